Context: an optimization exercise on an open-source flow, tuned for small area. The choices shown serve that exercise and are no tape-out recipe.
Where RTL was checked, it was by simulation tests only, not by an equivalence proof against the original.
Order is by start time. A run may have started before the one above it ended, and the first run may already hold edits.
Not every run is shown, and edits may drop behaviour that the tests do not exercise.
No functional check of the RTL was part of runs 3 to 5.
Power figures rest on the tool's default switching activity, not on a simulated workload.

**flow/run.sh**
```bash
#!/bin/bash
# synth_recipe.tcl (not shown) runs the flow's synth.tcl, then flattens the netlist and writes it again
# the make line also repeats each setting of config.mk as NAME=value (left out here)
make -C /OpenROAD-flow-scripts/flow DESIGN_CONFIG=/design/flow/config.mk WORK_HOME=/design/flow/orfs CLKGATE_MAP_FILE= SYNTH_SCRIPT=/design/flow/synth_recipe.tcl finish
```
**flow/config.mk**
```make
export PLATFORM = sky130hd
export DESIGN_NAME = wvf_acq_top
export DESIGN_NICKNAME = wvf_acq_top
export VERILOG_FILES = /design/flow/design.v
export SDC_FILE = /design/flow/constraint.sdc
export NUM_CORES = 4
export LEC_CHECK = 0
export CAP_MARGIN = 20
export CORE_MARGIN = 2
export CORE_UTILIZATION = 40
export SLEW_MARGIN = 20
```
**flow/constraint.sdc**
```tcl
create_clock -name core_clock -period 8.0 [get_ports {lclk}]
set_input_delay 1.6000 -clock core_clock [delete_from_list [all_inputs] [get_ports {lclk}]]
set_output_delay 1.6000 -clock core_clock [all_outputs]
set_load 0.01 [all_outputs]
```
**flow/design.v**
```verilog
`default_nettype none
package wvf_pkg;
  localparam int ADC_W = 12;
  localparam int LTC_W = 24;
  localparam int PRE_LEN = 4;
  localparam int POST_LEN_W = 5;
  localparam int LEN_W = 6;
  localparam int WORD_W = 32;
  localparam int BUF_DEPTH = 64;
  localparam int CREDIT_W = 7;
  typedef union packed {
    struct packed {
      logic              kind;
      logic              sw_src;
      logic [LEN_W-1:0]  n_samp;
      logic [23:0]       trig_time;
    } hdr;
    struct packed {
      logic              kind;
      logic [18:0]       rsvd;
      logic [ADC_W-1:0]  sample;
    } samp;
  } rdout_word_u;
endpackage
`default_nettype wire
`default_nettype none
import wvf_pkg::*;
module trig_capture
(
  input  logic                  lclk,
  input  logic                  lclk_rst,
  input  logic [ADC_W-1:0]      i_adc_sample,
  input  logic [ADC_W-1:0]      i_thresh,
  input  logic                  i_trig_en,
  input  logic                  i_sw_trig,
  input  logic [POST_LEN_W-1:0] i_post_len,
  input  logic                  i_credit_return,
  output logic                  o_wr_en,
  output wvf_pkg::rdout_word_u           o_wr_word
);
  logic [LTC_W-1:0]    ltc;
  logic [ADC_W-1:0]    dly_line [PRE_LEN+1];
  logic                thresh_hit;
  logic                trig_fire;
  logic                trig_accept;
  logic [CREDIT_W-1:0] credit_cnt;
  logic [CREDIT_W-1:0] credit_need;
  logic                capt_busy;
  logic [LEN_W-1:0]    words_left;
  wvf_pkg::rdout_word_u         hdr_word;
  wvf_pkg::rdout_word_u         samp_word;
  always_ff @(posedge lclk) begin
    if (lclk_rst) begin
      ltc <= '0;
    end else begin
      ltc <= ltc + 1'b1;
    end
  end
  always_ff @(posedge lclk) begin
    if (lclk_rst) begin
      for (int i = 0; i <= PRE_LEN; i++) begin
        dly_line[i] <= '0;
      end
    end else begin
      dly_line[0] <= i_adc_sample;
      for (int i = 1; i <= PRE_LEN; i++) begin
        dly_line[i] <= dly_line[i-1];
      end
    end
  end
  assign thresh_hit = i_trig_en &&
                      (i_adc_sample >= i_thresh) &&
                      (dly_line[0] < i_thresh);
  assign trig_fire = thresh_hit || i_sw_trig;
  assign credit_need = CREDIT_W'(PRE_LEN + 1) + CREDIT_W'(i_post_len);
  assign trig_accept = trig_fire && !capt_busy && !o_wr_en &&
                       (credit_cnt >= credit_need);
  always_comb begin
    hdr_word = '0;
    hdr_word.hdr.kind = 1'b1;
    hdr_word.hdr.sw_src = i_sw_trig;
    hdr_word.hdr.n_samp = LEN_W'(PRE_LEN) + LEN_W'(i_post_len);
    hdr_word.hdr.trig_time = ltc[23:0];
  end
  always_comb begin
    samp_word = '0;
    samp_word.samp.kind = 1'b0;
    samp_word.samp.sample = dly_line[PRE_LEN];
  end
  always_ff @(posedge lclk) begin
    if (lclk_rst) begin
      capt_busy <= 1'b0;
      words_left <= '0;
      o_wr_en <= 1'b0;
    end else begin
      o_wr_en <= 1'b0;
      if (capt_busy) begin
        o_wr_en <= 1'b1;
        words_left <= words_left - 1'b1;
        if (words_left == LEN_W'(1)) begin
          capt_busy <= 1'b0;
        end
      end else if (trig_accept) begin
        o_wr_en <= 1'b1;
        capt_busy <= 1'b1;
        words_left <= hdr_word.hdr.n_samp;
      end
    end
  end
  always_ff @(posedge lclk) begin
    if (capt_busy) begin
      o_wr_word <= samp_word;
    end else if (trig_accept) begin
      o_wr_word <= hdr_word;
    end
  end
  always_ff @(posedge lclk) begin
    if (lclk_rst) begin
      credit_cnt <= CREDIT_W'(BUF_DEPTH);
    end else begin
      credit_cnt <= credit_cnt + CREDIT_W'(i_credit_return) - CREDIT_W'(o_wr_en);
    end
  end
endmodule
`default_nettype wire
`default_nettype none
import wvf_pkg::*;
module wvf_buffer
(
  input  logic        lclk,
  input  logic        lclk_rst,
  input  logic        i_wr_en,
  input  wvf_pkg::rdout_word_u i_wr_word,
  input  logic        i_pop,
  output logic        o_not_empty,
  output wvf_pkg::rdout_word_u o_head_word,
  output logic        o_credit_return
);
  logic [WORD_W-1:0]            mem [BUF_DEPTH];
  logic [$clog2(BUF_DEPTH)-1:0] wr_ptr;
  logic [$clog2(BUF_DEPTH)-1:0] rd_ptr;
  logic [$clog2(BUF_DEPTH):0]   fill_cnt;
  always_ff @(posedge lclk) begin
    if (i_wr_en) begin
      mem[wr_ptr] <= i_wr_word;
    end
  end
  always_ff @(posedge lclk) begin
    if (lclk_rst) begin
      wr_ptr <= '0;
      rd_ptr <= '0;
      fill_cnt <= '0;
    end else begin
      if (i_wr_en) begin
        wr_ptr <= wr_ptr + 1'b1;
      end
      if (i_pop) begin
        rd_ptr <= rd_ptr + 1'b1;
      end
      fill_cnt <= fill_cnt + ($clog2(BUF_DEPTH)+1)'(i_wr_en)
                           - ($clog2(BUF_DEPTH)+1)'(i_pop);
    end
  end
  assign o_not_empty = (fill_cnt != '0);
  assign o_head_word = mem[rd_ptr];
  always_ff @(posedge lclk) begin
    if (lclk_rst) begin
      o_credit_return <= 1'b0;
    end else begin
      o_credit_return <= i_pop;
    end
  end
endmodule
`default_nettype wire
`default_nettype none
import wvf_pkg::*;
module rdout_framer
(
  input  logic              lclk,
  input  logic              lclk_rst,
  input  logic              i_not_empty,
  input  wvf_pkg::rdout_word_u       i_head_word,
  output logic              o_pop,
  input  logic              i_rdout_ready,
  output logic              o_rdout_valid,
  output logic [WORD_W-1:0] o_rdout_word,
  output logic              o_rdout_last
);
  logic              out_valid;
  logic [WORD_W-1:0] out_word;
  logic              out_last;
  logic [LEN_W-1:0]  samp_left;
  logic              drain;
  assign drain = out_valid && i_rdout_ready;
  assign o_pop = i_not_empty && (!out_valid || i_rdout_ready);
  always_ff @(posedge lclk) begin
    if (lclk_rst) begin
      out_valid <= 1'b0;
      out_last <= 1'b0;
      samp_left <= '0;
    end else begin
      if (o_pop) begin
        out_valid <= 1'b1;
        if (i_head_word.hdr.kind) begin
          samp_left <= i_head_word.hdr.n_samp;
          out_last <= 1'b0;
        end else begin
          samp_left <= samp_left - 1'b1;
          out_last <= (samp_left == LEN_W'(1));
        end
      end else if (drain) begin
        out_valid <= 1'b0;
        out_last <= 1'b0;
      end
    end
  end
  always_ff @(posedge lclk) begin
    if (o_pop) begin
      out_word <= i_head_word;
    end
  end
  assign o_rdout_valid = out_valid;
  assign o_rdout_word = out_word;
  assign o_rdout_last = out_last;
endmodule
`default_nettype wire
`default_nettype none
import wvf_pkg::*;
module wvf_acq_top
(
  input  logic                  lclk,
  input  logic                  lclk_rst,
  input  logic [ADC_W-1:0]      i_adc_sample,
  input  logic [ADC_W-1:0]      i_thresh,
  input  logic                  i_trig_en,
  input  logic                  i_sw_trig,
  input  logic [POST_LEN_W-1:0] i_post_len,
  input  logic                  i_rdout_ready,
  output logic                  o_rdout_valid,
  output logic [WORD_W-1:0]     o_rdout_word,
  output logic                  o_rdout_last
);
  logic        wr_en;
  wvf_pkg::rdout_word_u wr_word;
  logic        credit_return;
  logic        not_empty;
  wvf_pkg::rdout_word_u head_word;
  logic        pop;
  trig_capture u_capture (
    .lclk            (lclk),
    .lclk_rst        (lclk_rst),
    .i_adc_sample    (i_adc_sample),
    .i_thresh        (i_thresh),
    .i_trig_en       (i_trig_en),
    .i_sw_trig       (i_sw_trig),
    .i_post_len      (i_post_len),
    .i_credit_return (credit_return),
    .o_wr_en         (wr_en),
    .o_wr_word       (wr_word)
  );
  wvf_buffer u_buffer (
    .lclk            (lclk),
    .lclk_rst        (lclk_rst),
    .i_wr_en         (wr_en),
    .i_wr_word       (wr_word),
    .i_pop           (pop),
    .o_not_empty     (not_empty),
    .o_head_word     (head_word),
    .o_credit_return (credit_return)
  );
  rdout_framer u_framer (
    .lclk          (lclk),
    .lclk_rst      (lclk_rst),
    .i_not_empty   (not_empty),
    .i_head_word   (head_word),
    .o_pop         (pop),
    .i_rdout_ready (i_rdout_ready),
    .o_rdout_valid (o_rdout_valid),
    .o_rdout_word  (o_rdout_word),
    .o_rdout_last  (o_rdout_last)
  );
endmodule
`default_nettype wire
```
==> flow_summary.toml, run 1 <==
[outcome]
status = "no timing/DRC/antenna violations"

[detailed_routing]
avgRoutedWirePerCell_um = 31.01
totalWireLength_um = 217800
vias = 40130
drt-initial-drc-count = 5015
drc = 0
drtAntennaViolNets = 0
vias_per_cell = 5.714
drt-pass1-iter-count = 5

[clock_tree]
cts_root_buffer = "clkbuf_16"
numCtsBuffers = 218
insertion_delay_ns = 0.87
hold_buffers = 0
cts_tree = "built"
post-cts-setup-buffers = 0
cts_resized = 0
clk_pin_slew_ns = 0.06
cts.sinks = 2245
htreeDepth = 4
cts_max_path_buffers = 3

[sta]
slew_violations = 0
rsz0062_at_grt = "false"
max_freq_ghz = 0.2306
fin_skew_ns = 0.06163
hold_violations = 0
period_share_pct = 54.22
setup_viol = 0
tightest_slew_ns = 1.178
relSlewSlack_pct = 21.46
final.setup.tns_ns = 0
post-route-min-period_ns = 4.337

[critical_path]
cp_slowest_cell = "buf_4"
cpPeakStageDelay_ns = 0.84
cpMostUsedCell = "a22oi_1"
crit_family = "buffers and inverters"
required_ns = 8.70
crit_chain = "buf_4 -> buf_4 -> mux4_2 -> a22oi_1 -> nand2_1 -> a22oi_1 -> o221ai_1 -> mux2_2 -> a22oi_1 -> nor2_1"
crit_type = "reg -> reg"
worstPathBufferInverterCount = 2
cp-end-kind = "flop"
path_max_fanout = 58
worstPathArrival_ns = 5.04
cp-start-kind = "flop"

[logic_synthesis]
synth_top_area_share_pct = 73.09
yosysSeqAreaShare_pct = 76.65
synth.lib_cells_used.distinct = 55
ys_seq_elements = 2245
yosys-top-cells-area = "edfxtp_1 73%, mux4_2 17%, dfxtp_1 3.6%, ha_1 0.80%, nor2_1 0.64%"
syn_nets = 3871
synth.avg_cell_area_um2 = 22.74
syn_area_um2 = 85950
yosysTopAreaCell = "edfxtp_1"
ys.flop_type = "edfxtp_1"
synth_edf_count = 2092
synthArstFlopShare_pct = 0
yosys_warnings = 4
synthCells = 3780

[place]
dp_hpwl_um = 118700
place_congestion = 0.7816
post_dp_cell_area_um2 = 90640
io_buffers = 67
dpl.cell_count = 6614

[power_and_ir_drop]
vdd_drop_max_v = 0.0002837
p_sw_share_pct = 26.70
power_switching_w = 0.008171
intPower_w = 0.02243
comb_power_share_pct = 21.1
p_per_area_nw_per_um2 = 313.6
p_clk_share_pct = 32.5
seqPwrFrac_pct = 46.4
p_leak_nw = 30.09

[worst_hold_path]
hold_class = "reg -> reg"

[global_route]
grt_usage_pct = 19.95
antenna_found_initial = 5
grt_pass1_vias = 40410
grt_pass1_wl_um = 307300
grt_max_degree = 132
globalRouteOverflowTotal = 0

[layout]
syn2layout_area_growth_pct = 13.55
multiInputGateArea_um2 = 19280
final_common_cell = "edfxtp_1"
drive_above_1_share_pct = 28.18
final_nets = 4087
final_cell_mix = "2,092 x edfxtp_1, 641 x mux4_2, 221 x clkbuf_16"
finalNonFillerCells = 7023
post-route-cell-area_um2 = 97590
final_util_pct = 45.56
regArea_um2 = 65960
nFillCells = 17640

[floorplan]
die_h_um = 467.5
floorplan.initialDensity_pct = 40.13
ios = 68
rows = 170
die_area_um2 = 218600
die_w_um = 467.5
coreArea_um2 = 214200

[run]
drv_cap = 0
[per-stage QoR]
step | hold WS [ns] | setup slack [ns] | power [W]
floorplan | 0.4138 | 3.078 | 0.01904
global placement | 0.4165 | 2.800 | 0.02094
detailed placement | 0.4204 | 2.873 | 0.02100
CTS | 0.4340 | 3.654 | 0.03090
global route | 0.4515 | 3.373 | 0.03173
finish | 0.4290 | 3.663 | 0.03060
[Yosys cell counts (4+ instances only)]
master and instances:
dfxtp_1 153, a211oi_1 7, a21oi_1 29, a21o_1 16, nand4_1 16, inv_1 46
nand2_1 44, buf_1 21, xor2_1 31, nor2_1 146, xnor2_1 14, edfxtp_1 2092
o21ai_0 20, mux2_2 21, clkbuf_1 79, or3_1 6, nand3_1 21, nor3_1 23
a22o_1 4, mux2i_1 36, buf_6 27, ha_1 55, and3_1 6, buf_2 48
nand2b_1 14, a22oi_1 22, buf_4 14, nor2b_1 75, mux4_2 641, a221oi_1 6
[worst register-to-register path, delay by kind of cell (launching register included)]
kind / cells / cell delay, ns
AND/OR/NAND/NOR: 2 / 0.17
AO/OA/AOI/OAI: 4 / 0.90
buffers and inverters: 2 / 1.53
multiplexers: 2 / 0.82
flip-flops: 1 / 0.78
[logic make-up (layout without fill, tap and decap cells)]
kind of cell               after synthesis  after routing  synth area share [%]
DFF                                   2245           2245                 76.65
muxes                                  698            698                 17.49
and+or+nand+nor                        368            368                 2.088
buffers and inverters                  238            642                 1.444
AOI/OAI and AO/OA                      129            129                 1.018
adders and majority gates               57             57                0.8472
xor gates and xnor gates                45             45                0.4586
other                                    0              1                     0
[state kept, by name (all words and copies together) (netlist names), named ones only]
name / cells
u_buffer.fill_cnt: 7
u_buffer.mem: 2048
u_buffer.o_credit_return: 1
u_buffer.rd_ptr: 6
u_buffer.wr_ptr: 6
u_capture.capt_busy: 1
u_capture.credit_cnt: 7
u_capture.dly_line: 60
u_capture.ltc: 24
u_capture.o_wr_en: 1
u_capture.o_wr_word: 32
u_capture.words_left: 6
u_framer.out_last: 1
u_framer.out_valid: 1
u_framer.out_word: 32
u_framer.samp_left: 6
[path summary, 6_finish.rpt]
| path | to | cells after the start | slack, ns | from |
|---|---|---|---|---|
| setup / recovery | u_framer.samp_left[2] | 10 | 3.66 | flop |
| hold / removal | u_capture.dly_line[3][7] | 1 | 0.43 | u_capture.dly_line[2][7] |
| setup reg to reg | u_framer.samp_left[2] | 10 | 3.66 | flop |
| hold reg to reg | u_capture.dly_line[3][7] | 1 | 0.43 | u_capture.dly_line[2][7] |
[area by class of cell]
type                       instances  area share, %
sequential                      2245          67.59
multi-input combinational       1297          19.76
clock buffer                     301          6.087
tap                             2838          3.639
timing repair buffer             187          1.736
clock inverter                   107          1.005
inverter                          47         0.1821
antenna                            1       0.002564
[routing by layer]
metal / share of wire, % / vias to the layer above / GRT usage, %
met2: 48 / 1653 / 31.69
met5: 0 / - / 0
li1: - / 16300 / -
met3: 7.9 / 253 / 3.938
met4: 2.0 / 0 / 4.746
met1: 42 / 21930 / 28.51
[power by group through the flow]
stage | clock, W | sequential (W) | combinational [W]
after CTS | 0.0101 | 0.0142 | 0.00658
after floorplan | 0 | 0.0145 | 0.00454
after detailed placement | 0 | 0.0144 | 0.00656
after global placement | 0 | 0.0144 | 0.00651
after global routing | 0.0106 | 0.0142 | 0.00694
final | 0.00996 | 0.0142 | 0.00646
==> run 2: changes to the inputs <==
==> flow/design.v (replaced) <==
`default_nettype none
package wvf_pkg;
  localparam int ADC_W = 12;
  localparam int LTC_W = 24;
  localparam int PRE_LEN = 4;
  localparam int POST_LEN_W = 5;
  localparam int LEN_W = 6;
  localparam int WORD_W = 32;
  localparam int BUF_DEPTH = 64;
  localparam int HDR_DEPTH = 12;
endpackage
`default_nettype wire
`default_nettype none
import wvf_pkg::*;
module wvf_acq_top
(
  input  logic                  lclk,
  input  logic                  lclk_rst,
  input  logic [ADC_W-1:0]      i_adc_sample,
  input  logic [ADC_W-1:0]      i_thresh,
  input  logic                  i_trig_en,
  input  logic                  i_sw_trig,
  input  logic [POST_LEN_W-1:0] i_post_len,
  input  logic                  i_rdout_ready,
  output logic                  o_rdout_valid,
  output logic [WORD_W-1:0]     o_rdout_word,
  output logic                  o_rdout_last
);
  localparam int HX_W = 1 + POST_LEN_W + (LTC_W - ADC_W);
  logic [LTC_W-1:0] ltc;
  logic [ADC_W-1:0] dly [PRE_LEN+1];
  logic             thresh_hit, trig_fire, trig_accept;
  logic             capt_busy, wr_en;
  logic [LEN_W-1:0] words_left;
  logic             store_en;
  logic [ADC_W-1:0] store_lo;
  always_ff @(posedge lclk) begin
    if (lclk_rst) ltc <= '0;
    else          ltc <= ltc + 1'b1;
  end
  always_ff @(posedge lclk) begin
    if (lclk_rst) begin
      for (int i = 0; i <= PRE_LEN; i++) dly[i] <= '0;
    end else begin
      dly[0] <= i_adc_sample;
      for (int i = 1; i <= PRE_LEN; i++) dly[i] <= dly[i-1];
    end
  end
  logic [6:0] pcnt;     
  logic       ret;      
  logic       pop;
  assign thresh_hit = i_trig_en && (i_adc_sample >= i_thresh) && (dly[0] < i_thresh);
  assign trig_fire  = thresh_hit || i_sw_trig;
  assign trig_accept = trig_fire && !capt_busy && !wr_en &&
                       ({1'b0, pcnt} + 8'(ret) + 8'(i_post_len) <= 8'(BUF_DEPTH - PRE_LEN - 1));
  always_ff @(posedge lclk) begin
    if (lclk_rst) begin
      capt_busy  <= 1'b0;
      words_left <= '0;
      wr_en      <= 1'b0;
    end else begin
      wr_en <= 1'b0;
      if (capt_busy) begin
        wr_en <= 1'b1;
        words_left <= words_left - 1'b1;
        if (words_left == LEN_W'(1)) capt_busy <= 1'b0;
      end else if (trig_accept) begin
        wr_en <= 1'b1;
        capt_busy <= 1'b1;
        words_left <= LEN_W'(PRE_LEN) + LEN_W'(i_post_len);
      end
    end
  end
  assign store_en = capt_busy || trig_accept;
  assign store_lo = capt_busy ? dly[PRE_LEN] : ltc[ADC_W-1:0];
  logic [ADC_W-1:0] mem [BUF_DEPTH];
  logic [HX_W-1:0]  hmem [HDR_DEPTH];
  logic [3:0]       hcnt;
  always_ff @(posedge lclk) begin
    if (store_en) begin
      mem[0] <= store_lo;
      for (int i = 1; i < BUF_DEPTH; i++) mem[i] <= mem[i-1];
    end
  end
  always_ff @(posedge lclk) begin
    if (trig_accept) begin
      hmem[0] <= {i_sw_trig, i_post_len, ltc[LTC_W-1:ADC_W]};
      for (int i = 1; i < HDR_DEPTH; i++) hmem[i] <= hmem[i-1];
    end
  end
  logic [ADC_W-1:0] head_lo;
  logic [HX_W-1:0]  head_hx;
  always_comb begin
    head_lo = '0;
    for (int i = 0; i < BUF_DEPTH; i++)
      if (pcnt == 7'(i + 1)) head_lo = head_lo | mem[i];
    head_hx = '0;
    for (int i = 0; i < HDR_DEPTH; i++)
      if (hcnt == 4'(i + 1)) head_hx = head_hx | hmem[i];
  end
  logic             out_valid, out_last, out_kind;
  logic [ADC_W-1:0] out_lo;
  logic [HX_W:0]    out_hx;      
  logic [LEN_W-1:0] samp_left;
  logic             is_hdr, hdr_pop;
  logic [LEN_W-1:0] head_n;
  assign is_hdr  = (samp_left == '0);
  assign pop     = (pcnt > 7'(wr_en)) && (!out_valid || i_rdout_ready);
  assign hdr_pop = pop && is_hdr;
  assign head_n  = LEN_W'(PRE_LEN) + LEN_W'(head_hx[HX_W-2 -: POST_LEN_W]);
  always_ff @(posedge lclk) begin
    if (lclk_rst) begin
      pcnt <= '0;
      hcnt <= '0;
      ret  <= 1'b0;
    end else begin
      pcnt <= pcnt + 7'(store_en) - 7'(pop);
      hcnt <= hcnt + 4'(trig_accept) - 4'(hdr_pop);
      ret  <= pop;
    end
  end
  always_ff @(posedge lclk) begin
    if (lclk_rst) begin
      out_valid <= 1'b0;
      out_last  <= 1'b0;
      samp_left <= '0;
    end else if (pop) begin
      out_valid <= 1'b1;
      if (is_hdr) begin
        samp_left <= head_n;
        out_last  <= 1'b0;
      end else begin
        samp_left <= samp_left - 1'b1;
        out_last  <= (samp_left == LEN_W'(1));
      end
    end else if (out_valid && i_rdout_ready) begin
      out_valid <= 1'b0;
      out_last  <= 1'b0;
    end
  end
  always_ff @(posedge lclk) begin
    if (pop) begin
      out_lo   <= head_lo;
      out_kind <= is_hdr;
      out_hx   <= is_hdr ? {head_hx[HX_W-1], head_n, head_hx[LTC_W-ADC_W-1:0]} : '0;
    end
  end
  assign o_rdout_valid = out_valid;
  assign o_rdout_word  = {out_kind, out_hx, out_lo};
  assign o_rdout_last  = out_last;
endmodule
`default_nettype wire
--- a/flow/config.mk
+++ b/flow/config.mk
@@ -5,7 +5,8 @@
 export SDC_FILE = /design/flow/constraint.sdc
 export NUM_CORES = 4
 export LEC_CHECK = 0
+export ABC_AREA = 1
 export CAP_MARGIN = 20
 export CORE_MARGIN = 2
-export CORE_UTILIZATION = 40
+export CORE_UTILIZATION = 60
 export SLEW_MARGIN = 20
==> flow_summary.toml, run 2 <==
[power_and_ir_drop]
p_sw_share_pct = 32.22
power_switching_w = 0.007213
p_clk_share_pct = 24.0
seqPwrFrac_pct = 57.8
intPower_w = 0.01518
comb_power_share_pct = 18.1
p_leak_nw = 17.99
vdd_drop_max_v = 0.0006838
p_per_area_nw_per_um2 = 456.6

[sta]
post-route-min-period_ns = 5.594
holdWs_ns = 0.4014
relSlewSlack_pct = 15.43
rsz0062_at_grt = "false"
fin_skew_ns = 0.02767
setup_viol = 0
period_share_pct = 69.93
final.setup.tns_ns = 0
tightest_slew_ns = 1.267
max_freq_ghz = 0.1788
hold_violations = 0
slew_violations = 0

[clock_tree]
cts_tree = "built"
post-cts-setup-buffers = 0
cts_root_buffer = "clkbuf_16"
cts_resized = 0
cts.sinks = 1128
htreeDepth = 3
numCtsBuffers = 109
insertion_delay_ns = 0.69
clk_pin_slew_ns = 0.06
hold_buffers = 0
cts_max_path_buffers = 3

[logic_synthesis]
synth_edf_count = 1016
yosys_warnings = 4
yosysSeqAreaShare_pct = 75.74
ys_seq_elements = 1128
synth.most_common_cell = "edfxtp_1"
synth.lib_cells_used.distinct = 47
synthCells = 3245
synth_top_area_share_pct = 70.56
syn_area_um2 = 43240
synth.cells.most_frequent = "1,016 x edfxtp_1, 778 x nand2_1, 259 x inv_1"
ys.flop_type = "edfxtp_1"
syn_nets = 3345
synth.avg_cell_area_um2 = 13.33
yosysTopAreaCell = "edfxtp_1"
synthArstFlopShare_pct = 0
yosys-top-cells-area = "edfxtp_1 71%, nand2_1 6.8%, dfxtp_1 5.2%, inv_1 2.2%, nor2_1 2.2%"

[layout]
largest_reg_flops = 768
largestRegisters = "mem: 768 flops, hmem: 216 flops, dly: 60 flops"
regMostFlops = "mem"
final_common_cell = "edfxtp_1"
final_nets = 3498
syn2layout_area_growth_pct = 13.39
final_cell_mix = "1,016 x edfxtp_1, 777 x nand2_1, 257 x inv_1"
drive_above_1_share_pct = 7.728

[worst_hold_path]
hold_class = "reg -> reg"

[floorplan]
die_w_um = 272.5
ios = 68
floorplan.initialDensity_pct = 60.59
coreArea_um2 = 71360
die_area_um2 = 74230
rows = 98
die_h_um = 272.5

[critical_path]
cpMostUsedCell = "nand2_1"
cp-end-kind = "flop"
cpPeakStageDelay_ns = 0.53
cp-start-kind = "input port"
path_max_fanout = 88
required_ns = 8.56
cp_slowest_cell = "nand2_8"
worstPathArrival_ns = 6.15
crit_type = "in -> reg"

[detailed_routing]
drc = 0
drt-pass1-iter-count = 8
avgRoutedWirePerCell_um = 28.88
totalWireLength_um = 128400
drtAntennaViolNets = 0
vias = 28290
drt-initial-drc-count = 4779
vias_per_cell = 6.362

[global_route]
grt_pass1_wl_um = 182300
globalRouteOverflowTotal = 0
antenna_found_initial = 4
grt_usage_pct = 34.52
grt_max_degree = 197
grt_pass1_vias = 26940

[run]
drv_cap = 0

[place]
dp_hpwl_um = 78290
place_congestion = 0.9486
io_buffers = 67

[outcome]
status = "no timing/DRC/antenna violations"
-- run 2: changes by cell type after synthesis, moves of 88 or more --
cell and delta:
nand4_1 +88, mux4_2 -641, edfxtp_1 -1076, nand3_1 +94, inv_1 +213, nor2_1 +105, nand2_1 +734
-- run 2: kinds of logic after synthesis --
logic type / Yosys count / synth area share (%)
buffers and inverters: 367 / 3.383
AO/OA/AOI/OAI: 330 / 5.640
AND/OR/NAND/NOR: 1347 / 13.11
XOR/XNOR: 7 / 0.1418
flip-flops: 1128 / 75.74
adder cells (fa/ha/maj): 66 / 1.979
-- run 2: final timing paths --
check	startpoint	endpoint	slack, ns	depth (start not counted)
max	i_post_len[0]	pcnt[6]	2.41	25
min	dly[3][1]	dly[4][1]	0.40	2
max reg2reg	pcnt[5]	pcnt[6]	2.96	19
min reg2reg	dly[3][1]	dly[4][1]	0.40	2
-- run 2: per-stage QoR --
stage	total power (W)	utilization, %	instances	cell area, um2	setup WS [ns]
final	0.02239	68.71	4447	49030	2.406
after detailed placement	0.01690	63.46	4237	45290	1.830
after global placement	0.01671	63.44	4236	45270	1.932
after global routing	0.02322	68.70	4444	49020	2.036
after floorplan	0.01514	-	3245	43260	0.1234
after CTS	0.02230	68.70	4444	49020	2.475
-- run 2: power groups by stage --
stage               Sequential (W)  Combinational, W  Clock [W]
global route                0.0132           0.00438    0.00563
CTS                         0.0129           0.00400    0.00542
global placement            0.0128           0.00389          0
finish                      0.0129           0.00406    0.00538
floorplan                   0.0126           0.00250          0
detailed placement          0.0129           0.00399          0
-- run 2: layout make-up --
type,instances,area (um2)
clock inverters,71,812.0
diodes,3,7.507
fillers,5037,22330
clock buffers,136,2922
well taps,950,1189
multi-input cells,1750,9075
repair buffers,135,1242
inverters,274,1032
flip-flops and latches,1128,32750
-- run 2: per-layer routing --
layer,GRT usage [%],vias to the layer above,share of wire [%]
met3,10.39,388,14
li1,-,11940,-
met2,49.53,2047,43
met1,49.28,13910,38
met5,1.861,-,0.23
met4,14.86,10,5.0
-- run 2: worst max-delay path, delay by kind of cell --
kind / cells / cell delay, ns
adder cells (fa/ha/maj): 4 / 1.57
AO/OA/AOI/OAI: 5 / 0.67
AND/OR/NAND/NOR: 12 / 1.52
buffers and inverters: 4 / 0.74
==> run 3: changes to the inputs <==
--- a/flow/design.v
+++ b/flow/design.v
@@ -38,18 +38,24 @@
     if (lclk_rst) ltc <= '0;
     else          ltc <= ltc + 1'b1;
   end
+  logic hist_v1, hist_v5;    
+  always_ff @(posedge lclk) begin
+    dly[0] <= i_adc_sample;
+    for (int i = 1; i <= PRE_LEN; i++) dly[i] <= dly[i-1];
+  end
   always_ff @(posedge lclk) begin
     if (lclk_rst) begin
-      for (int i = 0; i <= PRE_LEN; i++) dly[i] <= '0;
+      hist_v1 <= 1'b0;
+      hist_v5 <= 1'b0;
     end else begin
-      dly[0] <= i_adc_sample;
-      for (int i = 1; i <= PRE_LEN; i++) dly[i] <= dly[i-1];
+      hist_v1 <= 1'b1;
+      if (ltc[2]) hist_v5 <= 1'b1;
     end
   end
   logic [6:0] pcnt;     
   logic       ret;      
   logic       pop;
-  assign thresh_hit = i_trig_en && (i_adc_sample >= i_thresh) && (dly[0] < i_thresh);
+  assign thresh_hit = i_trig_en && (i_adc_sample >= i_thresh) && (hist_v1 ? (dly[0] < i_thresh) : (i_thresh != 0));
   assign trig_fire  = thresh_hit || i_sw_trig;
   assign trig_accept = trig_fire && !capt_busy && !wr_en &&
                        ({1'b0, pcnt} + 8'(ret) + 8'(i_post_len) <= 8'(BUF_DEPTH - PRE_LEN - 1));
@@ -72,7 +78,7 @@
     end
   end
   assign store_en = capt_busy || trig_accept;
-  assign store_lo = capt_busy ? dly[PRE_LEN] : ltc[ADC_W-1:0];
+  assign store_lo = capt_busy ? (hist_v5 ? dly[PRE_LEN] : '0) : ltc[ADC_W-1:0];
   logic [ADC_W-1:0] mem [BUF_DEPTH];
   logic [HX_W-1:0]  hmem [HDR_DEPTH];
   logic [3:0]       hcnt;
--- a/flow/config.mk
+++ b/flow/config.mk
@@ -5,8 +5,8 @@
 export SDC_FILE = /design/flow/constraint.sdc
 export NUM_CORES = 4
 export LEC_CHECK = 0
-export ABC_AREA = 1
 export CAP_MARGIN = 20
 export CORE_MARGIN = 2
-export CORE_UTILIZATION = 60
+export CORE_UTILIZATION = 40
+export CTS_BUF_LIST = sky130_fd_sc_hd__clkbuf_4
 export SLEW_MARGIN = 20
==> flow_summary.toml, run 3 <==
[layout]
syn2layout_area_growth_pct = 15.73
finalNonFillerCells = 4376
regArea_um2 = 32790
post-route-cell-area_um2 = 48210
largest_reg_flops = 768
multiInputGateArea_um2 = 8359
regMostFlops = "mem"
final_nets = 2899
final_cell_mix = "1,016 x edfxtp_1, 442 x clkbuf_4, 176 x a22oi_1"
nFillCells = 8954
drive_above_1_share_pct = 20.29
final_common_cell = "edfxtp_1"
largestRegisters = "mem: 768 flops, hmem: 216 flops, dly: 60 flops"

[global_route]
antenna_found_initial = 7
grt_pass1_vias = 26220
grt_max_degree = 219
grt_usage_pct = 23.56
globalRouteOverflowTotal = 0
grt_pass1_wl_um = 181400

[logic_synthesis]
synth_edf_count = 1016
synth.lib_cells_used.distinct = 73
ys.flop_type = "edfxtp_1"
synth_compound_area_share_pct = 10.94
syn_area_um2 = 41660
yosysSeqAreaShare_pct = 78.71
ys_seq_elements = 1130
yosys-top-cells-area = "edfxtp_1 73%, dfxtp_1 5.5%, a22oi_1 3.2%, a22o_1 2.3%, a221oi_1 2.2%"
synth_comb_area_leader = "compound AO/OA/AOI/OAI gates"
synth_top_area_share_pct = 73.24
synthAdderAreaFrac_pct = 2.054
synth_xor_area_share_pct = 0.6728
synth.most_common_cell = "edfxtp_1"
synthMuxAreaShare_pct = 0.5737
yosys.area_share.simple_pct = 5.352
synthArstFlopShare_pct = 0
yosysTopAreaCell = "edfxtp_1"
synth.cells.most_frequent = "1,016 x edfxtp_1, 176 x a22oi_1, 114 x dfxtp_1"
synth.avg_cell_area_um2 = 17.05
yosys_warnings = 4
syn_nets = 2543
synthCells = 2443

[sta]
setup_viol = 0
fin_skew_ns = 0.1468
period_share_pct = 61.73
hold_violations = 0
relSlewSlack_pct = 12.63
max_freq_ghz = 0.2025
post-route-min-period_ns = 4.939
slew_violations = 0
tightest_slew_ns = 1.311
final.setup.tns_ns = 0
rsz0062_at_grt = "false"
holdWs_ns = 0.3171

[clock_tree]
htreeDepth = 5
cts_max_path_buffers = 4
cts.sinks = 1130
cts_tree = "built"
cts_root_buffer = "clkbuf_4"
clk_pin_slew_ns = 0.06
numCtsBuffers = 306
insertion_delay_ns = 1.19
cts_resized = 0
hold_buffers = 0
post-cts-setup-buffers = 0

[power_and_ir_drop]
p_per_area_nw_per_um2 = 423.0
total_power_w = 0.02039
p_leak_nw = 15.99
vdd_drop_max_v = 0.0004071

[run]
drv_cap = 0

[floorplan]
ios = 68
die_h_um = 326.7
floorplan.initialDensity_pct = 40.31
die_area_um2 = 106700
coreArea_um2 = 103300
die_w_um = 326.7
rows = 118

[detailed_routing]
top_layer_used = "met5"
dr_wl_met2_um = 56900
drt-initial-drc-count = 4248
wl_met3_um = 16950
vias = 26550
totalWireLength_um = 128400
vias_per_cell = 6.066
drt-pass1-iter-count = 6
drc = 0
drtAntennaViolNets = 0
avgRoutedWirePerCell_um = 29.34
wl_met1_um = 49380

[place]
dpl.cell_count = 3870
io_buffers = 67
post_dp_cell_area_um2 = 44540
place_congestion = 0.9161
dp_hpwl_um = 77200

[worst_hold_path]
min_to = "dly[4][9]"
hold_class = "reg -> reg"
worstHoldPathCells = 0
worstHoldStart = "dly[3][9]"

[critical_path]
required_ns = 8.96
r2r_end = "pcnt[6]"
r2r_setup_slack_ns = 3.18
worstRegToRegCells = 18
cp-end-kind = "flop"
r2r-start = "pcnt[0]"
crit_type = "in -> reg"
path_max_fanout = 25
cp-start-kind = "input port"
worstPathArrival_ns = 5.90

[outcome]
status = "no timing/DRC/antenna violations"
==> run 3: logic make-up (layout without fill, tap and decap cells) <==
kind of cell	after synthesis	after routing
AO/OA/AOI/OAI	577	577
adder cells (fa/ha/maj)	66	66
buffers and inverters	176	720
multiplexers	22	22
other	0	9
flip-flops	1130	1130
AND/OR/NAND/NOR	440	440
XOR/XNOR	32	32
==> run 3: worst max path at each step <==
| stage | slack, ns | start | to |
|---|---|---|---|
| 2_1_floorplan | -0.25 | i_post_len[0] | pcnt[6] |
| 3_3_place_gp | 2.13 | i_post_len[0] | pcnt[6] |
| 3_5_place_dp | 1.94 | i_post_len[0] | pcnt[6] |
| 4_1_cts | 3.16 | i_post_len[0] | pcnt[6] |
| 5_1_grt | 2.82 | i_post_len[0] | pcnt[6] |
| 6_report | 3.06 | i_post_len[0] | pcnt[6] |
==> run 3: per-stage QoR <==
step / worst slack (ns) / utilization [%]
after global routing: 2.822 / 46.64
after CTS: 3.160 / 46.59
after detailed placement: 1.935 / 43.10
after global placement: 2.132 / 43.10
final: 3.061 / 46.65
after floorplan: -0.2488 / -
==> run 3: power breakdown <==
part           switching [W]  internal [W]  total (W)  leakage (nW)
Combinational        0.00286       0.00104    0.00390          3.72
Clock                0.00235       0.00261    0.00496          2.19
Sequential           0.00143        0.0101     0.0115          10.1
==> run 3: layout make-up <==
type | count | area share (%)
antenna | 9 | 0.04672
clock buffer | 442 | 6.883
clock inverter | 54 | 0.5995
inverter | 60 | 0.4672
multi-input combinational | 1137 | 17.34
sequential | 1130 | 68.02
tap | 1380 | 3.582
timing repair buffer | 164 | 3.062
==> run 3: worst max-delay path, cell delays in order <==
cell and delay, ns:
clkdlybuf4s50_1 0.48, fa_1 0.48, inv_1 0.09, fa_1 0.21, nor2b_1 0.06, o2111ai_1 0.23
and3_1 0.20, o221ai_1 0.11, nor4b_2 0.37, or2_4 0.48, ha_1 0.28, fa_1 0.20
nor2b_1 0.18, o21ai_0 0.09, and2_1 0.18, or2_2 0.27, a21oi_1 0.18, or3_1 0.13
a21oi_1 0.06
==> run 3: per-layer routing <==
layer  global-route usage, %  vias to the layer above
met5                       0                        -
met4                   10.68                        4
met3                   6.910                      356
met2                   34.52                     1961
met1                   32.49                    13360
li1                        -                    10870
==> run 4: changes to the inputs <==
--- a/flow/config.mk
+++ b/flow/config.mk
@@ -8,5 +8,7 @@
 export CAP_MARGIN = 20
 export CORE_MARGIN = 2
 export CORE_UTILIZATION = 40
-export CTS_BUF_LIST = sky130_fd_sc_hd__clkbuf_4
+export CTS_BUF_LIST = sky130_fd_sc_hd__clkbuf_8
+export CTS_CLUSTER_DIAMETER = 60
+export CTS_CLUSTER_SIZE = 16
 export SLEW_MARGIN = 20
==> flow_summary.toml, run 4 <==
[outcome]
status = "no timing/DRC/antenna violations"

[layout]
largest_reg_flops = 768
regMostFlops = "mem"
post-route-cell-area_um2 = 46540
final_cell_mix = "1,016 x edfxtp_1, 176 x a22oi_1, 113 x dfxtp_1"
final_common_cell = "edfxtp_1"
drive_above_1_share_pct = 10.88
syn2layout_area_growth_pct = 11.73
finalNonFillerCells = 4027
final_nets = 2687
final_util_pct = 45.04
largestRegisters = "mem: 768 flops, hmem: 216 flops, dly: 60 flops"

[logic_synthesis]
yosys.area_share.simple_pct = 5.352
synthCells = 2443
synth.lib_cells_used.distinct = 73
ys.flop_type = "edfxtp_1"
synth_edf_count = 1016
synth_comb_area_leader = "compound AO/OA/AOI/OAI gates"
synthMuxAreaShare_pct = 0.5737
synthArstFlopShare_pct = 0
ys_seq_elements = 1130
synth_xor_area_share_pct = 0.6728
syn_nets = 2543
synth_top_area_share_pct = 73.24
synth_compound_area_share_pct = 10.94
yosys_warnings = 4
synth.most_common_cell = "edfxtp_1"
synthAdderAreaFrac_pct = 2.054
synth.cells.most_frequent = "1,016 x edfxtp_1, 176 x a22oi_1, 114 x dfxtp_1"
yosysTopAreaCell = "edfxtp_1"
yosys-top-cells-area = "edfxtp_1 73%, dfxtp_1 5.5%, a22oi_1 3.2%, a22o_1 2.3%, a221oi_1 2.2%"
syn_area_um2 = 41660
synth.avg_cell_area_um2 = 17.05
yosysSeqAreaShare_pct = 78.71

[detailed_routing]
wl_met1_um = 48820
avgRoutedWirePerCell_um = 31.15
top_layer_used = "met5"
vias = 25080
drtAntennaViolNets = 0
vias_per_cell = 6.228
wl_met3_um = 15990
drt-initial-drc-count = 4184
drt-pass1-iter-count = 6
drc = 0
totalWireLength_um = 125400
dr_wl_met2_um = 55180

[clock_tree]
cts.sinks = 1130
post-cts-setup-buffers = 0
cts_resized = 0
numCtsBuffers = 94
htreeDepth = 3
hold_buffers = 0
cts_tree = "built"
insertion_delay_ns = 0.81
cts_max_path_buffers = 3
clk_pin_slew_ns = 0.09
cts_root_buffer = "clkbuf_8"

[sta]
tightest_slew_ns = 1.231
period_share_pct = 66.70
relSlewSlack_pct = 17.92
rsz0062_at_grt = "false"
hold_violations = 0
slew_violations = 0
holdWs_ns = 0.3203
setup_viol = 0
max_freq_ghz = 0.1874
post-route-min-period_ns = 5.336
fin_skew_ns = 0.1016

[global_route]
grt_pass1_vias = 24300
globalRouteOverflowTotal = 0
grt_pass1_wl_um = 176000
grt_max_degree = 219
antenna_found_initial = 3
grt_usage_pct = 22.89

[place]
dpl.cell_count = 3870
io_buffers = 67
post_dp_cell_area_um2 = 44540
dp_hpwl_um = 77200
place_congestion = 0.9161

[floorplan]
die_w_um = 326.7
ios = 68
rows = 118
die_area_um2 = 106700
floorplan.initialDensity_pct = 40.31
die_h_um = 326.7
coreArea_um2 = 103300

[critical_path]
required_ns = 8.60
cp-start-kind = "input port"
path_max_fanout = 25
worstPathArrival_ns = 5.93
crit_type = "in -> reg"
cp-end-kind = "flop"

[power_and_ir_drop]
p_per_area_nw_per_um2 = 406.6
vdd_drop_max_v = 0.0003694
p_leak_nw = 14.84

[worst_hold_path]
hold_class = "reg -> reg"

[run]
drv_cap = 0
[run 4: cell counts after synthesis]
No cell type changed its count.
[run 4: kinds of logic after synthesis]
family / after synthesis
flops: 1130
xor+xnor: 32
mux: 22
fa+ha+maj: 66
simple gates: 440
compound gates: 577
buf+inv: 176
[run 4: final timing paths]
kind	from	end	slack [ns]	cells past startpoint
max	i_post_len[0]	pcnt[6]	2.66	19
max reg2reg	pcnt[0]	pcnt[6]	3.08	18
min	dly[3][9]	dly[4][9]	0.32	0
min reg2reg	dly[3][9]	dly[4][9]	0.32	0
[run 4: cell type report]
type                    instances  area [um2]
clock buffers                  98        1349
fillers                      8964       56800
repair buffers                164        1476
flip-flops and latches       1130       32790
multi-input cells            1137        8359
clock inverters                57       613.1
inverters                      60       225.2
well taps                    1380        1727
diodes                          1       2.502
[run 4: layer usage]
layer | up-vias | global-route usage, %
met1 | 12780 | 32.36
met3 | 310 | 5.617
met5 | - | 0
li1 | 10210 | -
met2 | 1777 | 34.05
met4 | 2 | 9.095
[run 4: per-stage QoR]
step           worst slack [ns]  setup TNS, ns  power, W
4_1_cts                   2.762              0   0.01890
3_3_place_gp              2.132              0   0.01520
3_5_place_dp              1.935              0   0.01541
6_report                  2.664              0   0.01893
2_1_floorplan           -0.2488        -0.2488   0.01356
5_1_grt                   2.446              0   0.01965
[run 4: power by group]
| group | switching [W] | internal (W) | leakage (nW) |
|---|---|---|---|
| clock | 0.00203 | 0.00148 | 1.04 |
| combinational | 0.00286 | 0.00104 | 3.72 |
| sequential | 0.00142 | 0.0101 | 10.1 |
[run 4: critical path, stage by stage]
cell and delay, ns:
clkdlybuf4s50_1 0.49, fa_1 0.49, inv_1 0.09, fa_1 0.21
nor2b_1 0.06, o2111ai_1 0.23, and3_1 0.20, o221ai_1 0.11
nor4b_2 0.37, or2_4 0.48, ha_1 0.28, fa_1 0.20
nor2b_1 0.19, o21ai_0 0.09, and2_1 0.18, or2_2 0.27
a21oi_1 0.19, or3_1 0.13, a21oi_1 0.06
==> run 5: changes to the inputs <==
--- a/flow/config.mk
+++ b/flow/config.mk
@@ -8,7 +8,7 @@
 export CAP_MARGIN = 20
 export CORE_MARGIN = 2
 export CORE_UTILIZATION = 40
-export CTS_BUF_LIST = sky130_fd_sc_hd__clkbuf_8
+export CTS_BUF_LIST = sky130_fd_sc_hd__clkbuf_16
 export CTS_CLUSTER_DIAMETER = 60
-export CTS_CLUSTER_SIZE = 16
+export CTS_CLUSTER_SIZE = 30
 export SLEW_MARGIN = 20
==> flow_summary.toml, run 5 <==
[detailed_routing]
vias_per_cell = 6.269
drt-pass1-iter-count = 10
drc = 0
drtAntennaViolNets = 0
vias = 25280
avgRoutedWirePerCell_um = 31.09
drt-initial-drc-count = 4290
totalWireLength_um = 125400

[clock_tree]
hold_buffers = 0
cts_resized = 0
cts_max_path_buffers = 3
clk_pin_slew_ns = 0.08
cts.sinks = 1130
insertion_delay_ns = 0.69
cts_tree = "built"
htreeDepth = 3
numCtsBuffers = 86
cts_root_buffer = "clkbuf_16"
post-cts-setup-buffers = 0

[logic_synthesis]
synth.lib_cells_used.distinct = 73
syn_area_um2 = 41660
ys.flop_type = "edfxtp_1"
yosys-top-cells-area = "edfxtp_1 73%, dfxtp_1 5.5%, a22oi_1 3.2%, a22o_1 2.3%, a221oi_1 2.2%"
ys_seq_elements = 1130
yosys_warnings = 4
yosysSeqAreaShare_pct = 78.71
synth_edf_count = 1016
synth.most_common_cell = "edfxtp_1"
synthCells = 2443
synth.avg_cell_area_um2 = 17.05
synthArstFlopShare_pct = 0
synth_top_area_share_pct = 73.24
yosysTopAreaCell = "edfxtp_1"
synth.cells.most_frequent = "1,016 x edfxtp_1, 176 x a22oi_1, 114 x dfxtp_1"
syn_nets = 2543

[critical_path]
worstPathArrival_ns = 5.89
path_max_fanout = 25
crit_type = "in -> reg"
cp-end-kind = "flop"
cp-start-kind = "input port"
required_ns = 8.53

[sta]
period_share_pct = 67.06
hold_violations = 0
relSlewSlack_pct = 13.01
max_freq_ghz = 0.1864
holdWs_ns = 0.3244
finalWorstSetupSlack_ns = 2.635
fin_skew_ns = 0.05966
slew_violations = 0
setup_viol = 0
rsz0062_at_grt = "false"
tightest_slew_ns = 1.298
final.setup.tns_ns = 0
post-route-min-period_ns = 5.365

[place]
io_buffers = 67
post_dp_cell_area_um2 = 44540
place_congestion = 0.9161
dp_hpwl_um = 77200
pre_cts_slack_ns = 1.935

[layout]
regMostFlops = "mem"
final_nets = 2680
post-route-cell-area_um2 = 47880
largest_reg_flops = 768
nFillCells = 8795
largestRegisters = "mem: 768 flops, hmem: 216 flops, dly: 60 flops"
syn2layout_area_growth_pct = 14.93
final_common_cell = "edfxtp_1"
final_cell_mix = "1,016 x edfxtp_1, 176 x a22oi_1, 113 x dfxtp_1"
drive_above_1_share_pct = 11.62

[floorplan]
die_w_um = 326.7
die_area_um2 = 106700
ios = 68
floorplan.initialDensity_pct = 40.31
coreArea_um2 = 103300
rows = 118
die_h_um = 326.7

[power_and_ir_drop]
vdd_drop_max_v = 0.0004202
p_leak_nw = 15.38
p_per_area_nw_per_um2 = 423.4

[global_route]
grt_usage_pct = 22.93
grt_max_degree = 219
grt_pass1_wl_um = 176500
grt_pass1_vias = 24250
globalRouteOverflowTotal = 0
antenna_found_initial = 0

[worst_hold_path]
hold_class = "reg -> reg"

[outcome]
status = "no timing/DRC/antenna violations"

[run]
drv_cap = 0
run 5: changes by cell type in the layout (fill, tap and decap cells not counted), moves of 2 or more:
| cell | change |
|---|---|
| bufinv_16 | -8 |
| clkbuf_16 | +88 |
| clkbuf_8 | -98 |
| clkinv_1 | -2 |
| clkinv_16 | +6 |
| clkinv_4 | -2 |
| clkinv_8 | +16 |
| clkinvlp_4 | -3 |
| inv_1 | -13 |
| inv_12 | +7 |
| inv_16 | +9 |
| inv_6 | +2 |
| inv_8 | +4 |
run 5: final timing paths:
check	from	to	slack, ns	cells after the start
worst max-delay path	i_post_len[0]	pcnt[6]	2.64	19
worst min-delay path	dly[3][9]	dly[4][9]	0.32	0
worst max register to register	pcnt[0]	pcnt[6]	3.14	18
worst min register to register	dly[3][9]	dly[4][9]	0.32	0
run 5: logic make-up (layout without fill, tap and decap cells):
logic type / Yosys count / in the layout / synth area share, %
buffers and inverters: 176 / 384 / 1.688
multiplexers: 22 / 22 / 0.5736
AO/OA/AOI/OAI: 577 / 577 / 10.94
adder cells (fa/ha/maj): 66 / 66 / 2.054
AND/OR/NAND/NOR: 440 / 440 / 5.352
other: 0 / 2 / 0
XOR/XNOR: 32 / 32 / 0.6728
flip-flops: 1130 / 1130 / 78.71
run 5: cell type report:
type                       count  area, um2  share of cell area [%]
antenna                        2      5.005                 0.01045
clock inverter                71       1062                   2.219
multi-input combinational   1137       8359                   17.46
sequential                  1130      32790                   68.49
timing repair buffer         165       1504                   3.141
inverter                      60      225.2                  0.4704
tap                         1380       1727                   3.606
clock buffer                  88       2202                   4.599
run 5: power breakdown:
part | switching, W | leakage [nW] | internal (W) | total (W)
Combinational | 0.00287 | 3.73 | 0.00106 | 0.00394
Sequential | 0.00143 | 10.1 | 0.0101 | 0.0115
Clock | 0.00254 | 1.57 | 0.00229 | 0.00483
run 5: per-layer routing:
metal	up-vias	track usage, %	part of all wire (%)
met4	0	8.915	4.4
met3	316	5.064	13
met5	-	0	0
li1	10260	-	-
met2	1790	34.06	44
met1	12920	32.92	39
run 5: worst max-delay path: stages:
cell             delay [ns]
clkdlybuf4s50_1        0.49
fa_1                   0.48
inv_1                  0.09
fa_1                   0.21
nor2b_1                0.06
o2111ai_1              0.23
and3_1                 0.20
o221ai_1               0.11
nor4b_2                0.37
or2_4                  0.48
ha_1                   0.28
fa_1                   0.20
nor2b_1                0.19
o21ai_0                0.09
and2_1                 0.18
or2_2                  0.27
a21oi_1                0.17
or3_1                  0.12
a21oi_1                0.06
run 5: metrics by stage:
stage	instances	utilization (%)	power, W
after detailed placement	3870	43.10	0.01541
after floorplan	2443	-	0.01356
after global placement	3870	43.10	0.01520
final	4033	46.33	0.02027
after global routing	4031	46.32	0.02103
after CTS	4029	46.26	0.02025
==> run 6: changes to the inputs <==
--- a/flow/design.v
+++ b/flow/design.v
@@ -27,11 +27,13 @@
   output logic                  o_rdout_last
 );
   localparam int HX_W = 1 + POST_LEN_W + (LTC_W - ADC_W);
+  localparam logic [LEN_W-1:0] CAPT_IDLE = LEN_W'(-(PRE_LEN + 1));
+  localparam logic [LEN_W-1:0] SAMP_HDR  = LEN_W'(-PRE_LEN);
   logic [LTC_W-1:0] ltc;
   logic [ADC_W-1:0] dly [PRE_LEN+1];
   logic             thresh_hit, trig_fire, trig_accept;
   logic             capt_busy, wr_en;
-  logic [LEN_W-1:0] words_left;
+  logic [LEN_W-1:0] capt_cnt;
   logic             store_en;
   logic [ADC_W-1:0] store_lo;
   always_ff @(posedge lclk) begin
@@ -55,27 +57,17 @@
   logic [6:0] pcnt;     
   logic       ret;      
   logic       pop;
-  assign thresh_hit = i_trig_en && (i_adc_sample >= i_thresh) && (hist_v1 ? (dly[0] < i_thresh) : (i_thresh != 0));
+  assign wr_en     = (capt_cnt != CAPT_IDLE);
+  assign capt_busy = wr_en && (capt_cnt != CAPT_IDLE + 1'b1);
+  assign thresh_hit = i_trig_en && (i_adc_sample >= i_thresh) &&
+                      (hist_v1 ? (dly[0] < i_thresh) : (i_thresh != 0));
   assign trig_fire  = thresh_hit || i_sw_trig;
-  assign trig_accept = trig_fire && !capt_busy && !wr_en &&
+  assign trig_accept = trig_fire && !wr_en &&
                        ({1'b0, pcnt} + 8'(ret) + 8'(i_post_len) <= 8'(BUF_DEPTH - PRE_LEN - 1));
   always_ff @(posedge lclk) begin
-    if (lclk_rst) begin
-      capt_busy  <= 1'b0;
-      words_left <= '0;
-      wr_en      <= 1'b0;
-    end else begin
-      wr_en <= 1'b0;
-      if (capt_busy) begin
-        wr_en <= 1'b1;
-        words_left <= words_left - 1'b1;
-        if (words_left == LEN_W'(1)) capt_busy <= 1'b0;
-      end else if (trig_accept) begin
-        wr_en <= 1'b1;
-        capt_busy <= 1'b1;
-        words_left <= LEN_W'(PRE_LEN) + LEN_W'(i_post_len);
-      end
-    end
+    if (lclk_rst)         capt_cnt <= CAPT_IDLE;
+    else if (wr_en)       capt_cnt <= capt_cnt - 1'b1;
+    else if (trig_accept) capt_cnt <= LEN_W'(i_post_len);
   end
   assign store_en = capt_busy || trig_accept;
   assign store_lo = capt_busy ? (hist_v5 ? dly[PRE_LEN] : '0) : ltc[ADC_W-1:0];
@@ -104,13 +96,13 @@
     for (int i = 0; i < HDR_DEPTH; i++)
       if (hcnt == 4'(i + 1)) head_hx = head_hx | hmem[i];
   end
-  logic             out_valid, out_last, out_kind;
+  logic             out_valid;
   logic [ADC_W-1:0] out_lo;
   logic [HX_W:0]    out_hx;      
-  logic [LEN_W-1:0] samp_left;
+  logic [LEN_W-1:0] samp_cnt;
   logic             is_hdr, hdr_pop;
   logic [LEN_W-1:0] head_n;
-  assign is_hdr  = (samp_left == '0);
+  assign is_hdr  = (samp_cnt == SAMP_HDR);
   assign pop     = (pcnt > 7'(wr_en)) && (!out_valid || i_rdout_ready);
   assign hdr_pop = pop && is_hdr;
   assign head_n  = LEN_W'(PRE_LEN) + LEN_W'(head_hx[HX_W-2 -: POST_LEN_W]);
@@ -128,31 +120,23 @@
   always_ff @(posedge lclk) begin
     if (lclk_rst) begin
       out_valid <= 1'b0;
-      out_last  <= 1'b0;
-      samp_left <= '0;
+      samp_cnt  <= SAMP_HDR;
     end else if (pop) begin
       out_valid <= 1'b1;
-      if (is_hdr) begin
-        samp_left <= head_n;
-        out_last  <= 1'b0;
-      end else begin
-        samp_left <= samp_left - 1'b1;
-        out_last  <= (samp_left == LEN_W'(1));
-      end
-    end else if (out_valid && i_rdout_ready) begin
+      if (is_hdr) samp_cnt <= LEN_W'(head_hx[HX_W-2 -: POST_LEN_W]);
+      else        samp_cnt <= samp_cnt - 1'b1;
+    end else if (i_rdout_ready) begin
       out_valid <= 1'b0;
-      out_last  <= 1'b0;
     end
   end
   always_ff @(posedge lclk) begin
     if (pop) begin
-      out_lo   <= head_lo;
-      out_kind <= is_hdr;
-      out_hx   <= is_hdr ? {head_hx[HX_W-1], head_n, head_hx[LTC_W-ADC_W-1:0]} : '0;
+      out_lo <= head_lo;
+      out_hx <= is_hdr ? {head_hx[HX_W-1], head_n, head_hx[LTC_W-ADC_W-1:0]} : '0;
     end
   end
   assign o_rdout_valid = out_valid;
-  assign o_rdout_word  = {out_kind, out_hx, out_lo};
-  assign o_rdout_last  = out_last;
+  assign o_rdout_word  = {(|out_hx[LTC_W-ADC_W+LEN_W-1 -: LEN_W-2]), out_hx, out_lo};
+  assign o_rdout_last  = is_hdr;
 endmodule
 `default_nettype wire
--- a/flow/config.mk
+++ b/flow/config.mk
@@ -8,7 +8,7 @@
 export CAP_MARGIN = 20
 export CORE_MARGIN = 2
 export CORE_UTILIZATION = 40
-export CTS_BUF_LIST = sky130_fd_sc_hd__clkbuf_16
+export CTS_BUF_LIST = sky130_fd_sc_hd__clkbuf_8
 export CTS_CLUSTER_DIAMETER = 60
-export CTS_CLUSTER_SIZE = 30
+export CTS_CLUSTER_SIZE = 16
 export SLEW_MARGIN = 20
==> flow_summary.toml, run 6 <==
[clock_tree]
post-cts-setup-buffers = 0
insertion_delay_ns = 0.78
clk_pin_slew_ns = 0.09
htreeDepth = 3
numCtsBuffers = 90
cts.sinks = 1126
cts_resized = 0
cts_root_buffer = "clkbuf_8"
hold_buffers = 0
cts_tree = "built"
cts_max_path_buffers = 3

[logic_synthesis]
ys.flop_type = "edfxtp_1"
yosysSeqAreaShare_pct = 78.66
synth.lib_cells_used.distinct = 72
yosysTopAreaCell = "edfxtp_1"
synth.avg_cell_area_um2 = 16.58
synth_compound_area_share_pct = 10.46
synth_edf_count = 1015
synth.most_common_cell = "edfxtp_1"
synth_top_area_share_pct = 73.32
synthMuxAreaShare_pct = 0.3702
synth.cells.most_frequent = "1,015 x edfxtp_1, 381 x a22oi_1, 132 x nand2_1"
syn_nets = 2606
syn_area_um2 = 41570
ys_seq_elements = 1126
yosys-top-cells-area = "edfxtp_1 73%, a22oi_1 6.9%, dfxtp_1 5.3%, ha_1 1.8%, nand2_1 1.2%"
synthAdderAreaFrac_pct = 2.029
yosys_warnings = 4
yosys.area_share.simple_pct = 6.251
synthArstFlopShare_pct = 0
synth_comb_area_leader = "compound AO/OA/AOI/OAI gates"
synth_xor_area_share_pct = 0.5899
synthCells = 2507

[detailed_routing]
vias_per_cell = 6.173
drt-initial-drc-count = 3856
drc = 0
drt-pass1-iter-count = 6
drtAntennaViolNets = 0
avgRoutedWirePerCell_um = 30.35
vias = 25180
totalWireLength_um = 123800

[floorplan]
die_w_um = 326.4
coreArea_um2 = 103300
die_h_um = 326.4
rows = 118
floorplan.initialDensity_pct = 40.22
ios = 68
die_area_um2 = 106500

[power_and_ir_drop]
seqPwrFrac_pct = 62.4
total_power_w = 0.02087
intPower_w = 0.01368
p_sw_share_pct = 34.46
p_per_area_nw_per_um2 = 452.1
comb_power_share_pct = 21.3
vdd_drop_max_v = 0.0008734
power_switching_w = 0.007190
p_clk_share_pct = 16.3
p_leak_nw = 15.55

[worst_hold_path]
hold_class = "reg -> reg"
worstHoldStart = "dly[3][6]"

[sta]
hold_violations = 0
max_freq_ghz = 0.1708
relSlewSlack_pct = 18.26
slew_violations = 0
setup_viol = 0
fin_skew_ns = 0.06524
period_share_pct = 73.19
tightest_slew_ns = 1.225
rsz0062_at_grt = "false"
post-route-min-period_ns = 5.855

[layout]
regMostFlops = "mem"
syn2layout_area_growth_pct = 11.01
final_util_pct = 44.65
final_cell_mix = "1,015 x edfxtp_1, 381 x a22oi_1, 132 x nand2_1"
final_nets = 2738
largest_reg_flops = 768
drive_above_1_share_pct = 9.752
final_common_cell = "edfxtp_1"
largestRegisters = "mem: 768 flops, hmem: 216 flops, dly: 60 flops"
nFillCells = 8995

[place]
dp_hpwl_um = 78110
place_congestion = 0.9241
io_buffers = 67

[global_route]
grt_usage_pct = 22.76
globalRouteOverflowTotal = 0
grt_max_degree = 209
grt_pass1_wl_um = 175600
antenna_found_initial = 4
grt_pass1_vias = 24430

[critical_path]
crit_family = "buffers and inverters"
worstPathBufferInverterCount = 5
cpPeakStageDelay_ns = 0.83
crit_type = "in -> reg"
path_max_fanout = 72
crit_chain = "clkdlybuf4s50_1 -> fa_2 -> inv_2 -> fa_2 -> nor2b_1 -> o2111ai_1 -> and3_1 -> a2111oi_2 -> and4_4 -> buf_4 -> buf_4 -> ha_1 -> inv_1 -> fa_1 -> xor2_1 -> nor2_1"
cp-start-kind = "input port"
r2r-start = "pcnt[1]"
worstPathArrival_ns = 6.43
cp-startpoint = "i_post_len[0]"
cp-end-kind = "flop"
required_ns = 8.58
cp_slowest_cell = "buf_4"

[run]
drv_cap = 0

[outcome]
status = "no timing/DRC/antenna violations"
## run 6: changes by cell type in the layout (fill, tap and decap cells not counted), moves of 17 or more
cell       previous run  this run
a22oi_1             176       381
clkbuf_8              0        93
clkbuf_16            88         0
a22o_1              111        28
a221oi_1            105        27
nand2_1              98       132
a222oi_1             32        12
nor2_2                1        21
nand3_1              33        50
nor3_2               19         2
## run 6: routing by layer
| metal | vias to the layer above | routed length (um) | global-route usage, % |
|---|---|---|---|
| met4 | 2 | 5739 | 9.164 |
| met1 | 12800 | 47240 | 31.20 |
| li1 | 10300 | - | - |
| met3 | 327 | 15230 | 5.599 |
| met5 | - | 14 | 0 |
| met2 | 1749 | 55600 | 34.95 |
## run 6: worst paths after layout
path                    end  slack (ns)  cells after the start
setup / recovery    hcnt[2]        2.14                     16
hold reg to reg   dly[4][6]        0.33                      0
hold / removal    dly[4][6]        0.33                      0
setup reg to reg    hcnt[2]        3.06                     14
## run 6: through the flow
step,area (um2),worst slack (ns),TNS (ns),hold WS (ns),cells
after floorplan,41610,-3.236,-1405.45,0.3096,2507
after global placement,44250,1.618,0,0.3136,3926
after detailed placement,44280,1.397,0,0.3121,3927
after CTS,46140,2.210,0,0.3285,4077
after global routing,46150,1.792,0,0.3340,4078
final,46150,2.145,0,0.3253,4079
## run 6: area by class of cell
cell class | instances | area, um2 | area share [%]
inverters | 48 | 180.2 | 0.3904
flip-flops and latches | 1126 | 32700 | 70.86
clock buffers | 93 | 1280 | 2.774
clock inverters | 57 | 580.6 | 1.258
well taps | 1380 | 1727 | 3.741
diodes | 2 | 5.005 | 0.01084
multi-input cells | 1217 | 8284 | 17.95
repair buffers | 156 | 1391 | 3.015
## run 6: logic make-up (layout without fill, tap and decap cells)
kind of cell | after synthesis | in the layout
muxes | 15 | 15
other | 0 | 2
DFF | 1126 | 1126
adders and majority gates | 65 | 65
and+or+nand+nor | 520 | 520
buffers and inverters | 164 | 354
xor gates and xnor gates | 28 | 28
AOI/OAI and AO/OA | 589 | 589
## run 6: power by group through the flow
stage          sequential [W]  clock, W  combinational, W
6_report               0.0130   0.00340           0.00444
5_1_grt                0.0133   0.00366           0.00478
4_1_cts                0.0130   0.00346           0.00442
3_3_place_gp           0.0129         0           0.00430
2_1_floorplan          0.0122         0           0.00224
3_5_place_dp           0.0130         0           0.00442
## run 6: worst register-to-register path, cell delays in order, from the launching register on
cell and delay, ns:
dfxtp_1 0.35, buf_4 0.37, ha_1 0.33, a211o_1 0.29, a311oi_1 0.34, a2111oi_0 0.11, o21ai_0 0.18, and4_4 0.25
buf_4 0.65, buf_4 0.88, ha_1 0.34, inv_1 0.06, fa_1 0.41, xor2_1 0.15, nor2_1 0.05
==> run 7: changes to the inputs <==
==> flow/flow/run.sh (new file) <==
#!/bin/bash
# Own layout flow: the standard flow, with three changes.
#  1. After the standard synthesis, the combinational logic (every cell but
#     the flip-flops and tie cells) is mapped again by ABC with an area-
#     oriented script (flow/remap.abc). Registers keep their instances,
#     names and cell types; only the logic between them is rebuilt.
#  2. The clock tree uses clkbuf_8 buffers in clusters of up to 16 sinks,
#     without CTS's dummy balancing loads.
#  3. Ports are buffered with buf_2 instead of the default buffer cell.
# Each tool's full output goes to a log file of its own in this folder.
set -euo pipefail
W=$PWD
F=$W/flow
R=$W/orfs/results/$FLOW_PLATFORM/wvf_acq_top/base
LIB=$FLOW_HOME/platforms/$FLOW_PLATFORM/lib/sky130_fd_sc_hd__tt_025C_1v80.lib
YOSYS=$FLOW_HOME/../tools/install/yosys/bin/yosys
command -v yosys >/dev/null 2>&1 && YOSYS=$(command -v yosys)

# 1. standard synthesis, unchanged
bash standard.sh synth > $W/flow_1_synth.log 2>&1
cp $R/1_2_yosys.v $W/synth_standard.v

# re-map the combinational logic
$YOSYS -p "
read_liberty -ignore_miss_func $LIB
blackbox sky130_fd_sc_hd__*df* sky130_fd_sc_hd__conb_1
read_verilog $W/synth_standard.v
hierarchy -top $FLOW_TOP
tee -q -o $W/remap_stat_before.txt stat -liberty $LIB
flatten
rename -hide w:*.*
opt_clean -purge
abc -script $F/remap.abc -liberty $LIB -dont_use *probe* -dont_use *lpflow* -D $(awk "BEGIN{print $FLOW_PERIOD_NS*1000}")
opt_clean -purge
hilomap -singleton -hicell sky130_fd_sc_hd__conb_1 HI -locell sky130_fd_sc_hd__conb_1 LO
tee -q -o $W/remap_stat_after.txt stat -liberty $LIB
write_verilog -noattr -nohex -nodec $W/synth_remap.v
" > $W/flow_1_remap_yosys.log 2>&1

# the re-mapped netlist, read against the library's cells, must be fully mapped
$YOSYS -p "
read_liberty -lib $LIB
read_verilog $W/synth_remap.v
hierarchy -check -top $FLOW_TOP
check -assert -mapped
tee -q -o $W/remap_stat_check.txt stat -liberty $LIB
" > $W/flow_1_remap_check.log 2>&1

# the flip-flops must be the same instances in the same cells
grep -E '^\s*sky130_fd_sc_hd__\S*df\S* ' $W/synth_standard.v | sort > $W/ff_before.txt
grep -E '^\s*sky130_fd_sc_hd__\S*df\S* ' $W/synth_remap.v | sort > $W/ff_after.txt
cmp $W/ff_before.txt $W/ff_after.txt

cp $W/synth_remap.v $R/1_2_yosys.v
touch $R/1_2_yosys.v
rm -f $R/1_synth.odb

# 2, 3: the rest of the standard flow
export CTS_ARGS="-sink_clustering_enable -repair_clock_nets -dont_use_dummy_load -buf_list sky130_fd_sc_hd__clkbuf_8 -sink_clustering_size 16 -sink_clustering_max_diameter 60"
export BUFFER_PORTS_ARGS="-buffer_cell sky130_fd_sc_hd__buf_2"
bash standard.sh finish > $W/flow_2_layout.log 2>&1
==> flow/flow/remap.abc (new file) <==
&get -n
&st
&syn3
&dc2
&dch
&nf -a
&st
&syn2
&dch
&nf -a
&st
&syn2
&dch
&nf -a
&st
&syn2
&dch
&nf -a
&put
==> flow/standard.sh (new file) <==
#!/bin/bash
# synth_recipe.tcl (not shown) runs the flow's synth.tcl, then flattens the netlist and writes it again
# the make line also repeats each setting of config.mk as NAME=value (left out here)
make -C /OpenROAD-flow-scripts/flow DESIGN_CONFIG=/design/flow/config.mk WORK_HOME=/design/flow/orfs CLKGATE_MAP_FILE= SYNTH_SCRIPT=/design/flow/synth_recipe.tcl "${@:-finish}"
removed: flow/run.sh
==> flow_summary.toml, run 7 <==
[clock_tree]
cts_root_buffer = "clkbuf_8"
cts_max_path_buffers = 3
numCtsBuffers = 90
htreeDepth = 3
post-cts-setup-buffers = 0
hold_buffers = 0
insertion_delay_ns = 0.74
cts_resized = 0
cts.sinks = 1126
clk_pin_slew_ns = 0.09
cts_tree = "built"

[place]
place_congestion = 0.8894
dp_hpwl_um = 71740
dpl.cell_count = 3645
io_buffers = 67

[detailed_routing]
vias_per_cell = 6.364
dr_wl_met2_um = 49570
wl_met1_um = 44580
drt-initial-drc-count = 4463
drc = 0
drt-pass1-iter-count = 9
totalWireLength_um = 116500
top_layer_used = "met4"
vias = 23810
avgRoutedWirePerCell_um = 31.13
drtAntennaViolNets = 0
wl_met3_um = 18090

[sta]
hold_violations = 0
rsz0062_at_grt = "false"
max_freq_ghz = 0.1986
slew_violations = 0
period_share_pct = 62.93
setup_viol = 0
post-route-min-period_ns = 5.035
fin_skew_ns = 0.08932
tightest_slew_ns = 1.258
final.setup.tns_ns = 0
relSlewSlack_pct = 15.82

[layout]
largestRegisters = "mem: 768 flops, hmem: 216 flops, dly: 60 flops"
drive_above_1_share_pct = 12.16
finalNonFillerCells = 3741
final_nets = 2486
final_common_cell = "edfxtp_1"
syn2layout_area_growth_pct = 10.67
regMostFlops = "mem"
final_cell_mix = "1,015 x edfxtp_1, 159 x nand2_1, 151 x a222oi_1"
largest_reg_flops = 768

[global_route]
grt_pass1_wl_um = 164000
globalRouteOverflowTotal = 0
grt_pass1_vias = 22900
antenna_found_initial = 5
grt_usage_pct = 22.38
grt_max_degree = 140

[run]
drv_cap = 0

[power_and_ir_drop]
vdd_drop_max_v = 0.0005475
p_leak_nw = 14.56
p_per_area_nw_per_um2 = 455.0

[critical_path]
r2r-start = "dly[0][0]"
path_max_fanout = 139
cp-start-kind = "input port"
worstPathArrival_ns = 5.38
r2r_end = "hmem[8][8]"
crit_type = "in -> reg"
r2r_setup_slack_ns = 3.57
required_ns = 8.35
worstRegToRegCells = 11
cp-end-kind = "flop"

[logic_synthesis]
synthCells = 2189
yosys_warnings = 4
synth.avg_cell_area_um2 = 18.06
syn_nets = 2223
syn_area_um2 = 39540

[floorplan]
die_area_um2 = 101400
floorplan.initialDensity_pct = 40.29
die_w_um = 318.4
rows = 115
coreArea_um2 = 98130
die_h_um = 318.4
ios = 68

[worst_hold_path]
hold_class = "reg -> reg"
worstHoldPathCells = 0
worstHoldStart = "dly[1][6]"
min_to = "dly[2][6]"

[outcome]
status = "no timing/DRC/antenna violations"
==> run 7: cell types whose count changed in the layout (fill, tap and decap cells not counted), sizes merged, moves of 26 or more <==
cell,previous run,this run
a22oi,382,145
a222oi,12,151
buf,90,171
inv,76,2
clkdlybuf4s50,66,0
ha,61,0
nor3,29,62
nand2,133,159
==> run 7: area by class of cell <==
type	instances	area, um2
timing repair buffer	171	1182
multi-input combinational	1039	6907
tap	1287	1610
inverter	24	102.6
clock buffer	90	1239
fill	8476	54380
antenna	4	10.01
sequential	1126	32700
==> run 7: power by group <==
group	switching, W	internal [W]	total, W
logic	0.00322	0.000789	0.00401
clock network	0.00177	0.00100	0.00278
registers	0.00183	0.0113	0.0131
total	0.00682	0.0131	0.0199
==> run 7: worst max-delay path by stage <==
| stage | from | endpoint | slack (ns) | cells past startpoint |
|---|---|---|---|---|
| after detailed placement | i_thresh[0] | hmem[6][14] | 2.24 | 12 |
| after global routing | i_thresh[0] | hmem[10][8] | 2.76 | 12 |
| final | i_thresh[0] | hmem[8][8] | 2.97 | 12 |
| after global placement | i_thresh[0] | hmem[11][14] | 2.38 | 12 |
| after CTS | i_thresh[0] | hmem[10][8] | 3.02 | 12 |
| after floorplan | i_thresh[0] | pcnt[3] | -57.19 | 12 |
==> run 7: worst max-delay path: stages <==
cell,delay [ns]
buf_2,0.13
nand2b_4,0.05
maj3_2,0.31
maj3_2,0.31
o221ai_2,0.13
a2bb2oi_1,0.08
o21bai_1,0.16
a31oi_1,0.09
or3b_1,0.43
or2_0,0.57
inv_8,0.79
buf_4,0.60
==> run 7: metrics by stage <==
step	total power [W]	utilization [%]	setup slack [ns]	hold slack [ns]	instance area (um2)
finish	0.01991	44.59	2.965	0.3257	43750
detailed placement	0.01711	43.29	2.236	0.3121	42480
global route	0.02074	44.58	2.755	0.3341	43750
floorplan	0.01171	-	-57.19	0.3096	39560
global placement	0.01691	43.27	2.377	0.3113	42460
CTS	0.01987	44.56	3.016	0.2974	43720
==> run 7: metal layers <==
| layer | GRT usage (%) | up-vias |
|---|---|---|
| li1 | - | 9728 |
| met1 | 32.31 | 11970 |
| met2 | 32.16 | 1828 |
| met3 | 7.002 | 282 |
| met4 | 7.288 | 0 |
| met5 | 0 | - |
==> run 8: changes to the inputs <==
--- a/flow/config.mk
+++ b/flow/config.mk
@@ -7,8 +7,6 @@
 export LEC_CHECK = 0
 export CAP_MARGIN = 20
 export CORE_MARGIN = 2
-export CORE_UTILIZATION = 40
-export CTS_BUF_LIST = sky130_fd_sc_hd__clkbuf_8
-export CTS_CLUSTER_DIAMETER = 60
-export CTS_CLUSTER_SIZE = 16
+export CORE_UTILIZATION = 65
+export PLACE_DENSITY = 0.75
 export SLEW_MARGIN = 20
==> flow_summary.toml, run 8 <==
[critical_path]
cp-end-kind = "flop"
worstPathArrival_ns = 5.12
cp-start-kind = "input port"
r2r_setup_slack_ns = 3.86
r2r_end = "hmem[8][7]"
r2r-start = "dly[0][0]"
worstRegToRegCells = 12
required_ns = 8.35
cp-startpoint = "i_thresh[0]"
crit_end = "hmem[8][7]"
crit_type = "in -> reg"
path_max_fanout = 147

[clock_tree]
cts.sinks = 1126
post-cts-setup-buffers = 0
clk_pin_slew_ns = 0.09
cts_max_path_buffers = 3
cts_resized = 0
insertion_delay_ns = 0.72
numCtsBuffers = 80
cts_tree = "built"
hold_buffers = 0
cts_root_buffer = "clkbuf_8"
htreeDepth = 3

[detailed_routing]
vias = 24090
vias_per_cell = 7.475
drc = 0
drt-initial-drc-count = 4760
avgRoutedWirePerCell_um = 34.17
drt-pass1-iter-count = 10
drtAntennaViolNets = 0
totalWireLength_um = 110100

[layout]
largest_reg_flops = 768
drive_above_1_share_pct = 11.46
final_nets = 2470
post-route-cell-area_um2 = 42940
final_cell_mix = "1,015 x edfxtp_1, 159 x nand2_1, 151 x a222oi_1"
regMostFlops = "mem"
final_common_cell = "edfxtp_1"
syn2layout_area_growth_pct = 8.615
largestRegisters = "mem: 768 flops, hmem: 216 flops, dly: 60 flops"

[floorplan]
die_area_um2 = 62810
ios = 68
rows = 90
floorplan.initialDensity_pct = 65.62
die_w_um = 250.6
coreArea_um2 = 60250
die_h_um = 250.6

[logic_synthesis]
synth.avg_cell_area_um2 = 18.06
syn_nets = 2223
syn_area_um2 = 39540
synthCells = 2189
yosys_warnings = 4

[place]
post_dp_cell_area_um2 = 41790
pre_cts_slack_ns = 2.535
place_congestion = 0.9451
io_buffers = 67
dp_hpwl_um = 68120

[run]
drv_cap = 0

[sta]
finalWorstSetupSlack_ns = 3.228
rsz0062_at_grt = "false"
fin_skew_ns = 0.03792
setup_viol = 0
relSlewSlack_pct = 21.67
slew_violations = 0
max_freq_ghz = 0.2096
hold_violations = 0
tightest_slew_ns = 1.171
post-route-min-period_ns = 4.772
period_share_pct = 59.65
final.setup.tns_ns = 0

[global_route]
grt_pass1_wl_um = 155600
grt_usage_pct = 34.97
grt_pass1_vias = 22950
antenna_found_initial = 3
grt_max_degree = 162
globalRouteOverflowTotal = 0

[worst_hold_path]
worstHoldPathCells = 0
hold_class = "reg -> reg"

[power_and_ir_drop]
vdd_drop_max_v = 0.0005286
p_leak_nw = 14.45
p_per_area_nw_per_um2 = 459.6

[outcome]
status = "no timing/DRC/antenna violations"
==> run 8: worst min-delay path by stage <==
stage | to | from | slack (ns)
3_3_place_gp | dly[3][9] | dly[2][9] | 0.31
4_1_cts | dly[2][6] | dly[1][6] | 0.34
2_1_floorplan | dly[2][0] | dly[1][0] | 0.31
3_5_place_dp | dly[2][6] | dly[1][6] | 0.31
5_1_grt | dly[2][6] | dly[1][6] | 0.34
6_report | dly[2][6] | dly[1][6] | 0.33
==> run 8: power by group <==
part	switching [W]	leakage, nW	internal, W
logic	0.00317	2.81	0.000843
registers	0.00184	11.1	0.0113
clock network	0.00169	0.575	0.000901
total	0.00670	14.4	0.0130
==> run 8: area by class of cell <==
cell class,count,area [um2]
diodes,7,17.52
inverters,24,102.6
well taps,782,978.4
fillers,3667,17300
repair buffers,165,1154
flip-flops and latches,1126,32700
clock buffers,80,1101
multi-input cells,1039,6887
==> run 8: layer usage <==
layer  routed length [um]  track usage [%]
met5                   58                0
met4                 6870            18.02
met3                16570            10.82
met2                49110            52.02
met1                37530            47.30
==> run 8: worst max-delay path, stage by stage <==
cell       delay (ns)
buf_2            0.13
nand2b_4         0.05
maj3_2           0.30
maj3_2           0.31
o221ai_2         0.13
a2bb2oi_1        0.09
o21bai_1         0.15
a31oi_1          0.12
or3b_1           0.44
or2_0            0.22
buf_4            0.20
inv_8            0.59
buf_4            0.59
==> run 8: metrics by stage <==
step	power [W]	hold WS (ns)	instances	utilization, %
detailed placement	0.01705	0.3132	3134	69.36
global route	0.02043	0.3373	3217	71.25
global placement	0.01679	0.3100	3134	69.36
floorplan	0.01171	0.3096	2189	-
finish	0.01974	0.3315	3223	71.28
CTS	0.01958	0.3352	3214	71.19
==> run 9: changes to the inputs <==
--- a/flow/flow/run.sh
+++ b/flow/flow/run.sh
@@ -4,9 +4,11 @@
 #     the flip-flops and tie cells) is mapped again by ABC with an area-
 #     oriented script (flow/remap.abc). Registers keep their instances,
 #     names and cell types; only the logic between them is rebuilt.
-#  2. The clock tree uses clkbuf_8 buffers in clusters of up to 16 sinks,
+#  2. The clock tree uses clkbuf_8 buffers in clusters of up to 18 sinks,
 #     without CTS's dummy balancing loads.
-#  3. Ports are buffered with buf_2 instead of the default buffer cell.
+#  3. Ports are buffered with buf_1 instead of the default buffer cell.
+#  4. After global routing, cells on paths with slack are downsized
+#     (RECOVER_POWER).
 # Each tool's full output goes to a log file of its own in this folder.
 set -euo pipefail
 W=$PWD
@@ -56,6 +58,7 @@
 rm -f $R/1_synth.odb
 
 # 2, 3: the rest of the standard flow
-export CTS_ARGS="-sink_clustering_enable -repair_clock_nets -dont_use_dummy_load -buf_list sky130_fd_sc_hd__clkbuf_8 -sink_clustering_size 16 -sink_clustering_max_diameter 60"
-export BUFFER_PORTS_ARGS="-buffer_cell sky130_fd_sc_hd__buf_2"
+export CTS_ARGS="-sink_clustering_enable -repair_clock_nets -dont_use_dummy_load -buf_list sky130_fd_sc_hd__clkbuf_8 -sink_clustering_size 18 -sink_clustering_max_diameter 60"
+export BUFFER_PORTS_ARGS="-buffer_cell sky130_fd_sc_hd__buf_1"
+export RECOVER_POWER=100
 bash standard.sh finish > $W/flow_2_layout.log 2>&1
==> flow_summary.toml, run 9 <==
[outcome]
status = "failed layout checks"
so_faults = "max-capacitance violations, max-slew violations"

[sta]
relSlewSlack_pct = -100.5
rsz0062_at_grt = "false"
slew_violations = 517
holdWs_ns = 0.3161
tightest_slew_ns = 3.008
setup_viol = 0
post-route-min-period_ns = 6.219
max_freq_ghz = 0.1608
hold_violations = 0
fin_skew_ns = 0.04055
period_share_pct = 77.73
final.setup.tns_ns = 0

[critical_path]
cp-startpoint = "i_thresh[0]"
cpMostUsedCell = "maj3_1"
required_ns = 8.25
crit_chain = "buf_1 -> nand2b_4 -> maj3_1 -> maj3_1 -> o221ai_1 -> a2bb2oi_1 -> o21bai_1 -> a31oi_1 -> or3b_1 -> o21ai_4 -> clkbuf_2"
crit_family = "buffers and inverters"
path_depth = 11
cp-end-kind = "flop"
path_max_fanout = 115
worstPathBufferInverterCount = 2
cp-start-kind = "input port"
worstRegToRegCells = 10
cp_slowest_cell = "clkbuf_2"
cpPeakStageDelay_ns = 2.09
worstPathArrival_ns = 6.47
crit_type = "in -> reg"
r2r-start = "dly[0][0]"

[clock_tree]
cts_resized = 0
cts.sinks = 1126
cts_root_buffer = "clkbuf_8"
hold_buffers = 0
htreeDepth = 3
clk_pin_slew_ns = 0.12
post-cts-setup-buffers = 0
cts_max_path_buffers = 3
cts_tree = "built"
insertion_delay_ns = 0.71
numCtsBuffers = 73

[power_and_ir_drop]
vdd_drop_max_v = 0.0004748
p_per_area_nw_per_um2 = 460.5
p_leak_nw = 14.13

[logic_synthesis]
synth.avg_cell_area_um2 = 18.06
syn_area_um2 = 39540
synthCells = 2189
yosys_warnings = 4
syn_nets = 2223

[run]
drv_cap = 7

[place]
dp_hpwl_um = 68030
io_buffers = 67
place_congestion = 0.9389

[layout]
final_nets = 2464
largestRegisters = "mem: 768 flops, hmem: 216 flops, dly: 60 flops"
final_cell_mix = "1,015 x edfxtp_1, 159 x nand2_1, 151 x a222oi_1"
regArea_um2 = 32700
multiInputGateArea_um2 = 6868
drive_above_1_share_pct = 7.743
final_util_pct = 70.76
final_common_cell = "edfxtp_1"
nFillCells = 3763
regMostFlops = "mem"
syn2layout_area_growth_pct = 7.823
largest_reg_flops = 768

[floorplan]
floorplan.initialDensity_pct = 65.62
die_area_um2 = 62810
ios = 68
die_w_um = 250.6
rows = 90
coreArea_um2 = 60250
die_h_um = 250.6

[worst_hold_path]
worstHoldPathCells = 0
worstHoldStart = "dly[3][11]"
hold_class = "reg -> reg"

[global_route]
grt_max_degree = 141
globalRouteOverflowTotal = 0
grt_pass1_wl_um = 155400
grt_usage_pct = 34.93
grt_pass1_vias = 22830
antenna_found_initial = 4

[detailed_routing]
totalWireLength_um = 110100
vias = 23970
drt-initial-drc-count = 4604
drc = 0
vias_per_cell = 7.461
drtAntennaViolNets = 0
drt-pass1-iter-count = 10
avgRoutedWirePerCell_um = 34.26
[run 9: area by class of cell]
| cell class | instances | share of cell area (%) |
|---|---|---|
| Tap cell | 782 | 2.295 |
| Antenna cell | 3 | 0.01761 |
| Sequential cell | 1126 | 76.71 |
| Clock buffer | 73 | 2.357 |
| Inverter | 24 | 0.2407 |
| Timing Repair Buffer | 166 | 2.266 |
| Multi-Input combinational cell | 1039 | 16.11 |
[run 9: path summary, 6_finish.rpt]
path / to / slack [ns]
worst max-delay path: mem[12][6] / 1.78
worst min-delay path: dly[4][11] / 0.32
worst max register to register: mem[12][6] / 2.53
worst min register to register: dly[4][11] / 0.32
[run 9: stage by stage]
step           area (um2)  cells  power, W  setup slack [ns]
2_1_floorplan       39560   2189   0.01171            -57.19
3_3_place_gp        41740   3136   0.01677             2.567
3_5_place_dp        41750   3137   0.01704             2.487
4_1_cts             42750   3210   0.01945             3.265
5_1_grt             42620   3211   0.02033             1.564
6_report            42630   3213   0.01963             1.781
[run 9: power by group]
group	leakage (nW)	switching [W]	internal, W
Sequential	11.1	0.00184	0.0115
Clock	0.525	0.00166	0.000827
Combinational	2.54	0.00314	0.000695
Total	14.1	0.00664	0.0130
[run 9: routing by layer]
metal  global-route usage, %  routed length, um
met1                   48.73              37820
met4                   17.43               7320
met2                   50.90              47560
met3                   10.50              17310
met5                       0                 69
==> run 10: changes to the inputs <==
--- a/flow/flow/run.sh
+++ b/flow/flow/run.sh
@@ -7,8 +7,6 @@
 #  2. The clock tree uses clkbuf_8 buffers in clusters of up to 18 sinks,
 #     without CTS's dummy balancing loads.
 #  3. Ports are buffered with buf_1 instead of the default buffer cell.
-#  4. After global routing, cells on paths with slack are downsized
-#     (RECOVER_POWER).
 # Each tool's full output goes to a log file of its own in this folder.
 set -euo pipefail
 W=$PWD
@@ -60,5 +58,4 @@
 # 2, 3: the rest of the standard flow
 export CTS_ARGS="-sink_clustering_enable -repair_clock_nets -dont_use_dummy_load -buf_list sky130_fd_sc_hd__clkbuf_8 -sink_clustering_size 18 -sink_clustering_max_diameter 60"
 export BUFFER_PORTS_ARGS="-buffer_cell sky130_fd_sc_hd__buf_1"
-export RECOVER_POWER=100
 bash standard.sh finish > $W/flow_2_layout.log 2>&1
==> flow_summary.toml, run 10 <==
[outcome]
status = "no timing/DRC/antenna violations"

[detailed_routing]
drtAntennaViolNets = 0
drc = 0
totalWireLength_um = 110100
drt-initial-drc-count = 4699
vias_per_cell = 7.466
vias = 23990
avgRoutedWirePerCell_um = 34.26
drt-pass1-iter-count = 10

[floorplan]
rows = 90
die_w_um = 250.6
floorplan.initialDensity_pct = 65.62
die_h_um = 250.6
ios = 68
coreArea_um2 = 60250
die_area_um2 = 62810

[clock_tree]
htreeDepth = 3
cts.sinks = 1126
cts_tree = "built"
clk_pin_slew_ns = 0.12
numCtsBuffers = 73
insertion_delay_ns = 0.72
cts_max_path_buffers = 3
cts_resized = 0
post-cts-setup-buffers = 0
hold_buffers = 0
cts_root_buffer = "clkbuf_8"

[global_route]
grt_pass1_vias = 22830
globalRouteOverflowTotal = 0
grt_pass1_wl_um = 155400
grt_max_degree = 141
grt_usage_pct = 34.93
antenna_found_initial = 4

[sta]
hold_violations = 0
fin_skew_ns = 0.04397
setup_viol = 0
slew_violations = 0
period_share_pct = 60.37
finalWorstSetupSlack_ns = 3.170
post-route-min-period_ns = 4.830
rsz0062_at_grt = "false"
tightest_slew_ns = 1.305
relSlewSlack_pct = 12.67
final.setup.tns_ns = 0
max_freq_ghz = 0.2071

[layout]
final_nets = 2464
syn2layout_area_growth_pct = 8.156
final_common_cell = "edfxtp_1"
post-route-cell-area_um2 = 42760
final_cell_mix = "1,015 x edfxtp_1, 159 x nand2_1, 151 x a222oi_1"
largest_reg_flops = 768
regMostFlops = "mem"
drive_above_1_share_pct = 8.567
nFillCells = 3738
largestRegisters = "mem: 768 flops, hmem: 216 flops, dly: 60 flops"

[place]
post_dp_cell_area_um2 = 41750
dp_hpwl_um = 68030
place_congestion = 0.9389
pre_cts_slack_ns = 2.487
io_buffers = 67

[power_and_ir_drop]
p_per_area_nw_per_um2 = 457.9
vdd_drop_max_v = 0.0005545
p_leak_nw = 14.21

[logic_synthesis]
syn_nets = 2223
yosys_warnings = 4
synthCells = 2189
syn_area_um2 = 39540
synth.avg_cell_area_um2 = 18.06

[critical_path]
cp-end-kind = "flop"
crit_family = "buffers and inverters"
crit_type = "in -> reg"
worstPathArrival_ns = 5.17
crit_chain = "buf_1 -> nand2b_4 -> maj3_2 -> maj3_2 -> o221ai_2 -> a2bb2oi_1 -> o21bai_1 -> a31oi_1 -> or3b_1 -> or2_0 -> buf_4 -> inv_8 -> buf_4"
cp_slowest_cell = "buf_4"
cpPeakStageDelay_ns = 0.62
required_ns = 8.34
worstPathBufferInverterCount = 4
cp-start-kind = "input port"
path_max_fanout = 132

[worst_hold_path]
hold_class = "reg -> reg"

[run]
drv_cap = 0
## run 10: layer usage
layer	vias up	track usage [%]	wire (um)
met5	-	0	124
met4	9	17.43	6749
met3	435	10.50	17180
met2	2103	50.90	48260
met1	11750	48.73	37770
li1	9694	-	-
## run 10: final cells by class
type                    count  area, um2  area share, %
diodes                      3      7.507        0.01756
clock buffers              73       1005          2.350
inverters                  24      102.6         0.2399
multi-input cells        1039       6894          16.12
flip-flops and latches   1126      32700          76.48
well taps                 782      978.4          2.288
repair buffers            166       1071          2.505
## run 10: metrics by stage
step / hold WS [ns] / util (%) / power (W) / std cells
after floorplan: 0.3096 / - / 0.01171 / 2189
after global placement: 0.3112 / 69.28 / 0.01677 / 3136
after detailed placement: 0.3121 / 69.30 / 0.01704 / 3137
after CTS: 0.3259 / 70.96 / 0.01945 / 3210
after global routing: 0.3231 / 70.97 / 0.02026 / 3211
final: 0.3165 / 70.98 / 0.01958 / 3213
## run 10: worst paths after layout
| check | cells past startpoint | to | startpoint | slack (ns) |
|---|---|---|---|---|
| max | 13 | hmem[11][6] | i_thresh[0] | 3.17 |
| min | 0 | dly[4][11] | dly[3][11] | 0.32 |
| max reg2reg | 9 | out_lo[7] | pcnt[0] | 3.83 |
| min reg2reg | 0 | dly[4][11] | dly[3][11] | 0.32 |
## run 10: where the power goes
group	internal, W	leakage (nW)	switching, W
Combinational	0.000810	2.62	0.00317
Sequential	0.0113	11.1	0.00184
Clock	0.000827	0.525	0.00166
==> run 11: changes to the inputs <==
--- a/flow/design.v
+++ b/flow/design.v
@@ -91,7 +91,7 @@
   always_comb begin
     head_lo = '0;
     for (int i = 0; i < BUF_DEPTH; i++)
-      if (pcnt == 7'(i + 1)) head_lo = head_lo | mem[i];
+      if (pcnt[5:0] == 6'(i + 1)) head_lo = head_lo | mem[i];
     head_hx = '0;
     for (int i = 0; i < HDR_DEPTH; i++)
       if (hcnt == 4'(i + 1)) head_hx = head_hx | hmem[i];
--- a/flow/flow/run.sh
+++ b/flow/flow/run.sh
@@ -4,6 +4,8 @@
 #     the flip-flops and tie cells) is mapped again by ABC with an area-
 #     oriented script (flow/remap.abc). Registers keep their instances,
 #     names and cell types; only the logic between them is rebuilt.
+#     Combinational cells driving 10 or more loads then get drive
+#     strength 2 (flow/upsize.py), so fewer long nets need buffers.
 #  2. The clock tree uses clkbuf_8 buffers in clusters of up to 18 sinks,
 #     without CTS's dummy balancing loads.
 #  3. Ports are buffered with buf_1 instead of the default buffer cell.
@@ -37,6 +39,10 @@
 write_verilog -noattr -nohex -nodec $W/synth_remap.v
 " > $W/flow_1_remap_yosys.log 2>&1
 
+# combinational cells that drive 10 or more loads get drive strength 2
+python3 $F/upsize.py $W/synth_remap.v $W/synth_remap_up.v $LIB 10 > $W/flow_1_upsize.log 2>&1
+mv $W/synth_remap_up.v $W/synth_remap.v
+
 # the re-mapped netlist, read against the library's cells, must be fully mapped
 $YOSYS -p "
 read_liberty -lib $LIB
==> flow/flow/upsize.py (new file) <==
#!/usr/bin/env python3
"""Give a stronger drive strength to combinational cells that drive many
loads in a Yosys-written gate netlist (drive strength only; same function).
usage: upsize.py in.v out.v liberty min_fanout"""
import re, sys
src, dst, lib, minfo = sys.argv[1], sys.argv[2], sys.argv[3], int(sys.argv[4])
cells = set(re.findall(r'cell\s*\(\s*"?(sky130_fd_sc_hd__\w+)"?\s*\)', open(lib).read()))
text = open(src).read()
inst_re = re.compile(r'^(\s*)(sky130_fd_sc_hd__\w+)\s+(\S+)\s*\((.*?)\);', re.M | re.S)
pin_re = re.compile(r'\.(\w+)\(([^()]*)\)')
OUTS = {'X', 'Y', 'Q', 'Q_N', 'HI', 'LO', 'COUT', 'SUM'}
insts = []
loads = {}
for m in inst_re.finditer(text):
    pins = pin_re.findall(m.group(4))
    insts.append((m, pins))
    for p, n in pins:
        if p not in OUTS:
            loads[n.strip()] = loads.get(n.strip(), 0) + 1
out, last, changed = [], 0, 0
for m, pins in insts:
    cell = m.group(2)
    new = cell
    mm = re.match(r'(sky130_fd_sc_hd__\w+?)_(\d+)$', cell)
    outs = [n.strip() for p, n in pins if p in OUTS]
    if mm and 'df' not in cell and 'conb' not in cell and outs:
        fo = max(loads.get(n, 0) for n in outs)
        if fo >= minfo and int(mm.group(2)) < 2 and mm.group(1) + '_2' in cells:
            new = mm.group(1) + '_2'
    out.append(text[last:m.start(2)])
    out.append(new)
    last = m.end(2)
    changed += new != cell
out.append(text[last:])
open(dst, 'w').write(''.join(out))
print(f"upsized {changed} cells with fanout >= {minfo}")
==> flow_summary.toml, run 11 <==
[outcome]
status = "no timing/DRC/antenna violations"

[critical_path]
path_max_fanout = 151
required_ns = 8.31
worstPathArrival_ns = 4.93
r2r_setup_slack_ns = 3.68
crit_type = "in -> reg"
cp-start-kind = "input port"
cp-startpoint = "i_post_len[4]"
r2r-start = "pcnt[2]"
cp-end-kind = "flop"

[sta]
hold_violations = 0
holdWs_ns = 0.2882
relSlewSlack_pct = 27.04
final.setup.tns_ns = 0
max_freq_ghz = 0.2166
period_share_pct = 57.72
fin_skew_ns = 0.07787
tightest_slew_ns = 1.091
rsz0062_at_grt = "false"
setup_viol = 0
slew_violations = 0
finalWorstSetupSlack_ns = 3.382
post-route-min-period_ns = 4.618

[layout]
regMostFlops = "mem"
final_cell_mix = "1,015 x edfxtp_1, 180 x nand2_1, 147 x a222oi_1"
largest_reg_flops = 768
finalNonFillerCells = 3199
syn2layout_area_growth_pct = 7.463
drive_above_1_share_pct = 10.03
final_common_cell = "edfxtp_1"
nFillCells = 3700
largestRegisters = "mem: 768 flops, hmem: 216 flops, dly: 60 flops"
post-route-cell-area_um2 = 42680
final_nets = 2448

[detailed_routing]
drc = 0
vias_per_cell = 7.492
drt-pass1-iter-count = 9
drtAntennaViolNets = 0
avgRoutedWirePerCell_um = 34.59
vias = 23970
drt-initial-drc-count = 5372
totalWireLength_um = 110600

[logic_synthesis]
syn_nets = 2225
synthCells = 2191
synth.avg_cell_area_um2 = 18.13
syn_area_um2 = 39720
yosys_warnings = 4

[global_route]
antenna_found_initial = 5
globalRouteOverflowTotal = 0
grt_pass1_vias = 22740
grt_usage_pct = 34.91
grt_max_degree = 152
grt_pass1_wl_um = 155000

[worst_hold_path]
hold_class = "reg -> reg"
worstHoldStart = "dly[2][4]"

[place]
dpl.cell_count = 3119
place_congestion = 0.9200
io_buffers = 67
dp_hpwl_um = 65940
pre_cts_slack_ns = 2.741
post_dp_cell_area_um2 = 41630

[clock_tree]
cts_max_path_buffers = 3
clk_pin_slew_ns = 0.10
hold_buffers = 0
numCtsBuffers = 73
cts_root_buffer = "clkbuf_8"
cts_resized = 0
htreeDepth = 3
post-cts-setup-buffers = 0
insertion_delay_ns = 0.71
cts.sinks = 1126
cts_tree = "built"

[power_and_ir_drop]
p_per_area_nw_per_um2 = 448.2
vdd_drop_max_v = 0.0004678
p_leak_nw = 14.07

[floorplan]
die_w_um = 251.2
die_h_um = 251.2
coreArea_um2 = 60360
ios = 68
die_area_um2 = 63100
floorplan.initialDensity_pct = 65.80
rows = 90

[run]
drv_cap = 0
[run 11: changes by cell type in the layout (fill, tap and decap cells not counted), sizes merged, moves of 6 or more]
| cell | change |
|---|---|
| a2111oi | +6 |
| a21oi | +10 |
| a221oi | +9 |
| a22o | +13 |
| a22oi | -29 |
| and3 | -8 |
| buf | -18 |
| nand2 | +25 |
| nor2 | +21 |
| nor2b | +6 |
| nor3 | -29 |
| o21ai | -14 |
[run 11: critical path, stage by stage]
cell and delay, ns:
buf_1 0.14, a211oi_1 0.32, nand2_1 0.10, a221oi_1 0.31, nor3_1 0.11, a211oi_1 0.27, nand2_2 0.29, inv_8 0.72
buf_4 0.82
[run 11: power by group]
| group | switching, W | leakage, nW | internal, W |
|---|---|---|---|
| logic | 0.00304 | 2.50 | 0.000732 |
| clock network | 0.00165 | 0.525 | 0.000826 |
| registers | 0.00179 | 11.0 | 0.0111 |
[run 11: routing by layer]
layer / vias up / GRT usage [%] / routed length (um)
li1: 9624 / - / -
met1: 11620 / 48.84 / 36310
met2: 2267 / 49.19 / 46840
met3: 448 / 12.46 / 20310
met4: 4 / 17.57 / 7144
met5: - / 0 / 33
[run 11: cell type report]
| class | instances | area (um2) | share of cell area, % |
|---|---|---|---|
| clock buffer | 73 | 1005 | 2.354 |
| inverter | 21 | 88.84 | 0.2081 |
| multi-input combinational | 1044 | 6973 | 16.34 |
| antenna | 5 | 12.51 | 0.02932 |
| sequential | 1126 | 32700 | 76.62 |
| tap | 782 | 978.4 | 2.292 |
| timing repair buffer | 148 | 922.1 | 2.161 |
[run 11: path summary, 6_finish.rpt]
kind	endpoint	cells after the start
min	dly[3][4]	0
max	hmem[6][10]	9
max reg2reg	pcnt[5]	9
min reg2reg	dly[3][4]	0
[run 11: per-stage QoR]
| stage | power (W) | util (%) |
|---|---|---|
| finish | 0.01913 | 70.71 |
| detailed placement | 0.01659 | 68.98 |
| global placement | 0.01633 | 68.98 |
| CTS | 0.01899 | 70.64 |
| floorplan | 0.01493 | - |
| global route | 0.01978 | 70.70 |
==> run 12: changes to the inputs <==
--- a/flow/flow/run.sh
+++ b/flow/flow/run.sh
@@ -1,5 +1,5 @@
 #!/bin/bash
-# Own layout flow: the standard flow, with three changes.
+# Own layout flow: the standard flow, with these changes.
 #  1. After the standard synthesis, the combinational logic (every cell but
 #     the flip-flops and tie cells) is mapped again by ABC with an area-
 #     oriented script (flow/remap.abc). Registers keep their instances,
==> flow_summary.toml, run 12 <==
[power_and_ir_drop]
p_per_area_nw_per_um2 = 448.2
intPower_w = 0.01265
vdd_drop_max_v = 0.0004678
p_clk_share_pct = 13.0
seqPwrFrac_pct = 67.3
p_leak_nw = 14.07
total_power_w = 0.01913
power_switching_w = 0.006474
p_sw_share_pct = 33.85
comb_power_share_pct = 19.7

[critical_path]
cp_slowest_cell = "buf_4"
path_max_fanout = 151
required_ns = 8.31
cpMostUsedCell = "a211oi_1"
crit_chain = "buf_1 -> a211oi_1 -> nand2_1 -> a221oi_1 -> nor3_1 -> a211oi_1 -> nand2_2 -> inv_8 -> buf_4"
crit_type = "in -> reg"
worstPathBufferInverterCount = 3
cp-end-kind = "flop"
cpPeakStageDelay_ns = 0.82
cp-start-kind = "input port"
worstPathArrival_ns = 4.93
crit_family = "buffers and inverters"

[outcome]
status = "no timing/DRC/antenna violations"

[place]
place_congestion = 0.9200
io_buffers = 67
dp_hpwl_um = 65940
pre_cts_slack_ns = 2.741

[sta]
final.setup.tns_ns = 0
period_share_pct = 57.72
tightest_slew_ns = 1.091
setup_viol = 0
slew_violations = 0
relSlewSlack_pct = 27.04
fin_skew_ns = 0.07787
holdWs_ns = 0.2882
rsz0062_at_grt = "false"
finalWorstSetupSlack_ns = 3.382
post-route-min-period_ns = 4.618
max_freq_ghz = 0.2166
hold_violations = 0

[layout]
multiInputGateArea_um2 = 6973
syn2layout_area_growth_pct = 7.463
regMostFlops = "mem"
drive_above_1_share_pct = 10.03
final_nets = 2448
final_common_cell = "edfxtp_1"
final_cell_mix = "1,015 x edfxtp_1, 180 x nand2_1, 147 x a222oi_1"
nFillCells = 3700
largestRegisters = "mem: 768 flops, hmem: 216 flops, dly: 60 flops"
largest_reg_flops = 768
regArea_um2 = 32700

[floorplan]
die_area_um2 = 63100
ios = 68
floorplan.initialDensity_pct = 65.80
rows = 90
die_h_um = 251.2
die_w_um = 251.2
coreArea_um2 = 60360

[clock_tree]
cts_resized = 0
hold_buffers = 0
numCtsBuffers = 73
htreeDepth = 3
cts_root_buffer = "clkbuf_8"
clk_pin_slew_ns = 0.10
post-cts-setup-buffers = 0
insertion_delay_ns = 0.71
cts_max_path_buffers = 3
cts_tree = "built"
cts.sinks = 1126

[detailed_routing]
vias_per_cell = 7.492
vias = 23970
drt-initial-drc-count = 5372
totalWireLength_um = 110600
drc = 0
avgRoutedWirePerCell_um = 34.59
drtAntennaViolNets = 0
drt-pass1-iter-count = 9

[logic_synthesis]
syn_nets = 2225
synthCells = 2191
yosys_warnings = 4
syn_area_um2 = 39720
synth.avg_cell_area_um2 = 18.13

[global_route]
top_usage_layer = "met2"
use_met1_pct = 48.84
grt_usage_pct = 34.91
globalRouteOverflowTotal = 0
use_met2_pct = 49.19
grt_pass1_vias = 22740
grt_pass1_wl_um = 155000
grt_max_degree = 152
gr-usage-met3_pct = 12.46
antenna_found_initial = 5

[worst_hold_path]
hold_class = "reg -> reg"

[run]
drv_cap = 0
run 12: final cells by class:
class	instances	share of cell area, %
Inverter	21	0.2081
Tap cell	782	2.292
Sequential cell	1126	76.62
Clock buffer	73	2.354
Multi-Input combinational cell	1044	16.34
Antenna cell	5	0.02932
Timing Repair Buffer	148	2.161
run 12: worst reg2reg max path, delay by kind of cell, from the launching register on:
kind,cells,cell delay (ns)
AO/OA/AOI/OAI,3,1.59
buffers and inverters,1,0.80
flip-flops,1,0.44
AND/OR/NAND/NOR,5,1.35
run 12: routing by layer:
metal  up-vias  share of wire, %
met3       448                18
met1     11620                33
li1       9624                 -
met5         -             0.030
met4         4               6.5
met2      2267                42
run 12: worst paths after layout:
check	start	to	slack (ns)	depth (start not counted)
max	i_post_len[4]	hmem[6][10]	3.38	9
min	dly[2][4]	dly[3][4]	0.29	0
max reg2reg	pcnt[2]	pcnt[5]	3.68	9
min reg2reg	dly[2][4]	dly[3][4]	0.29	0
run 12: per-stage QoR:
stage | util [%] | std cells | area [um2]
floorplan | - | 2191 | 39730
global placement | 68.98 | 3119 | 41630
detailed placement | 68.98 | 3119 | 41630
CTS | 70.64 | 3192 | 42640
global route | 70.70 | 3195 | 42670
finish | 70.71 | 3199 | 42680
run 12: power groups by stage:
stage	sequential, W	combinational [W]	clock, W
final	0.0129	0.00377	0.00248
after global routing	0.0131	0.00403	0.00267
after CTS	0.0128	0.00370	0.00250
after detailed placement	0.0129	0.00372	0
after global placement	0.0127	0.00359	0
after floorplan	0.0126	0.00234	0
==> run 13: changes to the inputs <==
--- a/flow/flow/run.sh
+++ b/flow/flow/run.sh
@@ -6,7 +6,7 @@
 #     names and cell types; only the logic between them is rebuilt.
 #     Combinational cells driving 10 or more loads then get drive
 #     strength 2 (flow/upsize.py), so fewer long nets need buffers.
-#  2. The clock tree uses clkbuf_8 buffers in clusters of up to 18 sinks,
+#  2. The clock tree uses clkbuf_8 buffers in clusters of up to 16 sinks,
 #     without CTS's dummy balancing loads.
 #  3. Ports are buffered with buf_1 instead of the default buffer cell.
 # Each tool's full output goes to a log file of its own in this folder.
@@ -62,6 +62,6 @@
 rm -f $R/1_synth.odb
 
 # 2, 3: the rest of the standard flow
-export CTS_ARGS="-sink_clustering_enable -repair_clock_nets -dont_use_dummy_load -buf_list sky130_fd_sc_hd__clkbuf_8 -sink_clustering_size 18 -sink_clustering_max_diameter 60"
+export CTS_ARGS="-sink_clustering_enable -repair_clock_nets -dont_use_dummy_load -buf_list sky130_fd_sc_hd__clkbuf_8 -sink_clustering_size 16 -sink_clustering_max_diameter 60"
 export BUFFER_PORTS_ARGS="-buffer_cell sky130_fd_sc_hd__buf_1"
 bash standard.sh finish > $W/flow_2_layout.log 2>&1
==> flow_summary.toml, run 13 <==
[layout]
final_cell_mix = "1,015 x edfxtp_1, 180 x nand2_1, 147 x a222oi_1"
syn2layout_area_growth_pct = 7.756
largestRegisters = "mem: 768 flops, hmem: 216 flops, dly: 60 flops"
final_common_cell = "edfxtp_1"
final_nets = 2456
drive_above_1_share_pct = 10.33
regMostFlops = "mem"
multiInputGateArea_um2 = 6973
nFillCells = 3697
largest_reg_flops = 768
regArea_um2 = 32700

[place]
pre_cts_slack_ns = 2.741
dp_hpwl_um = 65940
io_buffers = 67
place_congestion = 0.9200

[clock_tree]
numCtsBuffers = 81
cts_root_buffer = "clkbuf_8"
insertion_delay_ns = 0.72
cts_tree = "built"
cts.sinks = 1126
post-cts-setup-buffers = 0
clk_pin_slew_ns = 0.09
cts_resized = 0
cts_max_path_buffers = 3
htreeDepth = 3
hold_buffers = 0

[global_route]
grt_max_degree = 152
antenna_found_initial = 4
grt_pass1_wl_um = 155600
grt_pass1_vias = 22790
grt_usage_pct = 35.06
globalRouteOverflowTotal = 0

[sta]
slew_violations = 0
period_share_pct = 57.78
hold_violations = 0
fin_skew_ns = 0.06936
finalWorstSetupSlack_ns = 3.378
rsz0062_at_grt = "false"
max_freq_ghz = 0.2164
relSlewSlack_pct = 24.20
final.setup.tns_ns = 0
tightest_slew_ns = 1.133
setup_viol = 0
post-route-min-period_ns = 4.622

[detailed_routing]
dr_wl_met2_um = 47410
drc = 0
totalWireLength_um = 110800
drtAntennaViolNets = 0
vias = 24030
avgRoutedWirePerCell_um = 34.50
top_layer_used = "met5"
drt-initial-drc-count = 5204
wl_met1_um = 37230
drt-pass1-iter-count = 8
wl_met3_um = 19640
vias_per_cell = 7.483

[floorplan]
rows = 90
die_w_um = 251.2
die_h_um = 251.2
die_area_um2 = 63100
ios = 68
coreArea_um2 = 60360
floorplan.initialDensity_pct = 65.80

[critical_path]
worstPathArrival_ns = 4.95
crit_type = "in -> reg"
cp-end-kind = "flop"
cp-start-kind = "input port"
path_max_fanout = 151
crit_chain = "buf_1 -> a211oi_1 -> nand2_1 -> a221oi_1 -> nor3_1 -> a211oi_1 -> nand2_2 -> inv_8 -> buf_4"
cp_slowest_cell = "buf_4"
required_ns = 8.33
cpMostUsedCell = "a211oi_1"
cpPeakStageDelay_ns = 0.83

[logic_synthesis]
yosys_warnings = 4
synthCells = 2191
synth.avg_cell_area_um2 = 18.13
syn_area_um2 = 39720
syn_nets = 2225

[outcome]
status = "no timing/DRC/antenna violations"

[power_and_ir_drop]
p_leak_nw = 14.13
p_per_area_nw_per_um2 = 449.9
total_power_w = 0.01926
vdd_drop_max_v = 0.0004678

[worst_hold_path]
hold_class = "reg -> reg"

[run]
drv_cap = 0
-- run 13: cell type report --
type	instances	area share (%)
inverter	21	0.2076
tap	782	2.286
antenna	9	0.05262
timing repair buffer	148	2.146
clock buffer	81	2.605
multi-input combinational	1044	16.29
sequential	1126	76.41
-- run 13: worst paths after layout --
path / start / endpoint / slack (ns) / cells after the start
hold reg to reg: dly[1][5] / dly[2][5] / 0.30 / 0
setup reg to reg: pcnt[2] / pcnt[5] / 3.64 / 9
hold / removal: dly[1][5] / dly[2][5] / 0.30 / 0
setup / recovery: i_post_len[4] / hmem[7][0] / 3.38 / 9
-- run 13: report_power, final --
group          internal (W)  switching [W]  total (W)
Combinational      0.000731        0.00304    0.00377
Sequential           0.0111        0.00177     0.0129
Clock              0.000911        0.00170    0.00261
Total                0.0127        0.00651     0.0193
-- run 13: stage by stage --
step	instances	cell area [um2]	hold WS [ns]	util, %
finish	3211	42800	0.2977	70.91
global route	3203	42780	0.2989	70.87
CTS	3200	42750	0.2982	70.82
detailed placement	3119	41630	0.3121	68.98
global placement	3119	41630	0.3134	68.98
floorplan	2191	39730	0.3096	-
-- run 13: layer usage --
metal | GRT usage (%) | vias to the layer above
met3 | 12.20 | 389
met5 | 0 | -
met2 | 49.59 | 2307
met1 | 49.07 | 11700
li1 | - | 9633
met4 | 17.69 | 4
-- run 13: critical path: cells and delay by family --
family / cells / cell delay, ns
compound gates: 3 / 0.91
simple gates: 3 / 0.51
buf+inv: 3 / 1.66

## port drivers added, routing unchanged
No port has a modelled driver above. Below, the same layouts with a new extraction and two added sets of constraints.
Step 1 assumes that a clkbuf_16 drives the clock port and a buf_2 every other input.
Step 2 times the ports against the registers' clock, not the clock port: input delays grow and output delays shrink by t, the midpoint of the rising clock arrivals with the driver on.
Slacks: no drivers / after step 1 / after step 2; pairs: no drivers / after step 1.
| run | t (ns) | setup WS [ns] | worst hold slack (ns) | pins driven straight from the clock port |
|---|---|---|---|---|
| run 1 | 0.942 | 3.663 / 3.663 / 2.907 | 0.429 / 0.429 / 0.429 | 1 |
| run 2 | 0.750 | 2.406 / 2.455 / 1.705 | 0.401 / 0.401 / 0.401 | 1 |
| run 3 | 1.180 | 3.061 / 3.098 / 1.918 | 0.317 / 0.317 / 0.317 | 1 |
| run 4 | 0.827 | 2.664 / 2.700 / 1.873 | 0.320 / 0.320 / 0.320 | 1 |
| run 5 | 0.735 | 2.635 / 2.676 / 1.941 | 0.324 / 0.324 / 0.324 | 1 |
| run 6 | 0.810 | 2.145 / 2.178 / 1.368 | 0.325 / 0.325 / 0.325 | 1 |
| run 7 | 0.772 | 2.965 / 2.997 / 2.225 | 0.326 / 0.326 / 0.326 | 1 |
| run 8 | 0.762 | 3.228 / 3.261 / 2.500 | 0.331 / 0.331 / 0.331 | 1 |
| run 9 | 0.750 | 1.781 / 1.815 / 1.065 | 0.316 / 0.316 / 0.316 | 1 |
| run 10 | 0.753 | 3.170 / 3.205 / 2.452 | 0.317 / 0.317 / 0.317 | 1 |
| run 11 | 0.738 | 3.382 / 3.422 / 2.684 | 0.288 / 0.288 / 0.288 | 1 |
| run 12 | 0.738 | 3.382 / 3.422 / 2.684 | 0.288 / 0.288 / 0.288 | 1 |
| run 13 | 0.750 | 3.378 / 3.419 / 2.669 | 0.298 / 0.298 / 0.298 | 1 |
For run 3, which loses most, drivers alone change the setup slack by +0.037 ns; drivers and shift together by -1.143 ns.
